Source: an optimization exercise on an open RTL-to-GDS flow (aim: a short achievable clock period and few clock cycles). Production flows keep margins and buffers that such runs may drop. Only simulation tests tie the RTL to the original design; equivalence was not proved. Runs are listed by start time; runs that overlapped did not see each other's results, and the first one shown may already differ from the original design. Some runs may be left out. An edit can pass the tests and still lose a function that they never use.

==> design.v <==
package cnn_pkg;
  localparam int ADDR_W         = 19;   
  localparam int DP_DEPTH       = 4;    
  localparam int MAX_DIM        = 32;   
  localparam int DIM_W          = 6;    
  localparam int WORD_W         = 32;   
  localparam int BYTES_PER_WORD = 4;    
  localparam int ACC_W          = 32;   
  localparam int ACT_MAX        = 255;  
  typedef enum logic [2:0] {
    IDLE      = 3'd0,
    LOAD_WGT  = 3'd1,   
    LOAD_BIAS = 3'd2,
    READ_LINE = 3'd3,   
    MAC       = 3'd4,
    WAIT_WR   = 3'd5,   
    DONE      = 3'd6
  } cnn_state_e;
  typedef struct packed {
    logic [ADDR_W-1:0] addr_x;      
    logic [ADDR_W-1:0] addr_y;      
    logic [ADDR_W-1:0] addr_bias;
    logic [ADDR_W-1:0] addr_z;      
    logic [DIM_W-1:0]  x_rows;
    logic [DIM_W-1:0]  x_cols;
  } cnn_cfg_t;
  typedef struct packed {
    logic              req;
    logic [ADDR_W-1:0] addr;
  } rd_port_t;
  typedef struct packed {
    logic              req;
    logic [ADDR_W-1:0] addr;
    logic [WORD_W-1:0] data;
  } wr_port_t;
  typedef struct packed {
    logic                    valid;
    logic                    last;    
    logic signed [ACC_W-1:0] sum;
  } pix_t;
endpackage
`timescale 1ns/1ps
import cnn_pkg::*;
module cnn_ctrl
(
  input  logic              clk,
  input  logic              rst_n,
  input  cnn_pkg::cnn_cfg_t          cfg,
  input  logic              go,
  output logic              done,
  output logic              busy,
  output cnn_pkg::rd_port_t rd,
  input  logic              rd_ack,
  input  logic [WORD_W-1:0] rd_data,
  input  logic              wr_busy,
  output logic [WORD_W-1:0] line_data,
  output logic [1:0]        line_idx,
  output logic              line_strobe,
  output logic              wgt_strobe,
  output logic              bias_strobe,
  output logic              last_window,
  output logic              start
);
  cnn_pkg::cnn_state_e        state;
  logic              rd_req;
  logic [ADDR_W-1:0] rd_addr;
  logic [ADDR_W-1:0] next_addr;
  logic [ADDR_W-1:0] win_addr;    
  logic [DIM_W-1:0]  win_col;
  logic [DIM_W-1:0]  win_row;
  logic [DIM_W-1:0]  col_last;
  logic [DIM_W-1:0]  row_last;
  logic [1:0]        line_cnt;    
  logic              cap;         
  logic              can_req;
  logic              line3_hold;  
  assign col_last    = cfg.x_cols - DIM_W'(DP_DEPTH);
  assign row_last    = cfg.x_rows - DIM_W'(DP_DEPTH);
  assign last_window = (win_col == col_last) && (win_row == row_last);
  assign cap         = rd_req && rd_ack;
  assign line_data   = rd_data;
  assign line_idx    = line_cnt;
  assign line_strobe = cap && (state == READ_LINE);
  assign wgt_strobe  = cap && (state == LOAD_WGT);
  assign bias_strobe = cap && (state == LOAD_BIAS);
  assign start       = (state == IDLE) && go;
  assign rd.req  = rd_req;
  assign rd.addr = rd_addr;
  always_comb
  begin
    case (state)
      LOAD_WGT:  next_addr = cfg.addr_y + ADDR_W'({line_cnt, 2'b00});
      LOAD_BIAS: next_addr = cfg.addr_bias;
      default:   next_addr = win_addr + ADDR_W'(line_cnt) * ADDR_W'(cfg.x_cols);
    endcase
  end
  assign line3_hold = (line_cnt == 2'(DP_DEPTH - 1)) && wr_busy;
  assign can_req    = !rd_req && !rd_ack &&
                      ((state == LOAD_WGT) || (state == LOAD_BIAS) ||
                       ((state == READ_LINE) && !line3_hold));
  always_ff @(posedge clk or negedge rst_n)
  begin
    if (!rst_n)
    begin
      state    <= IDLE;
      rd_req   <= 1'b0;
      rd_addr  <= '0;
      busy     <= 1'b0;
      done     <= 1'b0;
      line_cnt <= '0;
      win_col  <= '0;
      win_row  <= '0;
      win_addr <= '0;
    end
    else
    begin
      if (can_req)
      begin
        rd_req  <= 1'b1;
        rd_addr <= next_addr;
      end
      else if (cap)
        rd_req <= 1'b0;
      case (state)
        IDLE:
          if (go)
          begin
            state    <= LOAD_WGT;
            busy     <= 1'b1;
            line_cnt <= '0;
            win_col  <= '0;
            win_row  <= '0;
            win_addr <= cfg.addr_x;
          end
        LOAD_WGT:
          if (cap)
          begin
            line_cnt <= line_cnt + 2'd1;   
            if (line_cnt == 2'(DP_DEPTH - 1))
              state <= LOAD_BIAS;
          end
        LOAD_BIAS:
          if (cap)
            state <= READ_LINE;
        READ_LINE:
          if (cap)
            state <= MAC;
          else if (!rd_req && line3_hold)
            state <= WAIT_WR;
        MAC:
        begin
          line_cnt <= line_cnt + 2'd1;
          if (line_cnt != 2'(DP_DEPTH - 1))
            state <= READ_LINE;
          else if (last_window)
            state <= WAIT_WR;                  
          else
          begin
            state <= READ_LINE;
            if (win_col == col_last)
            begin
              win_col  <= '0;
              win_row  <= win_row + DIM_W'(1);
              win_addr <= win_addr + ADDR_W'(DP_DEPTH);   
            end
            else
            begin
              win_col  <= win_col + DIM_W'(1);
              win_addr <= win_addr + ADDR_W'(1);
            end
          end
        end
        WAIT_WR:
          if (!wr_busy)
          begin
            if (line_cnt == 2'd0)
            begin
              state <= DONE;
              done  <= 1'b1;
            end
            else
              state <= READ_LINE;
          end
        DONE:
          if (!go)
          begin
            state <= IDLE;
            done  <= 1'b0;
            busy  <= 1'b0;
          end
        default:
          state <= IDLE;
      endcase
    end
  end
endmodule
`timescale 1ns/1ps
import cnn_pkg::*;
module cnn_mac
(
  input  logic              clk,
  input  logic              rst_n,
  input  logic [WORD_W-1:0] line_data,
  input  logic [1:0]        line_idx,
  input  logic              line_strobe,
  input  logic              wgt_strobe,
  input  logic              bias_strobe,
  input  logic              last_window,
  output cnn_pkg::pix_t pix
);
  logic signed [7:0]       wgt [DP_DEPTH][DP_DEPTH];   
  logic signed [ACC_W-1:0] bias;
  logic signed [ACC_W-1:0] acc;
  logic signed [ACC_W-1:0] dot;
  logic                    valid_q;
  logic                    last_q;
  always_comb
  begin
    dot = '0;
    for (int j = 0; j < DP_DEPTH; j++)
      dot = dot + ($signed({1'b0, line_data[8*j +: 8]}) * wgt[line_idx][j]);   
  end
  always_ff @(posedge clk)
  begin
    if (wgt_strobe)
    begin
      for (int j = 0; j < DP_DEPTH; j++)
        wgt[line_idx][j] <= line_data[8*j +: 8];
    end
    if (bias_strobe)
      bias <= line_data;
    if (line_strobe)
      acc <= ((line_idx == 2'd0) ? bias : acc) + dot;   
  end
  always_ff @(posedge clk or negedge rst_n)
  begin
    if (!rst_n)
    begin
      valid_q  <= 1'b0;
      last_q   <= 1'b0;
    end
    else
    begin
      valid_q <= line_strobe && (line_idx == 2'(DP_DEPTH - 1));
      last_q  <= line_strobe && (line_idx == 2'(DP_DEPTH - 1)) && last_window;
    end
  end
  assign pix.valid = valid_q;
  assign pix.last  = last_q;
  assign pix.sum   = acc;
endmodule
`timescale 1ns/1ps
import cnn_pkg::*;
module cnn_writer
(
  input  logic              clk,
  input  logic              rst_n,
  input  logic [ADDR_W-1:0] cfg_addr_z,
  input  logic              start,
  input  cnn_pkg::pix_t              pix,
  output cnn_pkg::wr_port_t wr,
  input  logic              wr_ack,
  output logic              wr_busy
);
  logic [7:0]        act_byte;
  logic [WORD_W-1:0] shift_word;    
  logic [WORD_W-1:0] shift_next;
  logic [WORD_W-1:0] word_out;
  logic [1:0]        byte_cnt;
  logic [1:0]        empty_bytes;
  logic              launch;
  logic              wr_req;
  logic              ack_wait;      
  logic [ADDR_W-1:0] wr_addr;
  logic [WORD_W-1:0] wr_data;
  always_comb
  begin
    if ($signed(pix.sum) < 0)
      act_byte = 8'd0;
    else if ($signed(pix.sum) > $signed(ACC_W'(ACT_MAX)))
      act_byte = 8'(ACT_MAX);                           
    else
      act_byte = pix.sum[7:0];
  end
  assign shift_next  = {act_byte, shift_word[WORD_W-1:8]};
  assign launch      = pix.valid && ((byte_cnt == 2'(BYTES_PER_WORD - 1)) || pix.last);
  assign empty_bytes = 2'(BYTES_PER_WORD - 1) - byte_cnt;
  assign word_out    = shift_next >> {empty_bytes, 3'b000};   
  always_ff @(posedge clk)
  begin
    if (pix.valid)
      shift_word <= shift_next;
    if (launch)
      wr_data <= word_out;
  end
  always_ff @(posedge clk or negedge rst_n)
  begin
    if (!rst_n)
    begin
      byte_cnt <= '0;
      wr_req   <= 1'b0;
      ack_wait <= 1'b0;
      wr_addr  <= '0;
    end
    else
    begin
      if (start)
        byte_cnt <= '0;
      else if (pix.valid)
        byte_cnt <= launch ? 2'd0 : byte_cnt + 2'd1;
      if (launch)
        wr_req <= 1'b1;
      else if (wr_req && wr_ack)
        wr_req <= 1'b0;
      if (wr_req && wr_ack)
        ack_wait <= 1'b1;
      else if (!wr_ack)
        ack_wait <= 1'b0;
      if (start)
        wr_addr <= cfg_addr_z;
      else if (wr_req && wr_ack)
        wr_addr <= wr_addr + ADDR_W'(BYTES_PER_WORD);   
    end
  end
  assign wr_busy = launch || wr_req || ack_wait;
  assign wr.req  = wr_req;
  assign wr.addr = wr_addr;
  assign wr.data = wr_data;
endmodule
`timescale 1ns/1ps
import cnn_pkg::*;
module cnn_top
(
  input  logic              clk,
  input  logic              rst_n,
  input  logic [ADDR_W-1:0] cfg_addr_x,
  input  logic [ADDR_W-1:0] cfg_addr_y,
  input  logic [ADDR_W-1:0] cfg_addr_bias,
  input  logic [ADDR_W-1:0] cfg_addr_z,
  input  logic [DIM_W-1:0]  cfg_x_rows,
  input  logic [DIM_W-1:0]  cfg_x_cols,
  input  logic              go,
  output logic              done,
  output logic              busy,
  output logic              rd_req,
  output logic [ADDR_W-1:0] rd_addr,
  input  logic              rd_ack,
  input  logic [WORD_W-1:0] rd_data,
  output logic              wr_req,
  output logic [ADDR_W-1:0] wr_addr,
  output logic [WORD_W-1:0] wr_data,
  input  logic              wr_ack
);
  cnn_pkg::cnn_cfg_t cfg;
  cnn_pkg::rd_port_t rd;
  cnn_pkg::wr_port_t wr;
  assign cfg.addr_x    = cfg_addr_x;
  assign cfg.addr_y    = cfg_addr_y;
  assign cfg.addr_bias = cfg_addr_bias;
  assign cfg.addr_z    = cfg_addr_z;
  assign cfg.x_rows    = cfg_x_rows;
  assign cfg.x_cols    = cfg_x_cols;
  assign rd_req  = rd.req;
  assign rd_addr = rd.addr;
  assign wr_req  = wr.req;
  assign wr_addr = wr.addr;
  assign wr_data = wr.data;
  logic [WORD_W-1:0] line_data;
  logic [1:0]        line_idx;
  logic              line_strobe;
  logic              wgt_strobe;
  logic              bias_strobe;
  logic              last_window;
  logic              start;      
  logic              wr_busy;
  cnn_pkg::pix_t              pix;
  cnn_ctrl u_ctrl (
    .clk         (clk),
    .rst_n       (rst_n),
    .cfg         (cfg),
    .go          (go),
    .done        (done),
    .busy        (busy),
    .rd          (rd),
    .rd_ack      (rd_ack),
    .rd_data     (rd_data),
    .wr_busy     (wr_busy),
    .line_data   (line_data),
    .line_idx    (line_idx),
    .line_strobe (line_strobe),
    .wgt_strobe  (wgt_strobe),
    .bias_strobe (bias_strobe),
    .last_window (last_window),
    .start       (start)
  );
  cnn_mac u_mac (
    .clk         (clk),
    .rst_n       (rst_n),
    .line_data   (line_data),
    .line_idx    (line_idx),
    .line_strobe (line_strobe),
    .wgt_strobe  (wgt_strobe),
    .bias_strobe (bias_strobe),
    .last_window (last_window),
    .pix         (pix)
  );
  cnn_writer u_writer (
    .clk        (clk),
    .rst_n      (rst_n),
    .cfg_addr_z (cfg.addr_z),
    .start      (start),
    .pix        (pix),
    .wr         (wr),
    .wr_ack     (wr_ack),
    .wr_busy    (wr_busy)
  );
endmodule
==> run.sh <==
#!/bin/bash
# synth_recipe.tcl (not shown) runs the flow's synth.tcl, then flattens the netlist and writes it again
# the make line also repeats each setting of config.mk as NAME=value (left out here)
make -C /OpenROAD-flow-scripts/flow DESIGN_CONFIG=/design/flow/config.mk WORK_HOME=/design/flow/orfs CLKGATE_MAP_FILE= SYNTH_SCRIPT=/design/flow/synth_recipe.tcl finish
==> config.mk <==
export PLATFORM = sky130hd
export DESIGN_NAME = cnn_top
export DESIGN_NICKNAME = cnn_top
export VERILOG_FILES = /design/flow/design.v
export SDC_FILE = /design/flow/constraint.sdc
export NUM_CORES = 4
export LEC_CHECK = 0
export CAP_MARGIN = 20
export CORE_MARGIN = 2
export CORE_UTILIZATION = 40
export SLEW_MARGIN = 20
==> constraint.sdc <==
create_clock -name core_clock -period 11.0 [get_ports {clk}]
set_input_delay 2.2000 -clock core_clock [delete_from_list [all_inputs] [get_ports {clk}]]
set_output_delay 2.2000 -clock core_clock [all_outputs]
set_load 0.01 [all_outputs]
==> results of run 1 <==
## worst max-delay path, delay by kind of cell
kind            cells  cell delay, ps
compound gates     12            2740
fa+ha+maj          10            4070
simple gates        1             190
xor+xnor            2             410
buf+inv             8            1150
## worst paths after layout
check | endpoint | slack, ps | depth (start not counted)
setup / recovery | u_mac.acc[31] | 580 | 33
hold / removal | u_writer.shift_word[15] | 450 | 0
setup reg to reg | u_mac.acc[25] | 990 | 38
hold reg to reg | u_writer.shift_word[15] | 450 | 0
max in group asynchronous | u_ctrl.line_cnt[0] | 8750 | 1
min in group asynchronous | u_writer.wr_addr[18] | 1670 | 1
## layout make-up
class | instances | area, um2 | share of cell area, %
Clock inverter | 17 | 175.2 | 0.5475
Antenna cell | 2 | 5.005 | 0.01564
Multi-Input combinational cell | 1757 | 16120 | 50.37
Inverter | 398 | 1494 | 4.669
Tap cell | 873 | 1092 | 3.414
Timing Repair Buffer | 259 | 2454 | 7.668
Clock buffer | 56 | 1134 | 3.543
Sequential cell | 331 | 9527 | 29.77
## sequential cells by signal (all words and copies together) (netlist names)
| register | flops |
|---|---|
| u_writer.wr_data | 32 |
| u_ctrl.rd_req | 1 |
| u_mac.last_q | 1 |
| u_ctrl.state | 3 |
| u_mac.wgt | 128 |
| u_ctrl.win_col | 6 |
| u_ctrl.win_addr | 19 |
| u_ctrl.win_row | 6 |
| u_ctrl.done | 1 |
| u_writer.wr_req | 1 |
| u_mac.bias | 32 |
| u_writer.wr_addr | 19 |
| u_ctrl.busy | 1 |
| u_ctrl.rd_addr | 19 |
| u_mac.valid_q | 1 |
| u_mac.acc | 32 |
| u_ctrl.line_cnt | 2 |
| u_writer.shift_word | 24 |
| u_writer.ack_wait | 1 |
| u_writer.byte_cnt | 2 |
## cells in the final DEF, fill, tap and decap left out, drive strengths merged, types with 8 or more instances in the layout
cell,netlist,layout
a211oi,9,9
a21o,31,31
a21oi,93,93
a22o,14,14
a22oi,14,14
and2,179,179
and3,20,20
buf,7,62
clkbuf,49,56
clkdlybuf4s50,0,197
clkinv,0,12
dfrtp,83,83
edfxtp,248,248
fa,243,243
ha,231,231
inv,398,399
mux2,13,13
mux2i,37,37
mux4,30,30
nand2,192,192
nand2b,29,29
nand3,33,33
nand4,15,15
nor2,148,148
nor2b,14,14
nor3,22,22
nor4,8,8
o21a,14,14
o21ai,97,97
o21bai,21,21
o221ai,8,8
xnor2,99,99
xor2,51,51
## per-stage QoR
step	util, %	worst slack, ps	area [um2]	hold slack (ps)	std cells
after floorplan	-	12.97	27300	426.7	2542
after global placement	45.52	126.9	30680	429.6	3618
after detailed placement	45.52	16.19	30680	438.0	3618
after CTS	47.46	597.3	31990	451.6	3691
after global routing	47.47	69.88	31990	462.1	3692
final	47.48	583.4	32000	451.5	3693
## Yosys cell counts (4+ instances only)
library cell,count
nor3b_1,4
mux4_2,30
inv_1,397
o41ai_1,5
a211oi_1,8
nand4_1,15
o31a_1,7
xnor2_1,99
clkbuf_1,49
mux2i_1,37
or2_2,4
a21o_1,31
buf_1,5
mux2_2,13
o21bai_1,21
ha_1,231
edfxtp_1,248
xor2_1,51
o221ai_1,8
nor4_1,8
o22ai_1,5
a22o_1,14
nor2b_1,14
o31ai_1,7
and3_1,19
or3_1,4
a221oi_1,6
and2_1,179
nand2b_1,29
a2bb2oi_1,4
a31oi_1,7
a22oi_1,14
nor2_1,147
dfrtp_1,83
nand3_1,33
o21ai_1,4
nor3_1,22
a21oi_1,91
nand2_1,192
fa_1,243
o21ai_0,93
o21a_1,14
## kinds of logic (layout without fill, tap and decap cells)
kind of cell	Yosys count	after routing	share of synthesized area, %
AO/OA/AOI/OAI	370	370	8.810
XOR/XNOR	151	151	4.895
adder cells (fa/ha/maj)	474	474	28.41
buffers and inverters	454	730	6.252
flip-flops	331	331	34.89
multiplexers	80	80	4.368
other	0	2	0
AND/OR/NAND/NOR	682	682	12.37
## routing by layer
metal / share of wire (%) / wire length [um] / track usage [%] / vias up
met5: 0.024 / 16 / 0 / -
met3: 4.9 / 3300 / 3.231 / 89
met2: 47 / 31730 / 32.69 / 408
li1: - / - / - / 9056
met4: 2.4 / 1637 / 5.054 / 4
met1: 46 / 30840 / 27.16 / 9500
==> results.toml, run 1 <==
[placement]
hpwlAfterDp_mm = 52.30
gp_congestion = 0.8606
portBuffers = 198

[timing]
clock_skew_ps = 26.67
finalSetupViolations = 0
slew_headroom_pct = 30.68
layout_min_cycle_time_ps = 10420
rsz0062_at_grt = "no"
fin_crit_sh_pct = 94.70
tightestPinTransition_ps = 1040
report.final.hold_viol_count = 0
drv_slew = 0
setup_tns_ps = 0
fmax_mhz = 96.00

[yosys]
syn_inst = 2542
synth_edf_count = 248
yosysSeqAreaShare_pct = 34.89
syn-cell-area_um2 = 27300
ys_async_sr_fraction_pct = 25.08
avgSynthCellArea_um2 = 10.74
ys_types = 72
synth_top_area_cell = "edfxtp_1"
synth_top_area_share_pct = 27.28
synthTopCellsByArea = "edfxtp_1 27%, fa_1 18%, ha_1 11%"
syn-num-nets = 3141
synth_top_flop_cell = "edfxtp_1"
synth_seq_cells = 331
synth.yosys.warnings = 3

[finish]
nNetsFinal = 3387
fillers = 6186
syn_to_final_growth_pct = 17.22
drive_above_1_share_pct = 6.707

[clock_network]
clkTransAtPathRegs_ps = 70
h-tree-depth = 2
insertion_delay_ps = 590
ctsHoldBuffers = 0
cts_tree = "done"
cts.repair.resized = 0
cts_buffer_depth = 3
root_buffer = "clkbuf_16"
clkSinkCount = 331
cts_buffers = 41
post_cts_buffers = 0

[floorplanning]
core_area_um2 = 67400
placementRows = 95
die_y_um = 265.2
ios = 199
die_w_um = 265.2
initial_utilization_pct = 40.50
dieArea_um2 = 70350

[route]
vias = 19060
drt-pass1-iter-count = 7
drc_errors = 0
ant_nets = 0
routed_wl_mm = 67.52
drt_first_iter_violations = 1254
wl_per_cell_um = 18.28
viasPerCell = 5.160

[worst_setup_path]
end_kind = "flop"
path_max_fanout = 6
crit_path_max_incr_delay_ps = 670
crit_required_ps = 11340
crit_slowest_cell = "clkdlybuf4s50_1"
startpoint = "rd_data[25]"
startpoint_type = "input port"
cp.arrival_ps = 10750
r2r_start = "u_ctrl.line_cnt[1]"
crit_type = "in -> reg"

[grt]
grt_usage_pct = 19.78
overflow = 0
grt_start_max_net_pins = 84
grt_pass1_wl_mm = 110.1
antenna_found_initial = 4
grt_pass1_vias = 20040

[status]
status = "timing/DRC/antenna clean"

[worst_hold_path]
hold_class = "reg -> reg"
hp-start = "u_writer.shift_word[23]"

[run]
cap_violations = 0
Testbench counts, summed over its fixed seeds: cycles 245,536.
Power of run 1 is not shown: default switching activity piles up to over one toggle a cycle in this logic, so the estimate is an artifact.
==> inputs of run 2 (changes only) <==
==> design.v (replaced) <==
package cnn_pkg;
  localparam int ADDR_W         = 19;   
  localparam int DP_DEPTH       = 4;    
  localparam int MAX_DIM        = 32;   
  localparam int DIM_W          = 6;    
  localparam int WORD_W         = 32;   
  localparam int BYTES_PER_WORD = 4;    
  localparam int ACC_W          = 32;   
  localparam int ACT_MAX        = 255;  
  typedef enum logic [2:0] {
    IDLE      = 3'd0,
    LOAD_WGT  = 3'd1,   
    LOAD_BIAS = 3'd2,
    READ_LINE = 3'd3,   
    MAC       = 3'd4,
    WAIT_WR   = 3'd5,   
    DONE      = 3'd6
  } cnn_state_e;
  typedef struct packed {
    logic [ADDR_W-1:0] addr_x;      
    logic [ADDR_W-1:0] addr_y;      
    logic [ADDR_W-1:0] addr_bias;
    logic [ADDR_W-1:0] addr_z;      
    logic [DIM_W-1:0]  x_rows;
    logic [DIM_W-1:0]  x_cols;
  } cnn_cfg_t;
  typedef struct packed {
    logic              req;
    logic [ADDR_W-1:0] addr;
  } rd_port_t;
  typedef struct packed {
    logic              req;
    logic [ADDR_W-1:0] addr;
    logic [WORD_W-1:0] data;
  } wr_port_t;
  typedef struct packed {
    logic                    valid;
    logic                    last;    
    logic signed [ACC_W-1:0] sum;
  } pix_t;
endpackage
`timescale 1ns/1ps
`timescale 1ns/1ps
module cnn_mac
(
  input  logic [31:0]        px,    
  input  logic [31:0]        wc,    
  output logic signed [17:0] dot
);
  always_comb
  begin
    dot = '0;
    for (int k = 0; k < 4; k++)
      dot = dot + 18'($signed({1'b0, px[8*k +: 8]}) * $signed(wc[8*k +: 8]));
  end
endmodule
`timescale 1ns/1ps
`timescale 1ns/1ps
import cnn_pkg::*;
module cnn_top
(
  input  logic              clk,
  input  logic              rst_n,
  input  logic [ADDR_W-1:0] cfg_addr_x,
  input  logic [ADDR_W-1:0] cfg_addr_y,
  input  logic [ADDR_W-1:0] cfg_addr_bias,
  input  logic [ADDR_W-1:0] cfg_addr_z,
  input  logic [DIM_W-1:0]  cfg_x_rows,
  input  logic [DIM_W-1:0]  cfg_x_cols,
  input  logic              go,
  output logic              done,
  output logic              busy,
  output logic              rd_req,
  output logic [ADDR_W-1:0] rd_addr,
  input  logic              rd_ack,
  input  logic [WORD_W-1:0] rd_data,
  output logic              wr_req,
  output logic [ADDR_W-1:0] wr_addr,
  output logic [WORD_W-1:0] wr_data,
  input  logic              wr_ack
);
  logic              busy_q;
  logic              done_q;
  logic              done_now;
  logic              start;
  logic [DIM_W-1:0]  rows_q;
  logic [DIM_W-1:0]  cols_q;
  assign start = !busy_q && go;
  assign busy  = busy_q;
  assign done  = done_q || done_now;
  logic              rpend;
  logic              rack_q;
  logic              rcap;
  logic [2:0]        phase;        
  logic [ADDR_W-1:0] raddr;
  assign rd_req  = rpend && !rd_ack;
  assign rd_addr = raddr;
  assign rcap    = rd_ack && !rack_q;
  logic [DIM_W-1:0]  pos_row;
  logic [DIM_W-1:0]  pos_col;
  logic [DIM_W:0]    ncol_raw;
  logic              nwrap;
  logic [DIM_W-1:0]  nrow;
  logic [DIM_W-1:0]  ncol;
  logic              more;         
  logic              more_next;
  assign ncol_raw  = {1'b0, pos_col} + 7'd4;
  assign nwrap     = ncol_raw >= {1'b0, cols_q};
  assign ncol      = nwrap ? DIM_W'(ncol_raw - {1'b0, cols_q}) : DIM_W'(ncol_raw);
  assign nrow      = pos_row + DIM_W'(nwrap);
  assign more      = pos_row < rows_q;
  assign more_next = nrow < rows_q;
  logic [3:0]        bvalid;
  always_comb
  begin
    for (int i = 0; i < 4; i++)
    begin
      logic [DIM_W:0]   craw;
      logic             wrp;
      logic [DIM_W-1:0] c;
      logic [DIM_W-1:0] r;
      craw = {1'b0, pos_col} + 7'(i);
      wrp  = craw >= {1'b0, cols_q};
      c    = wrp ? DIM_W'(craw - {1'b0, cols_q}) : DIM_W'(craw);
      r    = pos_row + DIM_W'(wrp);
      bvalid[i] = (r >= 6'd3) && (r < rows_q) && (c >= 6'd3);
    end
  end
  logic [3:0]        fcount;
  logic              credit;
  assign credit = fcount <= 4'd3;
  always_ff @(posedge clk or negedge rst_n)
  begin
    if (!rst_n)
    begin
      busy_q  <= 1'b0;
      done_q  <= 1'b0;
      rpend   <= 1'b0;
      rack_q  <= 1'b0;
      phase   <= '0;
      raddr   <= '0;
      rows_q  <= '0;
      cols_q  <= '0;
      pos_row <= '0;
      pos_col <= '0;
    end
    else
    begin
      rack_q <= rd_ack;
      if (start)
      begin
        busy_q  <= 1'b1;
        rpend   <= 1'b1;
        phase   <= '0;
        raddr   <= cfg_addr_y;
        rows_q  <= cfg_x_rows;
        cols_q  <= cfg_x_cols;
        pos_row <= '0;
        pos_col <= '0;
      end
      else
      begin
        if (done_now)
          done_q <= 1'b1;
        if (done_q && !go)
        begin
          done_q <= 1'b0;
          busy_q <= 1'b0;
        end
        if (rcap)
        begin
          case (phase)
            3'd3:    raddr <= cfg_addr_bias;
            3'd4:    raddr <= cfg_addr_x;
            default: raddr <= raddr + ADDR_W'(4);
          endcase
          if (phase != 3'd5)
          begin
            phase <= phase + 3'd1;
            rpend <= 1'b1;
          end
          else
          begin
            pos_row <= nrow;
            pos_col <= ncol;
            rpend   <= more_next && credit;
          end
        end
        else if (busy_q && !rpend && (phase == 3'd5) && more && credit)
          rpend <= 1'b1;
      end
    end
  end
  logic [127:0]       wgt;    
  logic signed [31:0] bias;
  always_ff @(posedge clk)
  begin
    if (rcap && (phase < 3'd4))
      wgt[32*phase[1:0] +: 32] <= rd_data;
    if (rcap && (phase == 3'd4))
      bias <= rd_data;
  end
  logic [3:0][31:0] wcol;
  always_comb
    for (int j = 0; j < 4; j++)
      for (int k = 0; k < 4; k++)
        wcol[j][8*k +: 8] = wgt[8*(4*k + j) +: 8];
  logic [31:0][23:0] colq;
  logic [3:0][23:0] colupd;
  logic        pcap;
  assign pcap = rcap && (phase == 3'd5);
  always_comb
    for (int i = 0; i < 4; i++)
      colupd[i] = {rd_data[8*i +: 8], colq[i][23:8]};
  always_ff @(posedge clk)
  begin
    if (pcap)
    begin
      for (int j = 0; j < 32; j++)
      begin
        logic [DIM_W:0] d;
        d = 7'(j) + 7'd4 - {1'b0, cols_q};
        if (d < 7'd4)
          colq[j] <= colupd[d[1:0]];
        else if (j < 28)
          colq[j] <= colq[j + 4];
      end
    end
  end
  logic        s1_go;
  logic        s1_last;
  logic [3:0]  s1_mask;
  logic [6:0][31:0] seq;       
  always_ff @(posedge clk or negedge rst_n)
  begin
    if (!rst_n)
    begin
      s1_go   <= 1'b0;
      s1_last <= 1'b0;
      s1_mask <= '0;
    end
    else
    begin
      s1_go   <= pcap;
      s1_last <= pcap && !more_next;
      if (pcap)
        s1_mask <= bvalid;
    end
  end
  always_ff @(posedge clk)
  begin
    if (pcap)
    begin
      for (int h = 0; h < 3; h++)
        seq[h] <= seq[h + 4];
      for (int i = 0; i < 4; i++)
        seq[3 + i] <= {rd_data[8*i +: 8], colq[i]};
    end
  end
  logic [3:0][3:0][17:0] dcol;    
  genvar gi, gj;
  generate
    for (gi = 0; gi < 4; gi++)
    begin : g_win
      for (gj = 0; gj < 4; gj++)
      begin : g_col
        cnn_mac u_mac (
          .px  (seq[gi + gj]),
          .wc  (wcol[gj]),
          .dot (dcol[gi][gj])
        );
      end
    end
  endgenerate
  logic [1:0] s1_first;
  logic [2:0] s1_num;
  always_comb
  begin
    s1_first = 2'd0;
    for (int i = 3; i >= 0; i--)
      if (s1_mask[i])
        s1_first = 2'(i);
    s1_num = 3'(s1_mask[0]) + 3'(s1_mask[1]) + 3'(s1_mask[2]) + 3'(s1_mask[3]);
  end
  logic               s2_go;
  logic               s2_last;
  logic [1:0]         s2_first;
  logic [2:0]         s2_num;
  logic [3:0][3:0][17:0] s2_d;
  always_ff @(posedge clk or negedge rst_n)
  begin
    if (!rst_n)
    begin
      s2_go    <= 1'b0;
      s2_last  <= 1'b0;
      s2_first <= '0;
      s2_num   <= '0;
    end
    else
    begin
      s2_go    <= s1_go;
      s2_last  <= s1_last;
      s2_first <= s1_first;
      s2_num   <= s1_num;
    end
  end
  always_ff @(posedge clk)
    if (s1_go)
      s2_d <= dcol;
  logic [3:0][7:0] res;
  always_comb
  begin
    for (int i = 0; i < 4; i++)
    begin
      logic signed [31:0] s;
      s = bias + 32'($signed(s2_d[i][0])) + 32'($signed(s2_d[i][1])) + 32'($signed(s2_d[i][2])) + 32'($signed(s2_d[i][3]));
      if (s < 0)
        res[i] = 8'd0;
      else if (s > 32'sd255)
        res[i] = 8'd255;
      else
        res[i] = s[7:0];
    end
  end
  logic [1:0]  pcnt;        
  logic [31:0] pbuf;
  logic        flush;       
  logic        fin;         
  logic [2:0]  total;
  logic [31:0] word;
  logic [3:0]  lane_new;    
  logic [3:0][7:0]  lane_res;
  logic        push;
  assign total = 3'(pcnt) + s2_num;
  always_comb
  begin
    for (int l = 0; l < 4; l++)
    begin
      logic [1:0] off;
      logic [2:0] idx;
      off         = 2'(2'(l) - pcnt);
      idx         = 3'(s2_first) + 3'(off);
      lane_res[l] = res[idx[1:0]];
      lane_new[l] = s2_go && (3'(off) < s2_num);
      if (3'(l) < 3'(pcnt))
        word[8*l +: 8] = pbuf[8*l +: 8];
      else if (s2_go && (3'(l) < total))
        word[8*l +: 8] = lane_res[l];
      else
        word[8*l +: 8] = 8'd0;
    end
  end
  assign push = flush || (s2_go && ((total >= 3'd4) || (s2_last && (total != 3'd0))));
  always_ff @(posedge clk)
    for (int l = 0; l < 4; l++)
      if (lane_new[l])
        pbuf[8*l +: 8] <= lane_res[l];
  always_ff @(posedge clk or negedge rst_n)
  begin
    if (!rst_n)
    begin
      pcnt  <= '0;
      flush <= 1'b0;
      fin   <= 1'b0;
    end
    else if (start)
    begin
      pcnt  <= '0;
      flush <= 1'b0;
      fin   <= 1'b0;
    end
    else if (flush)
    begin
      pcnt  <= '0;
      flush <= 1'b0;
      fin   <= 1'b1;
    end
    else if (s2_go)
    begin
      if (total >= 3'd4)
        pcnt <= 2'(total - 3'd4);
      else if (s2_last)
        pcnt <= '0;
      else
        pcnt <= 2'(total);
      if (s2_last)
      begin
        if (total > 3'd4)
          flush <= 1'b1;
        else
          fin <= 1'b1;
      end
    end
  end
  logic [7:0][31:0]  fmem;
  logic [2:0]        fwp;
  logic [2:0]        frp;
  logic              wack_q;
  logic              wcap;
  logic [ADDR_W-1:0] waddr;
  assign wcap     = wr_ack && !wack_q;
  assign wr_req   = (fcount != 4'd0) && !wr_ack;
  assign wr_addr  = waddr;
  assign wr_data  = fmem[frp];
  assign done_now = busy_q && !done_q && fin && (fcount == 4'd1) && wcap;
  always_ff @(posedge clk)
    if (push)
      fmem[fwp] <= word;
  always_ff @(posedge clk or negedge rst_n)
  begin
    if (!rst_n)
    begin
      fwp    <= '0;
      frp    <= '0;
      fcount <= '0;
      wack_q <= 1'b0;
      waddr  <= '0;
    end
    else
    begin
      wack_q <= wr_ack;
      if (push)
        fwp <= fwp + 3'd1;
      if (wcap)
        frp <= frp + 3'd1;
      fcount <= fcount + 4'(push) - 4'(wcap);
      if (start)
        waddr <= cfg_addr_z;
      else if (wcap)
        waddr <= waddr + ADDR_W'(4);
    end
  end
endmodule
--- a/config.mk
+++ b/config.mk
@@ -5,7 +5,9 @@
 export SDC_FILE = /design/flow/constraint.sdc
 export NUM_CORES = 4
 export LEC_CHECK = 0
+export ABC_CLOCK_PERIOD_IN_PS = 4000
 export CAP_MARGIN = 20
 export CORE_MARGIN = 2
 export CORE_UTILIZATION = 40
+export SETUP_SLACK_MARGIN = 5
 export SLEW_MARGIN = 20
==> results.toml, run 2 <==
[floorplanning]
die_y_um = 804.1
initial_utilization_pct = 40.19
core_area_um2 = 637200
dieArea_um2 = 646600
die_w_um = 804.1
ios = 199
placementRows = 293

[grt]
gr-max-usage-layer = "met2"
met2_usage_pct = 43.88
grt_start_max_net_pins = 213
antenna_found_initial = 137
use_met1_pct = 37.72
grt_pass1_vias = 195600
overflow = 0
grt_usage_pct = 29.06
grt_pass1_wl_mm = 1363
grtUsageMet3_pct = 7.739

[clock_network]
root_buffer = "clkbuf_16"
clkTransAtPathRegs_ps = 60
cts_buffer_depth = 4
cts_buffers = 221
clkSinkCount = 1817
insertion_delay_ps = 1050
h-tree-depth = 4
cts_tree = "done"

[finish]
largest_reg_flops = 768
nNetsFinal = 34010
layout_common_cells = "5183 x inv_1, 3184 x fa_1, 2894 x ha_1"
stdcell_count = 36020
syn_to_final_growth_pct = 21.18
drive_above_1_share_pct = 21.30
layout_commonest_cell = "inv_1"
fillers = 57970

[yosys]
synth_top_flop_cell = "edfxtp_1"
yosysMostFrequentCell = "inv_1"
synth_top_area_cell = "fa_1"
synth_edf_count = 1720
syn-num-nets = 32640
syn_inst = 25960
synthTopCellsByArea = "fa_1 26%, edfxtp_1 20%, ha_1 16%"
yosysSeqAreaShare_pct = 21.12
synth.yosys.warnings = 2
avgSynthCellArea_um2 = 9.865
synth_seq_cells = 1817
ys_types = 118
synth_top_area_share_pct = 25.70
netlist_top_cells_count = "5555 x inv_1, 3287 x fa_1, 3267 x ha_1, 2238 x nand2_1, 2194 x and2_1"
syn-cell-area_um2 = 256100
ys_async_sr_fraction_pct = 5.338

[timing]
tightestPinTransition_ps = 1262
finalSetupViolations = 0
setup_tns_ps = 0
report.final.hold_viol_count = 0
clock_skew_ps = 161.6
rsz0062_at_grt = "yes"
slew_headroom_pct = 15.26
fin_crit_sh_pct = 66.27
drv_slew = 0
layout_min_cycle_time_ps = 7289
fmax_mhz = 137.2

[route]
ant_nets = 0
viasPerCell = 5.431
drt-pass1-iter-count = 8
drc_errors = 0
routed_wl_mm = 974.0
drt_first_iter_violations = 18830
wl_per_cell_um = 27.04
vias = 195600

[worst_setup_path]
path_max_fanout = 6
cp.arrival_ps = 7970
crit_type = "reg -> reg"
r2r_start = "wgt[83]"
startpoint_type = "flop"
crit_path_max_incr_delay_ps = 530
startpoint = "wgt[83]"
crit_required_ps = 11680
end_kind = "flop"
crit_slowest_cell = "fa_1"

[run]
cap_violations = 0

[status]
status = "timing/DRC/antenna clean"

[worst_hold_path]
hold_class = "reg -> reg"
hp-start = "colq[74]"

[placement]
portBuffers = 198
post-place-cells = 34090
gp_congestion = 1.004
hpwlAfterDp_mm = 715.3
==> run 2: path summary, 6_finish.rpt <==
kind	to	slack, ps	cells past startpoint
min	seq[194]	420	0
min reg2reg	seq[194]	420	0
max	s2_d[52]	3710	34
min in group asynchronous	waddr[1]	1240	1
max in group asynchronous	frp[0]	8200	2
max reg2reg	s2_d[52]	3710	34
==> run 2: cell families after synthesis <==
logic type      after synthesis  share of synthesized area [%]
mux                         886                          4.591
simple gates               6316                          12.38
buf+inv                    6516                          9.588
xor+xnor                   1147                          3.939
flops                      1817                          21.12
compound gates             2723                          6.728
fa+ha+maj                  6554                          41.66
==> run 2: worst max-delay path: cells and delay by family, from the launching register on <==
family	cells	cell delay (ps)
AO/OA/AOI/OAI	9	1470
XOR/XNOR	2	350
AND/OR/NAND/NOR	7	740
buffers and inverters	7	690
adder cells (fa/ha/maj)	9	3230
flip-flops	1	460
==> run 2: what timing repair did <==
action,in CTS,in global routing
gates resized for setup,2670,1692
pin swaps,1142,1462
hold buffers,0,0
cloned,39,34
setup buffers,907,442
endpoints found under the setup margin,502,461
==> run 2: final cells by class <==
class	instances	area [um2]	share of cell area [%]
Inverter	5557	21060	6.787
Antenna cell	104	260.3	0.08387
Tap cell	8407	10520	3.390
Sequential cell	1817	54090	17.43
Clock buffer	268	5769	1.859
Multi-Input combinational cell	17630	194500	62.66
Clock inverter	140	1272	0.4101
Timing Repair Buffer	2099	22890	7.376
==> run 2: per-stage QoR <==
step | util, % | setup WS, ps | instance area, um2 | hold slack (ps)
2_1_floorplan | - | 3850 | 256400 | 331.2
3_3_place_gp | 42.20 | 1853 | 268900 | 402.2
3_5_place_dp | 42.24 | 2130 | 269200 | 404.5
4_1_cts | 46.78 | 3846 | 298000 | 419.0
5_1_grt | 48.68 | 3462 | 310200 | 424.5
6_report | 48.70 | 3711 | 310300 | 418.7
==> run 2: per-layer routing <==
| layer | share of wire (%) | up-vias | wire length, um |
|---|---|---|---|
| met5 | 0.032 | - | 309 |
| met4 | 8.1 | 46 | 78900 |
| met3 | 11 | 1984 | 106700 |
| met2 | 42 | 8851 | 412600 |
| met1 | 39 | 99660 | 375600 |
| li1 | - | 85100 | - |
Testbench counts for the RTL of run 2, summed over its fixed seeds: cycles 11,214.
Power of run 2 is left out for the same reason.
==> inputs of run 3 (changes only) <==
==> design.v (replaced) <==
package cnn_pkg;
  localparam int ADDR_W         = 19;   
  localparam int DP_DEPTH       = 4;    
  localparam int MAX_DIM        = 32;   
  localparam int DIM_W          = 6;    
  localparam int WORD_W         = 32;   
  localparam int BYTES_PER_WORD = 4;    
  localparam int ACC_W          = 32;   
  localparam int ACT_MAX        = 255;  
  typedef enum logic [2:0] {
    IDLE      = 3'd0,
    LOAD_WGT  = 3'd1,   
    LOAD_BIAS = 3'd2,
    READ_LINE = 3'd3,   
    MAC       = 3'd4,
    WAIT_WR   = 3'd5,   
    DONE      = 3'd6
  } cnn_state_e;
  typedef struct packed {
    logic [ADDR_W-1:0] addr_x;      
    logic [ADDR_W-1:0] addr_y;      
    logic [ADDR_W-1:0] addr_bias;
    logic [ADDR_W-1:0] addr_z;      
    logic [DIM_W-1:0]  x_rows;
    logic [DIM_W-1:0]  x_cols;
  } cnn_cfg_t;
  typedef struct packed {
    logic              req;
    logic [ADDR_W-1:0] addr;
  } rd_port_t;
  typedef struct packed {
    logic              req;
    logic [ADDR_W-1:0] addr;
    logic [WORD_W-1:0] data;
  } wr_port_t;
  typedef struct packed {
    logic                    valid;
    logic                    last;    
    logic signed [ACC_W-1:0] sum;
  } pix_t;
endpackage
`timescale 1ns/1ps
`timescale 1ns/1ps
module cnn_mac
(
  input  logic [31:0]      px,    
  input  logic [47:0]      bo,    
  output logic [5:0][17:0] cs
);
  function automatic logic [35:0] csa(input logic [17:0] a, input logic [17:0] b,
                                      input logic [17:0] c);
    logic [17:0] s, cy;
    s  = a ^ b ^ c;
    cy = ((a & b) | (a & c) | (b & c)) << 1;
    csa = {cy, s};
  endfunction
  logic [15:0][17:0] row;
  always_comb
  begin
    for (int k = 0; k < 4; k++)
      for (int d = 0; d < 4; d++)
      begin
        logic [8:0] p1, p2, x;
        logic       one, two, neg;
        one = bo[12*k + 3*d + 0];
        two = bo[12*k + 3*d + 1];
        neg = bo[12*k + 3*d + 2];
        p1  = {1'b0, px[8*k +: 8]};
        p2  = {px[8*k +: 8], 1'b0};
        x   = ({9{one}} & p1 | {9{two}} & p2) ^ {9{neg}};
        row[4*k + d] = 18'(x) << (2*d);
      end
  end
  logic [10:0][17:0] a;
  logic [7:0][17:0]  b;
  always_comb
  begin
    for (int t = 0; t < 5; t++)
      {a[2*t + 1], a[2*t]} = csa(row[3*t], row[3*t + 1], row[3*t + 2]);
    a[10] = row[15];
    for (int t = 0; t < 3; t++)
      {b[2*t + 1], b[2*t]} = csa(a[3*t], a[3*t + 1], a[3*t + 2]);
    b[6] = a[9];
    b[7] = a[10];
    for (int t = 0; t < 2; t++)
      {cs[2*t + 1], cs[2*t]} = csa(b[3*t], b[3*t + 1], b[3*t + 2]);
    cs[4] = b[6];
    cs[5] = b[7];
  end
endmodule
`timescale 1ns/1ps
module cnn_red
(
  input  logic [3:0][5:0][17:0] cs,
  output logic [2:0][19:0]      red
);
  function automatic logic [39:0] csa20(input logic [19:0] a, input logic [19:0] b,
                                        input logic [19:0] c);
    logic [19:0] s, cy;
    s  = a ^ b ^ c;
    cy = ((a & b) | (a & c) | (b & c)) << 1;
    csa20 = {cy, s};
  endfunction
  logic [23:0][19:0] v;
  logic [15:0][19:0] l1;
  logic [10:0][19:0] l2;
  logic [7:0][19:0]  l3;
  logic [5:0][19:0]  l4;
  logic [3:0][19:0]  l5;
  always_comb
  begin
    for (int j = 0; j < 4; j++)
      for (int t = 0; t < 6; t++)
        v[6*j + t] = 20'(cs[j][t]);
    for (int t = 0; t < 8; t++)
      {l1[2*t + 1], l1[2*t]} = csa20(v[3*t], v[3*t + 1], v[3*t + 2]);
    for (int t = 0; t < 5; t++)
      {l2[2*t + 1], l2[2*t]} = csa20(l1[3*t], l1[3*t + 1], l1[3*t + 2]);
    l2[10] = l1[15];
    for (int t = 0; t < 3; t++)
      {l3[2*t + 1], l3[2*t]} = csa20(l2[3*t], l2[3*t + 1], l2[3*t + 2]);
    l3[6] = l2[9];
    l3[7] = l2[10];
    for (int t = 0; t < 2; t++)
      {l4[2*t + 1], l4[2*t]} = csa20(l3[3*t], l3[3*t + 1], l3[3*t + 2]);
    l4[4] = l3[6];
    l4[5] = l3[7];
    for (int t = 0; t < 2; t++)
      {l5[2*t + 1], l5[2*t]} = csa20(l4[3*t], l4[3*t + 1], l4[3*t + 2]);
    {red[1], red[0]} = csa20(l5[0], l5[1], l5[2]);
    red[2] = l5[3];
  end
endmodule
module cnn_fin
(
  input  logic [2:0][19:0] red,
  input  logic [19:0]      bias_lo,
  output logic [1:0][20:0] cs
);
  function automatic logic [41:0] csa21(input logic [20:0] a, input logic [20:0] b,
                                        input logic [20:0] c);
    logic [20:0] s, cy;
    s  = a ^ b ^ c;
    cy = ((a & b) | (a & c) | (b & c)) << 1;
    csa21 = {cy, s};
  endfunction
  logic [2:0][20:0] z;
  always_comb
  begin
    {z[1], z[0]} = csa21(21'(red[0]), 21'(red[1]), 21'(red[2]));
    z[2] = 21'(bias_lo);
    {cs[1], cs[0]} = csa21(z[0], z[1], z[2]);
  end
endmodule
module cnn_act
(
  input  logic [1:0][20:0] red,
  input  logic             hneg0,     
  input  logic             hneg1,     
  input  logic             hzero0,    
  input  logic             hzero1,    
  output logic [7:0]       res
);
  logic [20:0] low;    
  logic        neg;
  logic        inr;
  always_comb
  begin
    low = red[0] + red[1];
    neg = low[20] ? hneg1 : hneg0;
    inr = (low[20] ? hzero1 : hzero0) && (low[19:8] == 12'd0);
    if (neg)
      res = 8'd0;
    else if (inr)
      res = low[7:0];
    else
      res = 8'd255;
  end
endmodule
`timescale 1ns/1ps
import cnn_pkg::*;
module cnn_top
(
  input  logic              clk,
  input  logic              rst_n,
  input  logic [ADDR_W-1:0] cfg_addr_x,
  input  logic [ADDR_W-1:0] cfg_addr_y,
  input  logic [ADDR_W-1:0] cfg_addr_bias,
  input  logic [ADDR_W-1:0] cfg_addr_z,
  input  logic [DIM_W-1:0]  cfg_x_rows,
  input  logic [DIM_W-1:0]  cfg_x_cols,
  input  logic              go,
  output logic              done,
  output logic              busy,
  output logic              rd_req,
  output logic [ADDR_W-1:0] rd_addr,
  input  logic              rd_ack,
  input  logic [WORD_W-1:0] rd_data,
  output logic              wr_req,
  output logic [ADDR_W-1:0] wr_addr,
  output logic [WORD_W-1:0] wr_data,
  input  logic              wr_ack
);
  logic              busy_q;
  logic              done_q;
  logic              done_now;
  logic              start;
  logic [DIM_W-1:0]  rows_q;
  logic [DIM_W-1:0]  cols_q;
  assign start = !busy_q && go;
  assign busy  = busy_q;
  assign done  = done_q || done_now;
  logic              rpend;
  logic              rack_q;
  logic              rcap;
  logic [2:0]        phase;        
  logic [ADDR_W-1:0] raddr;
  assign rd_req  = rpend && !rd_ack;
  assign rd_addr = raddr;
  assign rcap    = rd_ack && !rack_q;
  logic [DIM_W-1:0]  pos_row;
  logic [DIM_W-1:0]  pos_col;
  logic [DIM_W:0]    ncol_raw;
  logic              nwrap;
  logic [DIM_W-1:0]  nrow;
  logic [DIM_W-1:0]  ncol;
  logic              more;         
  logic              more_next;
  assign ncol_raw  = {1'b0, pos_col} + 7'd4;
  assign nwrap     = ncol_raw >= {1'b0, cols_q};
  assign ncol      = nwrap ? DIM_W'(ncol_raw - {1'b0, cols_q}) : DIM_W'(ncol_raw);
  assign nrow      = pos_row + DIM_W'(nwrap);
  assign more      = pos_row < rows_q;
  assign more_next = nrow < rows_q;
  logic [3:0]        bvalid;
  always_comb
  begin
    for (int i = 0; i < 4; i++)
    begin
      logic [DIM_W:0]   craw;
      logic             wrp;
      logic [DIM_W-1:0] c;
      logic [DIM_W-1:0] r;
      craw = {1'b0, pos_col} + 7'(i);
      wrp  = craw >= {1'b0, cols_q};
      c    = wrp ? DIM_W'(craw - {1'b0, cols_q}) : DIM_W'(craw);
      r    = pos_row + DIM_W'(wrp);
      bvalid[i] = (r >= 6'd3) && (r < rows_q) && (c >= 6'd3);
    end
  end
  logic [3:0]        wfill;
  logic              credit;
  assign credit = wfill <= 4'd3;
  always_ff @(posedge clk or negedge rst_n)
  begin
    if (!rst_n)
    begin
      busy_q  <= 1'b0;
      done_q  <= 1'b0;
      rpend   <= 1'b0;
      rack_q  <= 1'b0;
      phase   <= '0;
      raddr   <= '0;
      rows_q  <= '0;
      cols_q  <= '0;
      pos_row <= '0;
      pos_col <= '0;
    end
    else
    begin
      rack_q <= rd_ack;
      if (start)
      begin
        busy_q  <= 1'b1;
        rpend   <= 1'b1;
        phase   <= '0;
        raddr   <= cfg_addr_y;
        rows_q  <= cfg_x_rows;
        cols_q  <= cfg_x_cols;
        pos_row <= '0;
        pos_col <= '0;
      end
      else
      begin
        if (done_now)
          done_q <= 1'b1;
        if (done_q && !go)
        begin
          done_q <= 1'b0;
          busy_q <= 1'b0;
        end
        if (rcap)
        begin
          case (phase)
            3'd3:    raddr <= cfg_addr_bias;
            3'd4:    raddr <= cfg_addr_x;
            default: raddr <= raddr + ADDR_W'(4);
          endcase
          if (phase != 3'd5)
          begin
            phase <= phase + 3'd1;
            rpend <= 1'b1;
          end
          else
          begin
            pos_row <= nrow;
            pos_col <= ncol;
            rpend   <= more_next && credit;
          end
        end
        else if (busy_q && !rpend && (phase == 3'd5) && more && credit)
          rpend <= 1'b1;
      end
    end
  end
  logic [31:0] rdq;
  logic        c_w;       
  logic [1:0]  c_k;
  logic        c_b;       
  logic        c_p;       
  logic        c_last;
  logic [3:0]  c_mask;
  always_ff @(posedge clk)
    rdq <= rd_data;
  always_ff @(posedge clk or negedge rst_n)
  begin
    if (!rst_n)
    begin
      c_w    <= 1'b0;
      c_k    <= '0;
      c_b    <= 1'b0;
      c_p    <= 1'b0;
      c_last <= 1'b0;
      c_mask <= '0;
    end
    else
    begin
      c_w    <= rcap && (phase < 3'd4);
      c_k    <= phase[1:0];
      c_b    <= rcap && (phase == 3'd4);
      c_p    <= rcap && (phase == 3'd5);
      c_last <= rcap && (phase == 3'd5) && !more_next;
      c_mask <= bvalid;
    end
  end
  logic [127:0]      wgt;     
  logic [31:0]       bias;
  logic [3:0][47:0]  bo;      
  logic [10:0]       nsum;    
  logic [31:0]       biasp;   
  logic              hneg0, hneg1, hzero0, hzero1;
  always_ff @(posedge clk)
  begin
    if (c_w)
      wgt[32*c_k +: 32] <= rdq;
    if (c_b)
      bias <= rdq;
  end
  always_ff @(posedge clk)
  begin
    logic [10:0] n;
    n = '0;
    for (int j = 0; j < 4; j++)
      for (int k = 0; k < 4; k++)
      begin
        logic [8:0] w9;
        w9 = {wgt[8*(4*k + j) +: 8], 1'b0};
        for (int d = 0; d < 4; d++)
        begin
          logic b0, b1, b2;
          b0 = w9[2*d];
          b1 = w9[2*d + 1];
          b2 = w9[2*d + 2];
          bo[j][12*k + 3*d + 0] <= b1 ^ b0;
          bo[j][12*k + 3*d + 1] <= (b2 & !b1 & !b0) | (!b2 & b1 & b0);
          bo[j][12*k + 3*d + 2] <= b2 & !(b1 & b0);
        end
      end
    for (int j = 0; j < 4; j++)
      for (int k = 0; k < 4; k++)
        n = n + 11'({1'b0, bo[j][12*k + 11], 1'b0, bo[j][12*k + 8], 1'b0, bo[j][12*k + 5], 1'b0, bo[j][12*k + 2]});
    nsum  <= n;
    biasp <= bias - {nsum, 9'd0} + 32'(nsum);
    hneg0  <= biasp[31];
    hneg1  <= (biasp[31] && (biasp[31:20] != 12'hfff)) || (biasp[31:20] == 12'h7ff);
    hzero0 <= biasp[31:20] == 12'h000;
    hzero1 <= biasp[31:20] == 12'hfff;
  end
  logic [31:0][23:0] colq;
  logic [3:0][23:0]  colupd;
  logic [2:0][31:0]  hist;     
  always_comb
    for (int i = 0; i < 4; i++)
      colupd[i] = {rdq[8*i +: 8], colq[i][23:8]};
  always_ff @(posedge clk)
  begin
    if (c_p)
    begin
      for (int j = 0; j < 32; j++)
      begin
        logic [DIM_W:0] dd;
        dd = 7'(j) + 7'd4 - {1'b0, cols_q};
        if (dd < 7'd4)
          colq[j] <= colupd[dd[1:0]];
        else if (j < 28)
          colq[j] <= colq[j + 4];
      end
      for (int h = 0; h < 3; h++)
        hist[h] <= {rdq[8*(h + 1) +: 8], colq[h + 1]};
    end
  end
  logic [6:0][31:0] seq;       
  always_comb
  begin
    for (int h = 0; h < 3; h++)
      seq[h] = hist[h];
    for (int i = 0; i < 4; i++)
      seq[3 + i] = {rd_data[8*i +: 8], colq[i]};
  end
  logic [3:0][3:0][5:0][17:0] pcs, p1;    
  genvar gi, gj;
  generate
    for (gi = 0; gi < 4; gi++)
    begin : g_win
      for (gj = 0; gj < 4; gj++)
      begin : g_col
        cnn_mac u_mac (
          .px (seq[gi + gj]),
          .bo (bo[gj]),
          .cs (pcs[gi][gj])
        );
      end
    end
  endgenerate
  always_ff @(posedge clk)
    p1 <= pcs;
  logic [3:0][2:0][19:0] ared, sa;
  generate
    for (gi = 0; gi < 4; gi++)
    begin : g_red
      cnn_red u_red (
        .cs  (p1[gi]),
        .red (ared[gi])
      );
    end
  endgenerate
  always_ff @(posedge clk)
    sa <= ared;
  logic [1:0] c_first;
  logic [2:0] c_num;
  always_comb
  begin
    c_first = 2'd0;
    for (int i = 3; i >= 0; i--)
      if (c_mask[i])
        c_first = 2'(i);
    c_num = 3'(c_mask[0]) + 3'(c_mask[1]) + 3'(c_mask[2]) + 3'(c_mask[3]);
  end
  logic [1:0]      pcnt;        
  logic [2:0]      total;
  logic            flush_next;  
  logic            b_go;
  logic            b_flushnext;
  logic            b_push;
  logic            b_finset;
  logic [3:0]      b_new;       
  logic [3:0]      b_pbuf;      
  logic [3:0]      b_res;       
  logic [3:0][3:0] b_sel;       
  assign total      = 3'(pcnt) + c_num;
  assign flush_next = c_last && (total > 3'd4);
  always_ff @(posedge clk or negedge rst_n)
  begin
    if (!rst_n)
    begin
      pcnt        <= '0;
      b_go        <= 1'b0;
      b_flushnext <= 1'b0;
      b_push      <= 1'b0;
      b_finset    <= 1'b0;
      b_new       <= '0;
      b_pbuf      <= '0;
      b_res       <= '0;
      b_sel       <= '0;
    end
    else
    begin
      b_go        <= c_p;
      b_flushnext <= c_p && flush_next;
      b_push      <= 1'b0;
      b_finset    <= 1'b0;
      b_new       <= '0;
      b_res       <= '0;
      if (start)
      begin
        pcnt   <= '0;
        b_pbuf <= '0;
      end
      else if (c_p)
      begin
        if (total >= 3'd4)
          pcnt <= 2'(total - 3'd4);
        else if (c_last)
          pcnt <= '0;
        else
          pcnt <= 2'(total);
        b_push   <= (total >= 3'd4) || (c_last && (total != 3'd0));
        b_finset <= c_last && !flush_next;
        for (int l = 0; l < 4; l++)
        begin
          logic [1:0] off;
          logic [1:0] idx;
          off         = 2'(2'(l) - pcnt);
          idx         = c_first + off;
          b_sel[l]    <= 4'b0001 << idx;
          b_new[l]    <= 3'(off) < c_num;
          b_pbuf[l]   <= 3'(l) < 3'(pcnt);
          b_res[l]    <= (3'(l) >= 3'(pcnt)) && (3'(l) < total);
        end
      end
      else if (b_go && b_flushnext)
      begin
        b_push   <= 1'b1;
        b_finset <= 1'b1;
        for (int l = 0; l < 4; l++)
          b_pbuf[l] <= 3'(l) < 3'(pcnt);
      end
    end
  end
  logic [3:0][1:0][20:0] bcs, sb;
  generate
    for (gi = 0; gi < 4; gi++)
    begin : g_fin
      cnn_fin u_fin (
        .red     (sa[gi]),
        .bias_lo (biasp[19:0]),
        .cs      (bcs[gi])
      );
    end
  endgenerate
  always_ff @(posedge clk)
    sb <= bcs;
  logic            d_push;
  logic            d_finset;
  logic [3:0]      d_new;
  logic [3:0]      d_pbuf;
  logic [3:0]      d_res;
  logic [3:0][3:0] d_sel;
  always_ff @(posedge clk or negedge rst_n)
  begin
    if (!rst_n)
    begin
      d_push   <= 1'b0;
      d_finset <= 1'b0;
      d_new    <= '0;
      d_pbuf   <= '0;
      d_res    <= '0;
      d_sel    <= '0;
    end
    else
    begin
      d_push   <= b_push;
      d_finset <= b_finset;
      d_new    <= b_new;
      d_pbuf   <= b_pbuf;
      d_res    <= b_res;
      d_sel    <= b_sel;
    end
  end
  logic [3:0][7:0] res;
  generate
    for (gi = 0; gi < 4; gi++)
    begin : g_act
      cnn_act u_act (
        .red     (sb[gi]),
        .hneg0   (hneg0),
        .hneg1   (hneg1),
        .hzero0  (hzero0),
        .hzero1  (hzero1),
        .res     (res[gi])
      );
    end
  endgenerate
  logic [31:0]     pbuf;
  logic            fin;         
  logic [31:0]     word;
  logic [3:0][7:0] lane_res;
  logic            push;
  always_comb
  begin
    for (int l = 0; l < 4; l++)
    begin
      lane_res[l] = '0;
      for (int i = 0; i < 4; i++)
        lane_res[l] = lane_res[l] | ({8{d_sel[l][i]}} & res[i]);
      word[8*l +: 8] = ({8{d_pbuf[l]}} & pbuf[8*l +: 8]) | ({8{d_res[l]}} & lane_res[l]);
    end
  end
  assign push = d_push;
  always_ff @(posedge clk)
    for (int l = 0; l < 4; l++)
      if (d_new[l])
        pbuf[8*l +: 8] <= lane_res[l];
  always_ff @(posedge clk or negedge rst_n)
  begin
    if (!rst_n)
      fin <= 1'b0;
    else if (start)
      fin <= 1'b0;
    else if (d_finset)
      fin <= 1'b1;
  end
  logic [7:0][31:0]  wq;
  logic [2:0]        wqw;
  logic [2:0]        wqr;
  logic [3:0]        wqn;
  logic              hv;           
  logic [31:0]       wd;
  logic [ADDR_W-1:0] waddr;
  logic              wack_q;
  logic              wcap;
  logic              direct;       
  logic              enq;
  logic              reload;       
  assign wcap     = wr_ack && !wack_q;
  assign wr_req   = hv && !wr_ack;
  assign wr_addr  = waddr;
  assign wr_data  = wd;
  assign direct   = push && (!hv || (wcap && (wqn == 4'd0)));
  assign enq      = push && !direct;
  assign reload   = wcap && (wqn != 4'd0);
  assign wfill    = wqn + 4'(hv);
  logic done_arm;
  assign done_now = done_arm && wr_ack;
  always_ff @(posedge clk or negedge rst_n)
    if (!rst_n)
      done_arm <= 1'b0;
    else
      done_arm <= busy_q && !done_q && !start && fin && (wqn == 4'd0) && hv && !wcap && !wr_ack;
  always_ff @(posedge clk)
  begin
    if (enq)
      wq[wqw] <= word;
    if (direct)
      wd <= word;
    else if (reload)
      wd <= wq[wqr];
  end
  always_ff @(posedge clk or negedge rst_n)
  begin
    if (!rst_n)
    begin
      wqw    <= '0;
      wqr    <= '0;
      wqn    <= '0;
      hv     <= 1'b0;
      wack_q <= 1'b0;
      waddr  <= '0;
    end
    else
    begin
      wack_q <= wr_ack;
      if (enq)
        wqw <= wqw + 3'd1;
      if (reload)
        wqr <= wqr + 3'd1;
      wqn <= wqn + 4'(enq) - 4'(reload);
      if (direct || reload)
        hv <= 1'b1;
      else if (wcap)
        hv <= 1'b0;
      if (start)
        waddr <= cfg_addr_z;
      else if (wcap)
        waddr <= waddr + ADDR_W'(4);
    end
  end
endmodule
==> flow/run.sh (new file) <==
#!/bin/bash
# Standard layout, with faster port buffers and timing repair aimed below the clock period.
set -euo pipefail
bash standard.sh finish \
  SETUP_SLACK_MARGIN=6.4 \
  "BUFFER_PORTS_ARGS=-buffer_cell sky130_fd_sc_hd__buf_4" \
  > standard_flow.log 2>&1
==> standard.sh (new file) <==
#!/bin/bash
# synth_recipe.tcl (not shown) runs the flow's synth.tcl, then flattens the netlist and writes it again
# the make line also repeats each setting of config.mk as NAME=value (left out here)
make -C /OpenROAD-flow-scripts/flow DESIGN_CONFIG=/design/flow/config.mk WORK_HOME=/design/flow/orfs CLKGATE_MAP_FILE= SYNTH_SCRIPT=/design/flow/synth_recipe.tcl "${@:-finish}"
--- a/config.mk
+++ b/config.mk
@@ -8,6 +8,6 @@
 export ABC_CLOCK_PERIOD_IN_PS = 4000
 export CAP_MARGIN = 20
 export CORE_MARGIN = 2
-export CORE_UTILIZATION = 40
+export CORE_UTILIZATION = 45
 export SETUP_SLACK_MARGIN = 5
 export SLEW_MARGIN = 20
removed: run.sh
==> results.toml, run 3 <==
[timing]
whs_ps = 337.2
tightestPinTransition_ps = 1354
report.final.hold_viol_count = 0
fin_crit_sh_pct = 43.28
drv_slew = 0
fmax_mhz = 210.0
fin_ws_ps = 6239
rsz0062_at_grt = "yes"
finalSetupViolations = 0
layout_min_cycle_time_ps = 4761
setup_tns_ps = 0
slew_headroom_pct = 9.713
clock_skew_ps = 98.64

[worst_setup_path]
startpoint_type = "flop"
end_kind = "flop"
cp.arrival_ps = 5710
cp.buffers_inverters = 3
worstPathCellList = "buf_12, fa_2, ha_4, ha_4, inv_2, fa_1, fa_1, inv_2, fa_1, ha_4, a21oi_2, nor2_2, nor2_2, o21bai_1, a21oi_2, o21bai_1, a21oi_1, xnor2_1"
crit_type = "reg -> reg"
crit_path_max_incr_delay_ps = 760
ff2ff_setup_slack_ps = 6240
crit_slowest_cell = "fa_2"
critPathTopFamily = "adder cells"
crit_required_ps = 11950
path_max_fanout = 8

[floorplanning]
dieArea_um2 = 490100
placementRows = 255
die_y_um = 700.1
die_w_um = 700.1
core_area_um2 = 482400
ios = 199
initial_utilization_pct = 45.19

[route]
routed_wl_mm = 911.2
wl_met2_mm = 354.3
ant_nets = 0
vias = 162600
drc_errors = 0
top_layer = "met5"
drt-pass1-iter-count = 11
wl_met3_mm = 141.7
drt_first_iter_violations = 25570
wl_per_cell_um = 34.24
wl_met1_mm = 341.4
viasPerCell = 6.109

[grt]
antenna_found_initial = 58
overflow = 0
grt_pass1_wl_mm = 1242
grt_pass1_vias = 155500
grt_start_max_net_pins = 206
grt_usage_pct = 36.26

[finish]
syn_to_final_growth_pct = 11.10
fillers = 43200
final_area_um2 = 242200
layout_common_cells = "2808 x inv_1, 2272 x fa_1, 1803 x a22oi_1"
layout_commonest_cell = "inv_1"
drive_above_1_share_pct = 10.15
largest_reg_flops = 1200
nNetsFinal = 23380

[placement]
placed_area_um2 = 226200
gp_congestion = 1.022
hpwlAfterDp_mm = 605.8
portBuffers = 198
place_ws_ps = 5542

[clock_network]
cts_buffer_depth = 4
clkTransAtPathRegs_ps = 60
insertion_delay_ps = 1100
cts_tree = "done"
root_buffer = "clkbuf_16"
clkSinkCount = 3320
h-tree-depth = 5
cts_buffers = 386

[status]
status = "timing/DRC/antenna clean"

[yosys]
synth_top_flop_cell = "dfxtp_1"
ys_types = 92
synthTopCellsByArea = "fa_1 21%, edfxtp_1 18%, dfxtp_1 17%"
yosysSeqAreaShare_pct = 36.97
synth_top_area_share_pct = 20.96
avgSynthCellArea_um2 = 10.90
yosysMostFrequentCell = "inv_1"
synth.yosys.warnings = 5
synth_seq_cells = 3320
syn_inst = 20010
syn-num-nets = 23610
syn-cell-area_um2 = 218000
ys_async_sr_fraction_pct = 4.608
synth_top_area_cell = "fa_1"
synth_edf_count = 1336
netlist_top_cells_count = "2817 x inv_1, 2283 x fa_1, 1831 x dfxtp_1, 1814 x nand2_1, 1803 x a22oi_1"

[run]
cap_violations = 0

[worst_hold_path]
hold_class = "reg -> reg"
-- run 3: cell types whose count changed after synthesis, moves of 610 or more --
cell | before | now
a21oi_1 | 825 | 215
xnor2_1 | 780 | 1599
a22oi_1 | 13 | 1803
and2_1 | 2194 | 31
inv_1 | 5555 | 2817
fa_1 | 3287 | 2283
dfxtp_1 | 0 | 1831
ha_1 | 3267 | 1197
-- run 3: through the flow --
step / instances / utilization (%)
6_report: 26610 / 50.21
4_1_cts: 26450 / 49.92
2_1_floorplan: 20010 / -
3_3_place_gp: 25670 / 46.87
3_5_place_dp: 25670 / 46.88
5_1_grt: 26540 / 50.17
-- run 3: layer usage --
layer / up-vias / global-route usage, %
met3: 2845 / 16.32
met5: - / 0.9314
met4: 47 / 23.22
li1: 65260 / -
met1: 81170 / 47.24
met2: 13260 / 48.33
-- run 3: worst paths after layout --
path | from | to | cells after the start
max reg2reg | bo[152] | nsum[10] | 18
min reg2reg | b_res[2] | d_res[2] | 0
max | bo[152] | nsum[10] | 18
max in group asynchronous | rst_n | wqr[2] | 2
min in group asynchronous | rst_n | cols_q[2] | 1
min | b_res[2] | d_res[2] | 0
-- run 3: worst register-to-register path: stages, from the launching register on --
cell and delay (ps):
dfxtp_4 350, buf_12 140, fa_2 770, ha_4 270, ha_4 250, inv_2 30
fa_1 480, fa_1 540, inv_2 40, fa_1 560, ha_4 230, a21oi_2 140
nor2_2 60, nor2_2 100, o21bai_1 100, a21oi_2 160, o21bai_1 80, a21oi_1 170
xnor2_1 140
-- run 3: layout make-up --
cell class                      instances  area [um2]  share of cell area (%)
Tap cell                             6425        8039                   3.319
Clock inverter                        173        2077                  0.8575
Timing Repair Buffer                  800        6984                   2.883
Antenna cell                           85       212.7                 0.08781
Multi-Input combinational cell      12450      122200                   50.43
Inverter                             2819       10590                   4.373
Sequential cell                      3320       80940                   33.41
Clock buffer                          546       11220                   4.631
-- run 3: cell families (layout without fill, tap and decap cells) --
kind of cell	count (synthesis)	after routing	synth area share (%)
and+or+nand+nor	2541	2541	4.880
adders and majority gates	3480	3480	27.83
xor gates and xnor gates	2478	2478	9.955
other	0	85	0
AOI/OAI and AO/OA	3635	3639	11.16
DFF	3320	3320	36.97
muxes	308	308	1.882
buffers and inverters	4243	4338	7.323
-- run 3: repair_timing --
item / 4_1_cts / 5_1_grt
setup buffers: 52 / 69
resized for setup: 98 / 108
setup endpoints to repair: 310 / 304
hold buffers: 0 / 0
pin swaps: 26 / 36
cloned: 8 / 6
Testbench counts for the RTL of run 3, summed over its fixed seeds: cycles 11,262.
Power of run 3 is left out for the same reason.
==> inputs of run 4 (changes only) <==
--- a/design.v
+++ b/design.v
@@ -347,6 +347,7 @@
   logic [31:0]       bias;
   logic [3:0][47:0]  bo;      
   logic [10:0]       nsum;    
+  logic [3:0][8:0]   nsumc;   
   logic [31:0]       biasp;   
   logic              hneg0, hneg1, hzero0, hzero1;
   always_ff @(posedge clk)
@@ -377,8 +378,15 @@
         end
       end
     for (int j = 0; j < 4; j++)
+    begin
+      logic [8:0] nc;
+      nc = '0;
       for (int k = 0; k < 4; k++)
-        n = n + 11'({1'b0, bo[j][12*k + 11], 1'b0, bo[j][12*k + 8], 1'b0, bo[j][12*k + 5], 1'b0, bo[j][12*k + 2]});
+        nc = nc + 9'({1'b0, bo[j][12*k + 11], 1'b0, bo[j][12*k + 8], 1'b0, bo[j][12*k + 5], 1'b0, bo[j][12*k + 2]});
+      nsumc[j] <= nc;
+    end
+    for (int j = 0; j < 4; j++)
+      n = n + 11'(nsumc[j]);
     nsum  <= n;
     biasp <= bias - {nsum, 9'd0} + 32'(nsum);
     hneg0  <= biasp[31];
==> results.toml, run 4 <==
[clock_network]
cts_buffer_depth = 4
cts_tree = "done"
cts_buffers = 387
clkTransAtPathRegs_ps = 60
h-tree-depth = 5
insertion_delay_ps = 1110
clkSinkCount = 3356
root_buffer = "clkbuf_16"

[yosys]
synth_top_flop_cell = "dfxtp_1"
synthTopCellsByArea = "fa_1 21%, edfxtp_1 18%, dfxtp_1 17%"
avgSynthCellArea_um2 = 11.20
synth_edf_count = 1336
syn-num-nets = 23230
synth.yosys.warnings = 5
syn-cell-area_um2 = 219900
synth_top_area_cell = "fa_1"
ys_types = 89
ys_async_sr_fraction_pct = 4.559
yosysMostFrequentCell = "inv_1"
synth_top_area_share_pct = 20.68
netlist_top_cells_count = "2724 x inv_1, 2271 x fa_1, 1867 x dfxtp_1, 1805 x a22oi_1, 1601 x xnor2_1"
synth_seq_cells = 3356
syn_inst = 19630
yosysSeqAreaShare_pct = 36.98

[placement]
hpwlAfterDp_mm = 604.3
gp_congestion = 0.9976
portBuffers = 198

[grt]
grt_usage_pct = 36.14
grt_pass1_vias = 155900
overflow = 0
grt_pass1_wl_mm = 1245
antenna_found_initial = 80
grt_start_max_net_pins = 179

[route]
vias = 160400
drt-pass1-iter-count = 7
viasPerCell = 6.117
wl_per_cell_um = 34.60
ant_nets = 0
drt_first_iter_violations = 25060
routed_wl_mm = 907.1
drc_errors = 0

[floorplanning]
die_w_um = 703.0
core_area_um2 = 486500
ios = 199
placementRows = 256
dieArea_um2 = 494300
initial_utilization_pct = 45.20
die_y_um = 703.0

[worst_setup_path]
cp.arrival_ps = 2530
crit_required_ps = 8800
crit_type = "in -> out"
startpoint_type = "input port"
path_max_fanout = 3
end_kind = "output port"

[timing]
clock_skew_ps = 96.92
drv_slew = 0
finalSetupViolations = 0
rsz0062_at_grt = "yes"
report.final.hold_viol_count = 0
fin_crit_sh_pct = 42.96
layout_min_cycle_time_ps = 4726
tightestPinTransition_ps = 1277
setup_tns_ps = 0
fmax_mhz = 211.6
slew_headroom_pct = 14.84

[finish]
drive_above_1_share_pct = 11.63
multi_input_area_um2 = 123900
seqCellArea_um2 = 81610
layout_commonest_cell = "inv_1"
largest_reg_flops = 1200
syn_to_final_growth_pct = 10.25
fillers = 43260
nNetsFinal = 22940
layout_common_cells = "2718 x inv_1, 2269 x fa_1, 1802 x a22oi_1"

[worst_hold_path]
hold_class = "reg -> reg"

[run]
cap_violations = 0

[status]
status = "timing/DRC/antenna clean"
-- run 4: logic make-up after synthesis --
| group | Yosys count | synth area share (%) |
|---|---|---|
| buffers and inverters | 4105 | 7.026 |
| AO/OA/AOI/OAI | 3308 | 10.25 |
| adder cells (fa/ha/maj) | 3468 | 27.49 |
| flip-flops | 3356 | 36.98 |
| XOR/XNOR | 2488 | 9.910 |
| multiplexers | 656 | 3.908 |
| AND/OR/NAND/NOR | 2253 | 4.438 |
-- run 4: per-layer routing --
metal	routed length [um]	share of wire (%)	global-route usage (%)
met1	339200	37	47.56
met2	356600	39	48.74
met3	135400	15	14.31
met4	75090	8.3	24.05
met5	775	0.085	0.7573
-- run 4: final cells by class --
cell class                      count  area share (%)
Tap cell                         6450           3.329
Clock inverter                    196          0.8309
Antenna cell                       89         0.09187
Clock buffer                      523           4.492
Multi-Input combinational cell  12180           51.11
Sequential cell                  3356           33.66
Timing Repair Buffer              699           2.254
Inverter                         2726           4.229
-- run 4: through the flow --
stage	util, %	hold WS, ps	instance area, um2	cells	worst slack [ps]
after global routing	49.79	353.9	242300	26140	6264
after detailed placement	46.89	336.5	228200	25350	5390
after floorplan	-	331.2	219900	19630	4200
after CTS	49.69	350.5	241800	26100	6271
after global placement	46.89	332.3	228100	25350	5476
final	49.83	348.2	242400	26210	6274
-- run 4: worst max-delay path: stages --
cell	delay (ps)
buf_8	110
nor2b_4	110
buf_6	110
-- run 4: final timing paths --
check / from / to / slack (ps) / cells past startpoint
max reg2reg: g_red[1].u_red.cs[226] / sa[70] / 6520 / 8
max: wr_ack / wr_req / 6270 / 3
min reg2reg: b_res[2] / d_res[2] / 350 / 0
min in group asynchronous: rst_n / pos_col[3] / 1030 / 1
max in group asynchronous: rst_n / wqr[0] / 8590 / 2
min: b_res[2] / d_res[2] / 350 / 0
-- run 4: timing repair --
item / CTS / global route
setup endpoints to repair: 315 / 301
cloned: 1 / 2
gates resized for setup: 65 / 49
pin swaps: 30 / 16
hold buffers: 0 / 0
setup buffers: 35 / 16
Testbench counts for the RTL of run 4, summed over its fixed seeds: cycles 11,262.
Power of run 4 is left out for the same reason.

-- what the ideal ports hide --
Ports are ideal in the flow. The routed layouts listed here were re-timed in OpenROAD. Step 1 sets driving cells, clkbuf_16 on the clock port and buf_2 on the other inputs (assumed; they add their load-dependent delay and slew). Step 2 adds t to the input delays and takes it off the output delays; t is the mean of the earliest and latest rising clock arrival at the registers after step 1. Input paths then give back, and output paths get back, about the clock's delay inside the block. a / b / c = no drivers / after step 1 / after step 2; a / b = the first two.
run	t, ns	slack for setup (ns)	worst slew at a driven data input, ns
run 1	0.638	0.583 / 0.570 / -0.068	0.14
run 2	1.103	3.711 / 3.711 / 3.711	0.09
run 3	1.179	6.239 / 6.201 / 5.507	0.27
run 4	1.157	6.274 / 6.232 / 5.757	0.18
Met with ideal ports but missed after step 2: setup timing in run 1. For run 3, which loses most, drivers alone change the setup slack by -0.038 ns; drivers and shift together by -0.732 ns.
